Context: an optimization exercise on an open-source flow, tuned for small area. The choices shown serve that exercise and are no tape-out recipe.
The RTL was checked by simulation tests, not by an equivalence proof against the original design.
The runs stand in the order in which they began. Some may have run side by side, so a run need not build on the results above it, and the first need not be the original design.
Not every run is shown, and edits may drop behaviour that the tests do not exercise.
The flow treats the clock pin as an ideal source, which a real chip does not have.
Power figures rest on the tool's default switching activity, not on a simulated workload.

==> flow/design.v <==
`default_nettype none
package raster_pkg;
   typedef logic [10:0] hcount_t;
   typedef logic [9:0] vcount_t;
   typedef struct packed {
      logic [7:0] red;
      logic [7:0] green;
      logic [7:0] blue;
   } pixel_t;
   typedef enum logic [1:0] {
      mode_game,
      mode_border,
      mode_bars
   } video_mode_t;
endpackage
`default_nettype wire
`default_nettype none
package note_pkg;
   typedef logic [3:0] note_code_t;
   typedef logic [25:0] tempo_t;
   typedef logic [9:0] note_row_t;
   function automatic logic [9:0] note_row_of(input logic [3:0] code);
      logic [9:0] row;
      case (code)
         4'd1, 4'd2, 4'd13: row = 10'(144 + 74 * 6);
         4'd3, 4'd4:        row = 10'(144 + 74 * 5);
         4'd5:              row = 10'(144 + 74 * 4);
         4'd6, 4'd7:        row = 10'(144 + 74 * 3);
         4'd8, 4'd9:        row = 10'(144 + 74 * 2);
         4'd10, 4'd11:      row = 10'(144 + 74 * 1);
         4'd12:             row = 10'(144);
         default:           row = 10'(144 + 768);
      endcase
      note_row_of = row;
   endfunction
   function automatic logic [23:0] note_color_of(input logic [3:0] code);
      logic [23:0] color;
      case (code)
         4'd0:                           color = 24'h0;
         4'd2, 4'd4, 4'd7, 4'd9, 4'd11:  color = 24'h5555FF;
         4'd13:                          color = 24'h00DD00;
         default:                        color = 24'hFFFFFF;
      endcase
      note_color_of = color;
   endfunction
endpackage
`default_nettype wire
`default_nettype none
module rhythm_video_top (
   input  wire logic                    clock_65mhz,
   input  wire logic                    reset,
   input  wire logic [1:0]              mode,
   input  wire logic [63:0]             next_notes,
   input  wire logic [25:0]             tempo,
   input  wire logic                    playing_correct,
   output logic [7:0]                   vga_red,
   output logic [7:0]                   vga_green,
   output logic [7:0]                   vga_blue,
   output logic                         vga_hsync,
   output logic                         vga_vsync,
   output logic                         vga_blank_b
);
   logic [10:0] hcount;
   logic [9:0]  vcount;
   logic        h_last;
   logic        v_last;
   assign h_last = hcount[10] & hcount[8] & (&hcount[5:0]);
   assign v_last = vcount[9] & vcount[8] & vcount[5] & vcount[2] & vcount[0];
   always_ff @(posedge clock_65mhz) begin
      if (reset) begin
         hcount <= '0;
         vcount <= '0;
      end else begin
         hcount <= h_last ? '0 : hcount + 1'b1;
         if (h_last)
            vcount <= v_last ? '0 : vcount + 1'b1;
      end
   end
   logic [25:0] tempo_q;
   logic [25:0] beat_count;
   logic [19:0] move_count;
   logic [25:0] beat_next;
   logic [19:0] move_next;
   logic        beat;
   logic        move;
   assign beat_next = beat_count + 1'b1;
   assign move_next = move_count + 1'b1;
   assign beat = (beat_next == tempo_q);
   assign move = (move_next == tempo_q[25:6]);
   always_ff @(posedge clock_65mhz) begin
      if (reset) begin
         tempo_q    <= tempo;
         beat_count <= '0;
         move_count <= '0;
      end else begin
         beat_count <= beat ? '0 : beat_next;
         move_count <= move ? '0 : move_next;
      end
   end
   logic [10:0] lead_x;
   logic [63:0] codes;
   logic        codes_valid;
   logic        correct_q;
   always_ff @(posedge clock_65mhz) begin
      if (reset) begin
         lead_x <= 11'(1024 - 1);
      end else if (move) begin
         lead_x <= lead_x - 1'b1;
      end else if (beat) begin
         lead_x <= 11'(72);
      end
   end
   always_ff @(posedge clock_65mhz) begin
      if (reset)
         codes_valid <= 1'b0;
      else if (beat)
         codes_valid <= 1'b1;
      if (beat)
         codes <= next_notes;
      correct_q <= playing_correct;
   end
   localparam logic [2:0] C_BLACK = 3'd0;
   localparam logic [2:0] C_STAFF = 3'd1;
   localparam logic [2:0] C_WHITE = 3'd2;
   localparam logic [2:0] C_SHARP = 3'd3;
   localparam logic [2:0] C_HIGHC = 3'd4;
   localparam logic [2:0] C_HIT   = 3'd5;
   localparam logic [2:0] C_MISS  = 3'd6;
   logic [11:0] strip_x;
   logic [3:0]  note_idx;
   logic [3:0]  code;
   logic [2:0]  code_row;
   logic [2:0]  line_row;
   logic        note_on;
   logic        staff_hit;
   logic        in_staff;
   logic        edge_hit;
   logic        blank;
   logic [2:0]  pix_class;
   assign strip_x  = {1'b0, hcount} - {1'b0, lead_x};
   assign note_idx = strip_x[9:6];
   assign code     = codes[4*note_idx +: 4];
   always_comb begin
      case (code)
         4'd1, 4'd2, 4'd13: code_row = 3'd6;
         4'd3, 4'd4:        code_row = 3'd5;
         4'd5:              code_row = 3'd4;
         4'd6, 4'd7:        code_row = 3'd3;
         4'd8, 4'd9:        code_row = 3'd2;
         4'd10, 4'd11:      code_row = 3'd1;
         4'd12:             code_row = 3'd0;
         default:           code_row = 3'd7;
      endcase
   end
   always_comb begin
      line_row = 3'd7;
      for (int r = 0; r < 7; r++) begin
         if (vcount >= 10'(144 + 74 * r) &&
             vcount < 10'(144 + 74 * r + 35))
            line_row = 3'(r);
      end
   end
   assign note_on = codes_valid && strip_x[11:10] == 2'b00 &&
                    hcount > 72 && code_row == line_row &&
                    code_row != 3'd7;
   always_comb begin
      staff_hit = 1'b0;
      for (int i = 0; i < 8; i++) begin
         if (vcount == 128 + 73 * i)
            staff_hit = 1'b1;
      end
   end
   assign in_staff = (vcount >= 128) && (vcount <= 639);
   assign edge_hit = in_staff && (hcount == 72 || hcount == 1024 - 1);
   assign blank    = hcount[10] | (vcount[9] & vcount[8]);
   always_comb begin
      if (blank)
         pix_class = C_BLACK;
      else if (edge_hit)
         pix_class = C_WHITE;
      else if (note_on) begin
         if (note_idx == 4'd0)
            pix_class = correct_q ? C_HIT : C_MISS;
         else if (code == 4'd13)
            pix_class = C_HIGHC;
         else if (code == 4'd2 || code == 4'd4 || code == 4'd7 ||
                  code == 4'd9 || code == 4'd11)
            pix_class = C_SHARP;
         else
            pix_class = C_WHITE;
      end else if (staff_hit && hcount >= 72)
         pix_class = C_STAFF;
      else
         pix_class = C_BLACK;
   end
   logic [2:0] class_q;
   logic       border_q;
   logic [2:0] bars_q;
   logic       vsync_q;
   logic       blank_q;
   always_ff @(posedge clock_65mhz) begin
      class_q  <= pix_class;
      border_q <= (hcount == 0) || (hcount == 1024 - 1) ||
                  (vcount == 0) || (vcount == 768 - 1);
      bars_q   <= hcount[8:6];
      vsync_q  <= !(vcount >= 777 && vcount < 783);
      blank_q  <= blank;
   end
   logic [7:0] game_cols;
   logic [7:0] cols;
   logic [7:0] cols_q;
   always_comb begin
      case (class_q)
         C_STAFF: game_cols = 8'b10_1010_10;
         C_WHITE: game_cols = 8'b11_1111_11;
         C_SHARP: game_cols = 8'b01_0101_11;
         C_HIGHC: game_cols = 8'b00_1101_00;
         C_HIT:   game_cols = 8'b11_1111_00;
         C_MISS:  game_cols = 8'b11_0100_00;
         default: game_cols = 8'b00_0000_00;
      endcase
      case (mode)
         2'd1:    cols = {8{border_q}};
         2'd2:    cols = {{2{bars_q[2]}}, {4{bars_q[1]}}, {2{bars_q[0]}}};
         default: cols = game_cols;
      endcase
   end
   logic hsync_q;
   logic vsync_o;
   logic blank_b_q;
   always_ff @(posedge clock_65mhz) begin
      if (reset) begin
         cols_q    <= '0;
         hsync_q   <= 1'b1;
         vsync_o   <= 1'b1;
         blank_b_q <= 1'b0;
      end else begin
         cols_q    <= cols;
         hsync_q   <= !(hcount > 1048 && hcount <= 1184);
         vsync_o   <= vsync_q;
         blank_b_q <= !blank_q;
      end
   end
   assign vga_red     = {4{cols_q[7], cols_q[6]}};
   assign vga_green   = {cols_q[5], cols_q[4], cols_q[3], cols_q[2],
                         cols_q[5], cols_q[4], cols_q[3], cols_q[4]};
   assign vga_blue    = {4{cols_q[1], cols_q[0]}};
   assign vga_hsync   = hsync_q;
   assign vga_vsync   = vsync_o;
   assign vga_blank_b = blank_b_q;
endmodule
`default_nettype wire
==> flow/run.sh <==
#!/bin/bash
# synth_recipe.tcl (not shown) runs the flow's synth.tcl, then flattens the netlist and writes it again
# the make line also repeats each setting of config.mk as NAME=value (left out here)
make -C /OpenROAD-flow-scripts/flow DESIGN_CONFIG=/design/flow/config.mk WORK_HOME=/design/flow/orfs CLKGATE_MAP_FILE= SYNTH_SCRIPT=/design/flow/synth_recipe.tcl finish
==> flow/config.mk <==
export PLATFORM = sky130hd
export DESIGN_NAME = rhythm_video_top
export DESIGN_NICKNAME = rhythm_video_top
export VERILOG_FILES = /design/flow/design.v
export SDC_FILE = /design/flow/constraint.sdc
export NUM_CORES = 4
export LEC_CHECK = 0
export CAP_MARGIN = 20
export CORE_MARGIN = 2
export CORE_UTILIZATION = 40
export SLEW_MARGIN = 20
==> flow/constraint.sdc <==
create_clock -name core_clock -period 15.0 [get_ports {clock_65mhz}]
set_input_delay 3.0000 -clock core_clock [delete_from_list [all_inputs] [get_ports {clock_65mhz}]]
set_output_delay 3.0000 -clock core_clock [all_outputs]
set_load 0.01 [all_outputs]
==> impl_metrics.yaml, run 1 <==
timing:
  max_slew_margin: 0.383
  finalMaxSlewViolations: 0
  clock_skew_ns: 0.0114
  worstMarginPinSlew_ns: 0.923
  unrepaired_setup_endpoints_after_global_routing: "false"
  timing_hold_violations_final: 0
  fin_crit_ns: 4.46
  final.setup.worst_slack_ns: 10.54
  fin_tns_setup_ns: 0
  finalSetupViolCount: 0
  fin_crit_share: 0.297
  max_freq_ghz: 0.224
logic_synthesis:
  dominantRegCellSynth: "dfxtp_1"
  post_synthesis_cell_area_mm2: 0.00934
  fraction_of_post_synthesis_cell_area_in_the_top_cell_type_by_area: 0.289
  yosys-top-cells-count: "nor2_1 (106), dfxtp_1 (100), edfxtp_1 (90)"
  netlist.top_cell.by_area: "edfxtp_1"
  synth.most_common_cell: "nor2_1"
  async_reset_ff_frac: 0
  mappedNetlistNets: 986
  sequential_element_share_of_the_synthesized_area: 0.504
  syn-mean-instance-area_um2: 10.8
  synth_cell_type_count: 78
  synth.yosys.warnings: 1
  synth_top_cells_by_area: "edfxtp_1 (29%), dfxtp_1 (21%), xor2_1 (6.6%)"
  number_of_flops_mapped_to_enable_cells_by_yosys: 90
  count_of_mapped_cells_out_of_synthesis: 863
  post_synthesis_register_bit_count: 190
critical_path:
  setup.worst_path.end_class: "flop"
  worstPathRequired_ns: 15.29
  criticalPathCategory: "in -> reg"
  worst-path-max-fanout: 44
  critPathArrivalTime_ns: 4.75
  worst_setup_path_start_kind: "input pin"
place:
  pre_cts_ws_ns: 10.03
  dp_hpwl_mm: 13.9
  gp_routability_congestion: 0.839
  port_buffers: 121
pwr:
  worst_case_vdd_ir_drop_mv: 0.0659
  leakage_nw: 3.97
  power_per_cell_area_mw_per_mm2: 95.5
layout:
  multi_input_area_mm2: 0.00421
  fill_cells: 2066
  num_antenna_cells: 0
  drive_gt1_frac: 0.0833
  seq_area_mm2: 0.00470
  area.growth.synth_to_final_pct: 20.8
  finish.net_count: 1082
global_route:
  global_route_wire_length_before_repair_mm: 31.5
  groute.usage.overall: 0.163
  grt_remaining_overflow: 0
  number_of_global_route_vias_before_repair: 6206
  largest_net_degree_at_the_start_of_global_routing: 65
  antenna_found_initial: 0
clock_network:
  number_of_setup_buffers_added_after_cts: 0
  postCtsHoldBufs: 0
  path_clk_slew_ns: 0.07
  tritoncts: "built"
  cts-buffers-inserted: 17
  cts_root_buf: "clkbuf_16"
  worstSkewPairLatency_ns: 0.43
  clockBufferDepth: 2
  htree_levels: 4
  post_cts.resized_instances: 0
  numClockSinks: 190
route:
  dr.pass1.iters: 5
  totalWireLength_mm: 19.2
  wire_per_inst_um: 14.9
  first_drt_iteration_drcs: 348
  dr_total_vias: 6439
  post_route_ant_nets: 0
  drcViolationCount: 0
  vias_per_cell: 5.01
floorplanning:
  die_x_um: 157
  row_count: 55
  floorplan.initialDensity: 0.410
  fp.coreArea_mm2: 0.0228
  dieArea_mm2: 0.0246
  floorplan.die.height_um: 157
  boundaryPins: 122
worst_hold_path:
  holdCritPathClass: "reg -> reg"
run:
  maxCapViolCount: 0
run_status:
  run_status: "finished clean"
[cells in the final DEF, fill, tap and decap left out, types with 21 or more instances in the layout]
cell type / Yosys / final
ha_1: 28 / 28
clkdlybuf4s50_1: 0 / 120
nand2_1: 60 / 60
xor2_1: 70 / 70
inv_1: 38 / 37
nand3_1: 35 / 35
a21oi_1: 34 / 34
xnor2_1: 35 / 35
dfxtp_1: 100 / 100
nand4_1: 21 / 21
edfxtp_1: 90 / 90
nor2_1: 106 / 106
[routing by layer]
metal	part of all wire	track usage
met2	0.48	0.271
met1	0.47	0.215
met5	0	0
met3	0.043	0.0354
met4	0.011	0.0424
[worst max-delay path, stage by stage]
cell     delay [ns]
buf_2          0.07
buf_4          0.46
inv_1          0.46
a21oi_1        0.61
nor3_1         0.12
[report_power, final]
| part | switching, mW | leakage [nW] | total [mW] | internal [mW] |
|---|---|---|---|---|
| Clock | 0.212 | 0.293 | 0.454 | 0.241 |
| Sequential | 0.00913 | 1.64 | 0.561 | 0.552 |
| Combinational | 0.0234 | 2.04 | 0.0626 | 0.0392 |
[cell families (layout without fill, tap and decap cells)]
| group | Yosys count | in the layout | share of synthesized area |
|---|---|---|---|
| AND/OR/NAND/NOR | 315 | 315 | 0.171 |
| adder cells (fa/ha/maj) | 28 | 28 | 0.0375 |
| flip-flops | 190 | 190 | 0.504 |
| XOR/XNOR | 109 | 109 | 0.107 |
| AO/OA/AOI/OAI | 97 | 97 | 0.0713 |
| buffers and inverters | 86 | 195 | 0.0453 |
| multiplexers | 38 | 38 | 0.0650 |
[registers in the layout, indices dropped and copies added, names as in the netlist]
name / count
vsync_o: 1
bars_q: 3
blank_b_q: 1
blank_q: 1
beat_count: 26
correct_q: 1
tempo_q: 26
hcount: 11
class_q: 3
lead_x: 11
codes: 64
move_count: 20
vsync_q: 1
codes_valid: 1
vcount: 10
hsync_q: 1
cols_q: 8
border_q: 1
[worst paths after layout]
check	start	endpoint	slack, ns	depth (start not counted)
setup reg to reg	hcount[2]$_SDFF_PP0_	class_q[0]$_SDFF_PP0_	10.57	14
hold / removal	blank_q$_DFF_P_	blank_b_q$_SDFF_PP0_	0.38	1
setup / recovery	reset	vcount[8]$_SDFFE_PP0P_	10.54	5
hold reg to reg	blank_q$_DFF_P_	blank_b_q$_SDFF_PP0_	0.38	1
[stage by stage]
| step | hold WS (ns) | cells | instance area [um2] | power [mW] | util |
|---|---|---|---|---|---|
| finish | 0.384 | 1285 | 11300 | 1.08 | 0.495 |
| global route | 0.399 | 1285 | 11300 | 1.12 | 0.495 |
| CTS | 0.389 | 1285 | 11300 | 1.09 | 0.495 |
| detailed placement | 0.378 | 1253 | 10700 | 0.636 | 0.469 |
| global placement | 0.373 | 1253 | 10700 | 0.636 | 0.469 |
| floorplan | 0.354 | 863 | 9340 | 0.598 | - |
[area by class of cell]
class / count / area share
repair buffers: 124 / 0.109
flip-flops and latches: 190 / 0.417
clock buffers: 19 / 0.0393
well taps: 313 / 0.0347
multi-input cells: 587 / 0.373
inverters: 39 / 0.0130
clock inverters: 13 / 0.0136
==> run 2: changes to the inputs <==
--- a/flow/design.v
+++ b/flow/design.v
@@ -46,24 +46,14 @@
 endpackage
 `default_nettype wire
 `default_nettype none
-module rhythm_video_top (
-   input  wire logic                    clock_65mhz,
-   input  wire logic                    reset,
-   input  wire logic [1:0]              mode,
-   input  wire logic [63:0]             next_notes,
-   input  wire logic [25:0]             tempo,
-   input  wire logic                    playing_correct,
-   output logic [7:0]                   vga_red,
-   output logic [7:0]                   vga_green,
-   output logic [7:0]                   vga_blue,
-   output logic                         vga_hsync,
-   output logic                         vga_vsync,
-   output logic                         vga_blank_b
-);
-   logic [10:0] hcount;
-   logic [9:0]  vcount;
-   logic        h_last;
-   logic        v_last;
+module raster_timing (
+   input  wire logic           clock_65mhz,
+   input  wire logic           reset,
+   output raster_pkg::hcount_t hcount,
+   output raster_pkg::vcount_t vcount
+);
+   logic h_last;
+   logic v_last;
    assign h_last = hcount[10] & hcount[8] & (&hcount[5:0]);
    assign v_last = vcount[9] & vcount[8] & vcount[5] & vcount[2] & vcount[0];
    always_ff @(posedge clock_65mhz) begin
@@ -76,39 +66,41 @@
             vcount <= v_last ? '0 : vcount + 1'b1;
       end
    end
+endmodule
+`default_nettype wire
+`default_nettype none
+module note_lane (
+   input  wire logic        clock_65mhz,
+   input  wire logic        reset,
+   input  wire logic [63:0] next_notes,
+   input  wire logic [25:0] tempo,
+   input  wire logic        playing_correct,
+   output logic [10:0]      lead_x,
+   output logic [63:0]      codes,
+   output logic             codes_valid,
+   output logic             correct_q
+);
    logic [25:0] tempo_q;
+   logic [25:0] tempo_d;
    logic [25:0] beat_count;
    logic [19:0] move_count;
-   logic [25:0] beat_next;
-   logic [19:0] move_next;
    logic        beat;
    logic        move;
-   assign beat_next = beat_count + 1'b1;
-   assign move_next = move_count + 1'b1;
-   assign beat = (beat_next == tempo_q);
-   assign move = (move_next == tempo_q[25:6]);
-   always_ff @(posedge clock_65mhz) begin
-      if (reset) begin
-         tempo_q    <= tempo;
-         beat_count <= '0;
-         move_count <= '0;
-      end else begin
-         beat_count <= beat ? '0 : beat_next;
-         move_count <= move ? '0 : move_next;
-      end
-   end
-   logic [10:0] lead_x;
-   logic [63:0] codes;
-   logic        codes_valid;
-   logic        correct_q;
-   always_ff @(posedge clock_65mhz) begin
-      if (reset) begin
+   assign tempo_d = reset ? tempo : tempo_q;
+   assign beat    = (beat_count == 26'd1);
+   assign move    = (move_count == 20'd1);
+   always_ff @(posedge clock_65mhz) begin
+      tempo_q    <= tempo_d;
+      beat_count <= (reset | beat) ? tempo_d : beat_count - 1'b1;
+      move_count <= (reset | move) ? tempo_d[25:6] : move_count - 1'b1;
+   end
+   always_ff @(posedge clock_65mhz) begin
+      if (reset)
          lead_x <= 11'(1024 - 1);
-      end else if (move) begin
+      else if (move)
          lead_x <= lead_x - 1'b1;
-      end else if (beat) begin
+      else if (beat)
          lead_x <= 11'(72);
-      end
    end
    always_ff @(posedge clock_65mhz) begin
       if (reset)
@@ -119,13 +111,23 @@
          codes <= next_notes;
       correct_q <= playing_correct;
    end
-   localparam logic [2:0] C_BLACK = 3'd0;
-   localparam logic [2:0] C_STAFF = 3'd1;
-   localparam logic [2:0] C_WHITE = 3'd2;
-   localparam logic [2:0] C_SHARP = 3'd3;
-   localparam logic [2:0] C_HIGHC = 3'd4;
-   localparam logic [2:0] C_HIT   = 3'd5;
-   localparam logic [2:0] C_MISS  = 3'd6;
+endmodule
+`default_nettype wire
+`default_nettype none
+module note_renderer (
+   input  wire logic                clock_65mhz,
+   input  wire raster_pkg::hcount_t hcount,
+   input  wire raster_pkg::vcount_t vcount,
+   input  wire logic [10:0]         lead_x,
+   input  wire logic [63:0]         codes,
+   input  wire logic                codes_valid,
+   input  wire logic                correct_q,
+   output logic [2:0]               class_q,
+   output logic                     border_q,
+   output logic [2:0]               bars_q,
+   output logic                     vsync_q,
+   output logic                     blank_q
+);
    logic [11:0] strip_x;
    logic [3:0]  note_idx;
    logic [3:0]  code;
@@ -175,29 +177,24 @@
    assign blank    = hcount[10] | (vcount[9] & vcount[8]);
    always_comb begin
       if (blank)
-         pix_class = C_BLACK;
+         pix_class = 3'd0;
       else if (edge_hit)
-         pix_class = C_WHITE;
+         pix_class = 3'd2;
       else if (note_on) begin
          if (note_idx == 4'd0)
-            pix_class = correct_q ? C_HIT : C_MISS;
+            pix_class = correct_q ? 3'd5 : 3'd6;
          else if (code == 4'd13)
-            pix_class = C_HIGHC;
+            pix_class = 3'd4;
          else if (code == 4'd2 || code == 4'd4 || code == 4'd7 ||
                   code == 4'd9 || code == 4'd11)
-            pix_class = C_SHARP;
+            pix_class = 3'd3;
          else
-            pix_class = C_WHITE;
+            pix_class = 3'd2;
       end else if (staff_hit && hcount >= 72)
-         pix_class = C_STAFF;
+         pix_class = 3'd1;
       else
-         pix_class = C_BLACK;
-   end
-   logic [2:0] class_q;
-   logic       border_q;
-   logic [2:0] bars_q;
-   logic       vsync_q;
-   logic       blank_q;
+         pix_class = 3'd0;
+   end
    always_ff @(posedge clock_65mhz) begin
       class_q  <= pix_class;
       border_q <= (hcount == 0) || (hcount == 1024 - 1) ||
@@ -206,17 +203,40 @@
       vsync_q  <= !(vcount >= 777 && vcount < 783);
       blank_q  <= blank;
    end
+endmodule
+`default_nettype wire
+`default_nettype none
+module video_output (
+   input  wire logic                clock_65mhz,
+   input  wire logic                reset,
+   input  wire logic [1:0]          mode,
+   input  wire raster_pkg::hcount_t hcount,
+   input  wire logic [2:0]          class_q,
+   input  wire logic                border_q,
+   input  wire logic [2:0]          bars_q,
+   input  wire logic                vsync_q,
+   input  wire logic                blank_q,
+   output logic [7:0]               vga_red,
+   output logic [7:0]               vga_green,
+   output logic [7:0]               vga_blue,
+   output logic                     vga_hsync,
+   output logic                     vga_vsync,
+   output logic                     vga_blank_b
+);
    logic [7:0] game_cols;
    logic [7:0] cols;
    logic [7:0] cols_q;
+   logic       hsync_q;
+   logic       vsync_o;
+   logic       blank_b_q;
    always_comb begin
       case (class_q)
-         C_STAFF: game_cols = 8'b10_1010_10;
-         C_WHITE: game_cols = 8'b11_1111_11;
-         C_SHARP: game_cols = 8'b01_0101_11;
-         C_HIGHC: game_cols = 8'b00_1101_00;
-         C_HIT:   game_cols = 8'b11_1111_00;
-         C_MISS:  game_cols = 8'b11_0100_00;
+         3'd1:    game_cols = 8'b10_1010_10;    
+         3'd2:    game_cols = 8'b11_1111_11;    
+         3'd3:    game_cols = 8'b01_0101_11;    
+         3'd4:    game_cols = 8'b00_1101_00;    
+         3'd5:    game_cols = 8'b11_1111_00;    
+         3'd6:    game_cols = 8'b11_0100_00;    
          default: game_cols = 8'b00_0000_00;
       endcase
       case (mode)
@@ -225,9 +245,6 @@
          default: cols = game_cols;
       endcase
    end
-   logic hsync_q;
-   logic vsync_o;
-   logic blank_b_q;
    always_ff @(posedge clock_65mhz) begin
       if (reset) begin
          cols_q    <= '0;
@@ -250,3 +267,79 @@
    assign vga_blank_b = blank_b_q;
 endmodule
 `default_nettype wire
+`default_nettype none
+module rhythm_video_top (
+   input  wire logic                    clock_65mhz,
+   input  wire logic                    reset,
+   input  wire logic [1:0]              mode,
+   input  wire logic [63:0]             next_notes,
+   input  wire logic [25:0]             tempo,
+   input  wire logic                    playing_correct,
+   output logic [7:0]                   vga_red,
+   output logic [7:0]                   vga_green,
+   output logic [7:0]                   vga_blue,
+   output logic                         vga_hsync,
+   output logic                         vga_vsync,
+   output logic                         vga_blank_b
+);
+   raster_pkg::hcount_t hcount;
+   raster_pkg::vcount_t vcount;
+   logic [10:0] lead_x;
+   logic [63:0] codes;
+   logic        codes_valid;
+   logic        correct_q;
+   logic [2:0]  class_q;
+   logic        border_q;
+   logic [2:0]  bars_q;
+   logic        vsync_q;
+   logic        blank_q;
+   raster_timing u_raster_timing (
+      .clock_65mhz (clock_65mhz),
+      .reset       (reset),
+      .hcount      (hcount),
+      .vcount      (vcount)
+   );
+   note_lane u_note_lane (
+      .clock_65mhz     (clock_65mhz),
+      .reset           (reset),
+      .next_notes      (next_notes),
+      .tempo           (tempo),
+      .playing_correct (playing_correct),
+      .lead_x          (lead_x),
+      .codes           (codes),
+      .codes_valid     (codes_valid),
+      .correct_q       (correct_q)
+   );
+   note_renderer u_note_renderer (
+      .clock_65mhz (clock_65mhz),
+      .hcount      (hcount),
+      .vcount      (vcount),
+      .lead_x      (lead_x),
+      .codes       (codes),
+      .codes_valid (codes_valid),
+      .correct_q   (correct_q),
+      .class_q     (class_q),
+      .border_q    (border_q),
+      .bars_q      (bars_q),
+      .vsync_q     (vsync_q),
+      .blank_q     (blank_q)
+   );
+   video_output u_video_output (
+      .clock_65mhz (clock_65mhz),
+      .reset       (reset),
+      .mode        (mode),
+      .hcount      (hcount),
+      .class_q     (class_q),
+      .border_q    (border_q),
+      .bars_q      (bars_q),
+      .vsync_q     (vsync_q),
+      .blank_q     (blank_q),
+      .vga_red     (vga_red),
+      .vga_green   (vga_green),
+      .vga_blue    (vga_blue),
+      .vga_hsync   (vga_hsync),
+      .vga_vsync   (vga_vsync),
+      .vga_blank_b (vga_blank_b)
+   );
+endmodule
+`default_nettype wire
==> flow/flow/run.sh (new file) <==
#!/bin/bash
# standard layout, with the port buffers made of the smallest buffer cell
set -euo pipefail
export BUFFER_PORTS_ARGS="-buffer_cell sky130_fd_sc_hd__buf_1"
bash standard.sh > standard_make.log 2>&1
==> flow/standard.sh (new file) <==
#!/bin/bash
# synth_recipe.tcl (not shown) runs the flow's synth.tcl, then flattens the netlist and writes it again
# the make line also repeats each setting of config.mk as NAME=value (left out here)
make -C /OpenROAD-flow-scripts/flow DESIGN_CONFIG=/design/flow/config.mk WORK_HOME=/design/flow/orfs CLKGATE_MAP_FILE= SYNTH_SCRIPT=/design/flow/synth_recipe.tcl "${@:-finish}"
--- a/flow/config.mk
+++ b/flow/config.mk
@@ -7,5 +7,6 @@
 export LEC_CHECK = 0
 export CAP_MARGIN = 20
 export CORE_MARGIN = 2
-export CORE_UTILIZATION = 40
+export CORE_UTILIZATION = 70
+export CTS_BUF_LIST = sky130_fd_sc_hd__clkbuf_8
 export SLEW_MARGIN = 20
removed: flow/run.sh
==> impl_metrics.yaml, run 2 <==
clock_network:
  tritoncts: "built"
  post_cts.resized_instances: 0
  cts_root_buf: "clkbuf_8"
  cts-buffers-inserted: 17
  numClockSinks: 190
  path_clk_slew_ns: 0.09
  postCtsHoldBufs: 0
  worstSkewPairLatency_ns: 0.46
  number_of_setup_buffers_added_after_cts: 0
  htree_levels: 4
  clockBufferDepth: 2
floorplanning:
  die_x_um: 120
  dieArea_mm2: 0.0144
  floorplan.initialDensity: 0.713
  floorplan.die.height_um: 120
  row_count: 42
  fp.coreArea_mm2: 0.0132
  boundaryPins: 122
layout:
  largest-register: "u_note_lane.codes"
  max_reg_flops: 64
  most-common-layout-cells: "dfxtp_1 (126), buf_1 (120), nor2_1 (97)"
  top_flop_regs: "u_note_lane.codes (64), u_note_lane.beat_count (26), u_note_lane.tempo_q (26)"
  num_antenna_cells: 0
  drive_gt1_frac: 0.0553
  finish.net_count: 1180
  area.growth.synth_to_final_pct: 8.55
  layout_commonest_cell: "dfxtp_1"
timing:
  fin_tns_setup_ns: 0
  unrepaired_setup_endpoints_after_global_routing: "false"
  worstMarginPinSlew_ns: 1.01
  final.setup.worst_slack_ns: 9.96
  max_freq_ghz: 0.198
  clock_skew_ns: 0.0118
  fin_crit_share: 0.336
  finalSetupViolCount: 0
  max_slew_margin: 0.324
  timing_hold_violations_final: 0
  finalMaxSlewViolations: 0
  fin_crit_ns: 5.04
run:
  maxCapViolCount: 0
logic_synthesis:
  mappedNetlistNets: 1089
  async_reset_ff_frac: 0
  synth.most_common_cell: "dfxtp_1"
  dominantRegCellSynth: "dfxtp_1"
  post_synthesis_register_bit_count: 190
  synth_top_cells_by_area: "dfxtp_1 (27%), edfxtp_1 (20%), mux2i_1 (5.2%)"
  yosys-top-cells-count: "dfxtp_1 (126), nor2_1 (98), nand2_1 (77)"
  fraction_of_post_synthesis_cell_area_in_the_top_cell_type_by_area: 0.268
  post_synthesis_cell_area_mm2: 0.00941
  netlist.top_cell.by_area: "dfxtp_1"
  count_of_mapped_cells_out_of_synthesis: 962
  syn-mean-instance-area_um2: 9.78
  number_of_flops_mapped_to_enable_cells_by_yosys: 64
  sequential_element_share_of_the_synthesized_area: 0.472
  synth_cell_type_count: 77
  synth.yosys.warnings: 4
route:
  dr.pass1.iters: 5
  dr_total_vias: 7159
  wire_per_inst_um: 15.0
  totalWireLength_mm: 18.6
  vias_per_cell: 5.76
  drcViolationCount: 0
  first_drt_iteration_drcs: 619
  post_route_ant_nets: 0
global_route:
  number_of_global_route_vias_before_repair: 6716
  groute.usage.overall: 0.267
  global_route_wire_length_before_repair_mm: 31.2
  largest_net_degree_at_the_start_of_global_routing: 69
  antenna_found_initial: 0
  grt_remaining_overflow: 0
critical_path:
  critPathArrivalTime_ns: 5.41
  worstPathRequired_ns: 15.37
  startpoint: "u_note_lane.lead_x[7]$_SDFFE_PP1P_"
  criticalPathCategory: "reg -> reg"
  worst-path-max-fanout: 20
  setup.worst_path.end_class: "flop"
  reg2reg_from: "u_note_lane.lead_x[7]$_SDFFE_PP1P_"
  worst_setup_path_start_kind: "flop"
  reg2reg_setup_slack_ns: 9.96
worst_hold_path:
  hp-start: "u_note_renderer.blank_q$_DFF_P_"
  holdCritPathClass: "reg -> reg"
run_status:
  run_status: "finished clean"
place:
  port_buffers: 121
  dp_hpwl_mm: 13.2
  pre_cts_ws_ns: 10.01
  gp_routability_congestion: 0.921
pwr:
  worst_case_vdd_ir_drop_mv: 0.0873
  power_per_cell_area_mw_per_mm2: 96.1
  leakage_nw: 3.99
[run 2: per-stage QoR]
| stage | instances | instance area [um2] | hold slack (ns) | util | power, mW |
|---|---|---|---|---|---|
| 2_1_floorplan | 962 | 9410 | 0.354 | - | 0.649 |
| 3_3_place_gp | 1210 | 9850 | 0.366 | 0.747 | 0.670 |
| 3_5_place_dp | 1210 | 9850 | 0.373 | 0.747 | 0.673 |
| 4_1_cts | 1242 | 10200 | 0.386 | 0.774 | 0.987 |
| 5_1_grt | 1242 | 10200 | 0.400 | 0.774 | 1.02 |
| 6_report | 1242 | 10200 | 0.384 | 0.774 | 0.982 |
[run 2: worst max-delay path, stage by stage, from the launching register on]
cell and delay [ns]:
dfxtp_1 0.40, inv_1 0.09, ha_1 0.53, or3b_1 0.17
o21ai_0 0.10, a21oi_1 0.24, nand3_1 0.67, nor3_1 0.38
a311oi_1 0.08, a311oi_1 0.45, nor2_1 0.24, ha_1 0.32
a21o_1 0.16, a41oi_1 0.29, mux2i_1 0.12, or3_4 0.36
o41ai_2 0.31
[run 2: per-layer routing]
layer | vias to the layer above | part of all wire | GRT usage
met1 | 3307 | 0.44 | 0.357
met2 | 228 | 0.49 | 0.441
met4 | 0 | 0.013 | 0.0772
met3 | 21 | 0.056 | 0.0542
met5 | - | 0 | 0
li1 | 3603 | - | -
[run 2: power breakdown]
| group | switching [mW] | total [mW] | leakage (nW) | internal (mW) |
|---|---|---|---|---|
| clock network | 0.175 | 0.319 | 0.185 | 0.144 |
| registers | 0.0220 | 0.581 | 1.62 | 0.559 |
| logic | 0.0427 | 0.0817 | 2.18 | 0.0390 |
| total | 0.239 | 0.982 | 3.99 | 0.743 |
[run 2: logic make-up (layout without fill, tap and decap cells)]
logic type      after synthesis  after routing  synth area share
compound gates              175            175             0.130
xor+xnor                     56             56            0.0529
fa+ha+maj                    32             32            0.0426
buf+inv                     112            216            0.0529
flops                       190            190             0.472
mux                          61             61            0.0729
simple gates                336            336             0.176
[run 2: worst paths after layout]
kind | to | depth (start not counted)
worst max register to register | u_note_renderer.class_q[0]$_SDFF_PP0_ | 16
worst min register to register | u_video_output.blank_b_q$_SDFF_PP0_ | 1
worst max-delay path | u_note_renderer.class_q[0]$_SDFF_PP0_ | 16
worst min-delay path | u_video_output.blank_b_q$_SDFF_PP0_ | 1
[run 2: cell type report]
| class | instances | area, um2 |
|---|---|---|
| Clock buffer | 17 | 234 |
| Sequential cell | 190 | 4440 |
| Multi-Input combinational cell | 660 | 4480 |
| Inverter | 59 | 221 |
| Tap cell | 176 | 220 |
| Clock inverter | 15 | 133 |
| Timing Repair Buffer | 125 | 485 |
| Fill cell | 937 | 2980 |
==> run 3: changes to the inputs <==
==> flow/flow/run.sh (replaced) <==
#!/bin/bash
# The standard layout (standard.sh), with two changes:
# - synthesis maps with an area-oriented ABC script (abc_area_map.script)
#   in place of ORFS's speed script; everything else in synthesis is as
#   standard (same scripts, copied so the one file can be replaced)
# - the port buffers are the smallest buffer cell
set -euo pipefail
W=$(pwd)
rm -rf "$W/orfs_scripts"
cp -r "$FLOW_HOME/scripts" "$W/orfs_scripts"
cp "$W/flow/abc_area_map.script" "$W/orfs_scripts/abc_speed.script"
export SCRIPTS_DIR="$W/orfs_scripts"
export BUFFER_PORTS_ARGS="-buffer_cell sky130_fd_sc_hd__buf_1"
bash standard.sh > "$W/standard_make.log" 2>&1
==> flow/flow/abc_area_map.script (new file) <==
strash
dc2
dch -f
amap
topo
dnsize
==> impl_metrics.yaml, run 3 <==
layout:
  drive_gt1_frac: 0.0360
  largest-register: "u_note_lane.codes"
  multi_input_area_mm2: 0.00356
  fill_cells: 804
  area.growth.synth_to_final_pct: 12.2
  finish.net_count: 1170
  final_core_utilization: 0.801
  num_antenna_cells: 0
  top_flop_regs: "u_note_lane.codes (64), u_note_lane.beat_count (26), u_note_lane.tempo_q (26)"
  layout_commonest_cell: "nor2_1"
  max_reg_flops: 64
  seq_area_mm2: 0.00444
  most-common-layout-cells: "nor2_1 (130), dfxtp_1 (126), buf_1 (120)"
logic_synthesis:
  dominantRegCellSynth: "dfxtp_1"
  fraction_of_post_synthesis_cell_area_in_the_top_cell_type_by_area: 0.295
  yosys-top-cells-count: "nor2_1 (130), dfxtp_1 (126), clkinv_1 (113)"
  sequential_element_share_of_the_synthesized_area: 0.520
  syn-mean-instance-area_um2: 9.38
  synth_top_cells_by_area: "dfxtp_1 (30%), edfxtp_1 (22%), nor2_1 (5.7%)"
  netlist.top_cell.by_area: "dfxtp_1"
  synth.yosys.warnings: 4
  number_of_flops_mapped_to_enable_cells_by_yosys: 64
  count_of_mapped_cells_out_of_synthesis: 911
  synth.most_common_cell: "nor2_1"
  async_reset_ff_frac: 0
  mappedNetlistNets: 1038
  post_synthesis_register_bit_count: 190
  synth_cell_type_count: 47
  post_synthesis_cell_area_mm2: 0.00854
floorplanning:
  fp.coreArea_mm2: 0.0120
  row_count: 40
  dieArea_mm2: 0.0131
  floorplan.die.height_um: 114
  die_x_um: 114
  floorplan.initialDensity: 0.714
  boundaryPins: 122
timing:
  clock_skew_ns: 0.0139
  fin_crit_ns: 6.15
  timing_hold_violations_final: 0
  unrepaired_setup_endpoints_after_global_routing: "false"
  fin_tns_setup_ns: 0
  finalMaxSlewViolations: 0
  finalSetupViolCount: 0
  worstMarginPinSlew_ns: 0.936
  max_slew_margin: 0.360
  max_freq_ghz: 0.163
  fin_crit_share: 0.410
critical_path:
  critPathArrivalTime_ns: 6.54
  criticalPathCategory: "reg -> reg"
  worstPathRequired_ns: 15.38
  setup.worst_path.end_class: "flop"
  worst-path-max-fanout: 34
  worst_setup_path_start_kind: "flop"
clock_network:
  postCtsHoldBufs: 0
  cts_root_buf: "clkbuf_8"
  clockBufferDepth: 2
  number_of_setup_buffers_added_after_cts: 0
  tritoncts: "built"
  cts-buffers-inserted: 17
  worstSkewPairLatency_ns: 0.46
  htree_levels: 4
  path_clk_slew_ns: 0.10
  numClockSinks: 190
  post_cts.resized_instances: 0
worst_hold_path:
  holdCritPathClass: "reg -> reg"
global_route:
  grt_remaining_overflow: 0
  antenna_found_initial: 0
  number_of_global_route_vias_before_repair: 6667
  global_route_wire_length_before_repair_mm: 30.5
  largest_net_degree_at_the_start_of_global_routing: 70
  groute.usage.overall: 0.295
pwr:
  leakage_nw: 3.31
  power_per_cell_area_mw_per_mm2: 107
  worst_case_vdd_ir_drop_mv: 0.0996
route:
  first_drt_iteration_drcs: 668
  detailroute.wirelength.met2_mm: 9.09
  drcViolationCount: 0
  routed.top_layer: "met4"
  m1WireLength_mm: 8.18
  dr_total_vias: 7255
  met3WireLength_mm: 1.03
  post_route_ant_nets: 0
  wire_per_inst_um: 15.7
  totalWireLength_mm: 18.9
  dr.pass1.iters: 5
  vias_per_cell: 6.03
place:
  gp_routability_congestion: 0.991
  dp_hpwl_mm: 13.4
  port_buffers: 121
run_status:
  run_status: "finished clean"
run:
  maxCapViolCount: 0
-- run 3: changes by cell type in the layout (fill, tap and decap cells not counted), sizes merged, moves of 11 or more --
| cell | change |
|---|---|
| nand2b | -15 |
| nand2 | -22 |
| o21a | +11 |
| xor2 | -24 |
| mux2i | -49 |
| nor2 | +32 |
| a21oi | -14 |
| o22ai | +66 |
| inv | -57 |
| o22a | +23 |
| xnor2 | -32 |
| nand3 | -15 |
| a22oi | +29 |
| clkinv | +112 |
-- run 3: cells by family after synthesis --
family          count (synthesis)  share of synthesized area
simple gates                  293                      0.156
compound gates                267                      0.214
flops                         190                      0.520
buf+inv                       129                     0.0637
fa+ha+maj                      32                     0.0469
-- run 3: layout make-up --
cell class	instances	share of cell area
Inverter	113	0.0443
Timing Repair Buffer	129	0.0538
Clock inverter	14	0.0210
Sequential cell	190	0.464
Clock buffer	18	0.0259
Multi-Input combinational cell	592	0.372
Tap cell	147	0.0192
-- run 3: worst paths after layout --
| check | startpoint | end | slack (ns) | cells after the start |
|---|---|---|---|---|
| max | u_note_lane.lead_x[1]$_SDFFE_PP1P_ | u_note_renderer.class_q[0]$_SDFF_PP0_ | 8.85 | 22 |
| min | u_note_renderer.blank_q$_DFF_P_ | u_video_output.blank_b_q$_SDFF_PP0_ | 0.38 | 1 |
| max reg2reg | u_note_lane.lead_x[1]$_SDFFE_PP1P_ | u_note_renderer.class_q[0]$_SDFF_PP0_ | 8.85 | 22 |
| min reg2reg | u_note_renderer.blank_q$_DFF_P_ | u_video_output.blank_b_q$_SDFF_PP0_ | 0.38 | 1 |
-- run 3: routing by layer --
layer | vias to the layer above | global-route usage
met5 | - | 0
met3 | 55 | 0.0588
li1 | 3616 | -
met1 | 3307 | 0.372
met2 | 277 | 0.492
met4 | 0 | 0.136
-- run 3: metrics by stage --
stage	hold slack [ns]	power (mW)	instances	cell area, um2	setup WS [ns]
floorplan	0.363	0.633	911	8540	3.15
global placement	0.368	0.655	1171	9130	9.28
detailed placement	0.367	0.659	1171	9130	9.06
CTS	0.379	1.03	1203	9580	9.00
global route	0.384	1.06	1203	9580	8.53
finish	0.379	1.02	1203	9580	8.85
-- run 3: critical path: stages, from the launching register on --
cell      delay, ns
dfxtp_1        0.32
clkinv_1       0.11
ha_1           0.29
o21a_1         0.10
o21a_1         0.16
o21a_1         0.16
o21a_1         0.16
o21a_1         0.16
nor2_1         0.15
nor2_1         0.09
a21oi_2        0.14
buf_4          0.36
clkinv_1       0.79
a221o_1        0.60
a32oi_1        0.22
o22ai_1        0.20
ha_1           0.37
a221oi_1       0.49
nor2_1         0.11
o22a_1         0.17
or4_1          0.45
o32a_1         0.30
nor3_1         0.15
-- run 3: report_power, final --
part	leakage [nW]	switching, mW	total (mW)	internal [mW]
combinational	1.44	0.0439	0.0761	0.0322
clock	0.244	0.174	0.375	0.201
sequential	1.62	0.0178	0.573	0.555
==> run 4: changes to the inputs <==
--- a/flow/config.mk
+++ b/flow/config.mk
@@ -9,4 +9,6 @@
 export CORE_MARGIN = 2
 export CORE_UTILIZATION = 70
 export CTS_BUF_LIST = sky130_fd_sc_hd__clkbuf_8
+export CTS_CLUSTER_DIAMETER = 300
+export CTS_CLUSTER_SIZE = 30
 export SLEW_MARGIN = 20
==> impl_metrics.yaml, run 4 <==
logic_synthesis:
  post_synthesis_register_bit_count: 190
  synth.most_common_cell: "nor2_1"
  synth.yosys.warnings: 4
  sequential_element_share_of_the_synthesized_area: 0.520
  dominantRegCellSynth: "dfxtp_1"
  count_of_mapped_cells_out_of_synthesis: 911
  synth_top_cells_by_area: "dfxtp_1 (30%), edfxtp_1 (22%), nor2_1 (5.7%)"
  yosys-top-cells-count: "nor2_1 (130), dfxtp_1 (126), clkinv_1 (113)"
  fraction_of_post_synthesis_cell_area_in_the_top_cell_type_by_area: 0.295
  mappedNetlistNets: 1038
  number_of_flops_mapped_to_enable_cells_by_yosys: 64
  async_reset_ff_frac: 0
  synth_cell_type_count: 47
  post_synthesis_cell_area_mm2: 0.00854
  syn-mean-instance-area_um2: 9.38
  netlist.top_cell.by_area: "dfxtp_1"
critical_path:
  reg2reg_setup_slack_ns: 8.85
  worst-path-max-fanout: 34
  worstPathCellList: "clkinv_1 > ha_1 > o21a_1 > o21a_1 > o21a_1 > o21a_1 > o21a_1 > nor2_1 > nor2_1 > a21oi_2 > buf_4 > clkinv_1 > a221o_1 > a32oi_1 > o22ai_1 > ha_1 > a221oi_1 > nor2_1 > o22a_1 > or4_1 > o32a_1 > nor3_1"
  worst_setup_path_start_kind: "flop"
  criticalPathCategory: "reg -> reg"
  critical-path-max-stage-delay_ns: 0.79
  worst-r2r-cell-count: 22
  critical-path-top-cell-by-count: "o21a_1"
  crit_buf_inv: 3
  crit_family: "compound AO/OA/AOI/OAI gates"
  critPathArrivalTime_ns: 6.54
  crit_slowest_cell: "clkinv_1"
  reg2reg_from: "u_note_lane.lead_x[1]$_SDFFE_PP1P_"
  setup.worst_path.end_class: "flop"
  worstPathRequired_ns: 15.38
  r2r_end: "u_note_renderer.class_q[0]$_SDFF_PP0_"
global_route:
  groute.usage.overall: 0.295
  antenna_found_initial: 0
  grt_remaining_overflow: 0
  global_route_wire_length_before_repair_mm: 30.5
  largest_net_degree_at_the_start_of_global_routing: 70
  number_of_global_route_vias_before_repair: 6667
pwr:
  power_per_cell_area_mw_per_mm2: 107
  worst_case_vdd_ir_drop_mv: 0.0996
  leakage_nw: 3.31
clock_network:
  path_clk_slew_ns: 0.10
  htree_levels: 4
  cts-buffers-inserted: 17
  worstSkewPairLatency_ns: 0.46
  number_of_setup_buffers_added_after_cts: 0
  tritoncts: "built"
  clockBufferDepth: 2
  cts_root_buf: "clkbuf_8"
  post_cts.resized_instances: 0
  numClockSinks: 190
  postCtsHoldBufs: 0
worst_hold_path:
  hp-start: "u_note_renderer.blank_q$_DFF_P_"
  hold_end: "u_video_output.blank_b_q$_SDFF_PP0_"
  holdCritPathClass: "reg -> reg"
  holdPathStages: 1
timing:
  worstMarginPinSlew_ns: 0.936
  unrepaired_setup_endpoints_after_global_routing: "false"
  max_slew_margin: 0.360
  finalMaxSlewViolations: 0
  fin_tns_setup_ns: 0
  clock_skew_ns: 0.0139
  timing_hold_violations_final: 0
  final.setup.worst_slack_ns: 8.85
  fin_crit_share: 0.410
  max_freq_ghz: 0.163
  finalSetupViolCount: 0
  fin_crit_ns: 6.15
floorplanning:
  floorplan.initialDensity: 0.714
  row_count: 40
  die_x_um: 114
  dieArea_mm2: 0.0131
  fp.coreArea_mm2: 0.0120
  floorplan.die.height_um: 114
  boundaryPins: 122
route:
  dr.pass1.iters: 5
  dr_total_vias: 7255
  first_drt_iteration_drcs: 668
  drcViolationCount: 0
  totalWireLength_mm: 18.9
  vias_per_cell: 6.03
  wire_per_inst_um: 15.7
  post_route_ant_nets: 0
layout:
  stdcell_area_mm2: 0.00958
  num_antenna_cells: 0
  finish.net_count: 1170
  most-common-layout-cells: "nor2_1 (130), dfxtp_1 (126), buf_1 (120)"
  largest-register: "u_note_lane.codes"
  drive_gt1_frac: 0.0360
  max_reg_flops: 64
  top_flop_regs: "u_note_lane.codes (64), u_note_lane.beat_count (26), u_note_lane.tempo_q (26)"
  fill_cells: 804
  layout_commonest_cell: "nor2_1"
  area.growth.synth_to_final_pct: 12.2
place:
  dp_hpwl_mm: 13.4
  detailed_place.area_mm2: 0.00913
  gp_routability_congestion: 0.991
  port_buffers: 121
  pre_cts_ws_ns: 9.06
run_status:
  run_status: "finished clean"
run:
  maxCapViolCount: 0
run 4: cell counts after synthesis:
No cell type changed its count.
run 4: where the power goes:
part | leakage [nW] | switching [mW] | internal (mW)
registers | 1.62 | 0.0178 | 0.555
clock network | 0.244 | 0.174 | 0.201
logic | 1.44 | 0.0439 | 0.0322
total | 3.31 | 0.235 | 0.789
run 4: area by class of cell:
type | count | area [um2] | share of cell area
Sequential cell | 190 | 4440 | 0.464
Multi-Input combinational cell | 592 | 3560 | 0.372
Timing Repair Buffer | 129 | 515 | 0.0538
Inverter | 113 | 424 | 0.0443
Clock buffer | 18 | 248 | 0.0259
Clock inverter | 14 | 201 | 0.0210
Tap cell | 147 | 184 | 0.0192
run 4: worst max-delay path by stage:
stage / startpoint / to / slack [ns] / cells past startpoint
2_1_floorplan: u_note_lane.beat_count[14]$_DFF_P_ / u_note_lane.beat_count[10]$_DFF_P_ / 3.15 / 6
6_report: u_note_lane.lead_x[1]$_SDFFE_PP1P_ / u_note_renderer.class_q[0]$_SDFF_PP0_ / 8.85 / 22
5_1_grt: u_note_lane.lead_x[1]$_SDFFE_PP1P_ / u_note_renderer.class_q[0]$_SDFF_PP0_ / 8.53 / 24
3_5_place_dp: u_note_lane.lead_x[1]$_SDFFE_PP1P_ / u_note_renderer.class_q[0]$_SDFF_PP0_ / 9.06 / 22
3_3_place_gp: u_note_lane.lead_x[1]$_SDFFE_PP1P_ / u_note_renderer.class_q[0]$_SDFF_PP0_ / 9.28 / 22
4_1_cts: u_note_lane.lead_x[1]$_SDFFE_PP1P_ / u_note_renderer.class_q[0]$_SDFF_PP0_ / 9.00 / 22
run 4: logic make-up (layout without fill, tap and decap cells):
family | Yosys count | count (layout) | share of synthesized area
AO/OA/AOI/OAI | 267 | 267 | 0.214
AND/OR/NAND/NOR | 293 | 293 | 0.156
buffers and inverters | 129 | 274 | 0.0637
adder cells (fa/ha/maj) | 32 | 32 | 0.0469
flip-flops | 190 | 190 | 0.520
run 4: stage by stage:
step | hold WS [ns] | power [mW] | util | std cells
after CTS | 0.379 | 1.03 | 0.801 | 1203
after global routing | 0.384 | 1.06 | 0.801 | 1203
after detailed placement | 0.367 | 0.659 | 0.763 | 1171
after global placement | 0.368 | 0.655 | 0.763 | 1171
after floorplan | 0.363 | 0.633 | - | 911
final | 0.379 | 1.02 | 0.801 | 1203
run 4: routing by layer:
| layer | GRT usage | routed length (um) |
|---|---|---|
| met4 | 0.136 | 639 |
| met2 | 0.492 | 9090 |
| met3 | 0.0588 | 1030 |
| met1 | 0.372 | 8180 |
| met5 | 0 | 0 |
==> run 5: changes to the inputs <==
--- a/flow/design.v
+++ b/flow/design.v
@@ -82,26 +82,42 @@
 );
    logic [25:0] tempo_q;
    logic [25:0] tempo_d;
-   logic [25:0] beat_count;
-   logic [19:0] move_count;
+   logic [25:0] beat_count_n;
+   logic [19:0] move_count_n;
+   logic [10:0] lead_x_n;
    logic        beat;
    logic        move;
    assign tempo_d = reset ? tempo : tempo_q;
-   assign beat    = (beat_count == 26'd1);
-   assign move    = (move_count == 20'd1);
+   assign beat    = (beat_count_n == ~26'd1);
+   assign move    = (move_count_n == ~20'd1);
+   logic [25:0] beat_inc;
+   logic [19:0] move_inc;
+   logic [26:0] beat_cy;
+   logic [20:0] move_cy;
+   assign beat_cy[0] = 1'b1;
+   assign move_cy[0] = 1'b1;
+   for (genvar i = 0; i < 26; i++) begin : g_beat
+      assign beat_inc[i]  = beat_count_n[i] ^ beat_cy[i];
+      assign beat_cy[i+1] = beat_cy[i] & beat_count_n[i];
+   end
+   for (genvar i = 0; i < 20; i++) begin : g_move
+      assign move_inc[i]  = move_count_n[i] ^ move_cy[i];
+      assign move_cy[i+1] = move_cy[i] & move_count_n[i];
+   end
    always_ff @(posedge clock_65mhz) begin
-      tempo_q    <= tempo_d;
-      beat_count <= (reset | beat) ? tempo_d : beat_count - 1'b1;
-      move_count <= (reset | move) ? tempo_d[25:6] : move_count - 1'b1;
+      tempo_q      <= tempo_d;
+      beat_count_n <= (reset | beat) ? ~tempo_d : beat_inc;
+      move_count_n <= (reset | move) ? ~tempo_d[25:6] : move_inc;
    end
    always_ff @(posedge clock_65mhz) begin
       if (reset)
-         lead_x <= 11'(1024 - 1);
+         lead_x_n <= 11'h400;    
       else if (move)
-         lead_x <= lead_x - 1'b1;
+         lead_x_n <= lead_x_n + 1'b1;
       else if (beat)
-         lead_x <= 11'(72);
+         lead_x_n <= 11'h7B7;    
    end
+   assign lead_x = ~lead_x_n;
    always_ff @(posedge clock_65mhz) begin
       if (reset)
          codes_valid <= 1'b0;
@@ -139,8 +155,17 @@
    logic        edge_hit;
    logic        blank;
    logic [2:0]  pix_class;
-   assign strip_x  = {1'b0, hcount} - {1'b0, lead_x};
-   assign note_idx = strip_x[9:6];
+   logic [10:0] lead_x_n;
+   logic [11:0] carry;
+   assign lead_x_n = ~lead_x;
+   assign carry[0] = 1'b1;
+   for (genvar i = 0; i < 11; i++) begin : g_strip
+      assign strip_x[i]  = hcount[i] ^ lead_x_n[i] ^ carry[i];
+      assign carry[i+1]  = (hcount[i] & lead_x_n[i]) |
+                           (carry[i] & (hcount[i] | lead_x_n[i]));
+   end
+   assign strip_x[11] = ~carry[11];
+   assign note_idx    = strip_x[9:6];
    assign code     = codes[4*note_idx +: 4];
    always_comb begin
       case (code)
@@ -223,14 +248,39 @@
    output logic                     vga_vsync,
    output logic                     vga_blank_b
 );
-   logic [7:0] game_cols;
-   logic [7:0] cols;
-   logic [7:0] cols_q;
+   logic       pick_border;
+   logic       pick_bars;
+   logic [2:0] pick_bits;
+   logic       pick_border_q;
+   logic       pick_bars_q;
+   logic [2:0] pick_bits_q;
    logic       hsync_q;
    logic       vsync_o;
    logic       blank_b_q;
+   logic [7:0] game_cols;
+   logic [7:0] cols;
+   assign pick_border = (mode == 2'd1);
+   assign pick_bars   = (mode == 2'd2);
+   assign pick_bits   = pick_bars ? bars_q : (pick_border ? {2'b00, border_q} : class_q);
+   always_ff @(posedge clock_65mhz) begin
+      if (reset) begin
+         pick_border_q <= 1'b0;
+         pick_bars_q   <= 1'b0;
+         pick_bits_q   <= '0;
+         hsync_q       <= 1'b1;
+         vsync_o       <= 1'b1;
+         blank_b_q     <= 1'b0;
+      end else begin
+         pick_border_q <= pick_border;
+         pick_bars_q   <= pick_bars;
+         pick_bits_q   <= pick_bits;
+         hsync_q       <= !(hcount > 1048 && hcount <= 1184);
+         vsync_o       <= vsync_q;
+         blank_b_q     <= !blank_q;
+      end
+   end
    always_comb begin
-      case (class_q)
+      case (pick_bits_q)
          3'd1:    game_cols = 8'b10_1010_10;    
          3'd2:    game_cols = 8'b11_1111_11;    
          3'd3:    game_cols = 8'b01_0101_11;    
@@ -239,29 +289,17 @@
          3'd6:    game_cols = 8'b11_0100_00;    
          default: game_cols = 8'b00_0000_00;
       endcase
-      case (mode)
-         2'd1:    cols = {8{border_q}};
-         2'd2:    cols = {{2{bars_q[2]}}, {4{bars_q[1]}}, {2{bars_q[0]}}};
-         default: cols = game_cols;
-      endcase
-   end
-   always_ff @(posedge clock_65mhz) begin
-      if (reset) begin
-         cols_q    <= '0;
-         hsync_q   <= 1'b1;
-         vsync_o   <= 1'b1;
-         blank_b_q <= 1'b0;
-      end else begin
-         cols_q    <= cols;
-         hsync_q   <= !(hcount > 1048 && hcount <= 1184);
-         vsync_o   <= vsync_q;
-         blank_b_q <= !blank_q;
-      end
+      if (pick_border_q)
+         cols = {8{pick_bits_q[0]}};
+      else if (pick_bars_q)
+         cols = {{2{pick_bits_q[2]}}, {4{pick_bits_q[1]}}, {2{pick_bits_q[0]}}};
+      else
+         cols = game_cols;
    end
-   assign vga_red     = {4{cols_q[7], cols_q[6]}};
-   assign vga_green   = {cols_q[5], cols_q[4], cols_q[3], cols_q[2],
-                         cols_q[5], cols_q[4], cols_q[3], cols_q[4]};
-   assign vga_blue    = {4{cols_q[1], cols_q[0]}};
+   assign vga_red     = {4{cols[7], cols[6]}};
+   assign vga_green   = {cols[5], cols[4], cols[3], cols[2],
+                         cols[5], cols[4], cols[3], cols[4]};
+   assign vga_blue    = {4{cols[1], cols[0]}};
    assign vga_hsync   = hsync_q;
    assign vga_vsync   = vsync_o;
    assign vga_blank_b = blank_b_q;
==> flow/flow/abc_area_map.script (replaced) <==
strash
dc2
dch -f
amap -m
topo
dnsize
--- a/flow/config.mk
+++ b/flow/config.mk
@@ -9,6 +9,4 @@
 export CORE_MARGIN = 2
 export CORE_UTILIZATION = 70
 export CTS_BUF_LIST = sky130_fd_sc_hd__clkbuf_8
-export CTS_CLUSTER_DIAMETER = 300
-export CTS_CLUSTER_SIZE = 30
 export SLEW_MARGIN = 20
==> impl_metrics.yaml, run 5 <==
global_route:
  groute.usage.overall: 0.323
  largest_net_degree_at_the_start_of_global_routing: 69
  grt_remaining_overflow: 0
  global_route_wire_length_before_repair_mm: 32.5
  antenna_found_initial: 0
  number_of_global_route_vias_before_repair: 6849
pwr:
  power_switching_share: 0.236
  leakage_nw: 3.37
  combinationalPowerShare: 0.066
  share_seq_of_total_power: 0.568
  worst_case_vdd_ir_drop_mv: 0.109
  power_report.internal_total_mw: 0.757
  share_clk_of_total_power: 0.365
  power_per_cell_area_mw_per_mm2: 107
  net-switching-power_mw: 0.234
clock_network:
  cts_root_buf: "clkbuf_8"
  postCtsHoldBufs: 0
  path_clk_slew_ns: 0.10
  number_of_setup_buffers_added_after_cts: 0
  cts-buffers-inserted: 17
  clockBufferDepth: 2
  tritoncts: "built"
  post_cts.resized_instances: 0
  worstSkewPairLatency_ns: 0.47
  numClockSinks: 187
  htree_levels: 4
timing:
  unrepaired_setup_endpoints_after_global_routing: "false"
  fin_crit_ns: 6.80
  worstMarginPinSlew_ns: 1.00
  max_freq_ghz: 0.147
  fin_crit_share: 0.453
  timing_hold_violations_final: 0
  finalSetupViolCount: 0
  fin_tns_setup_ns: 0
  max_slew_margin: 0.330
  finalMaxSlewViolations: 0
  clock_skew_ns: 0.0109
critical_path:
  worst_setup_path_start_kind: "flop"
  worst-path-max-fanout: 18
  criticalPathCategory: "reg -> reg"
  critPathArrivalTime_ns: 7.21
  worstPathRequired_ns: 15.41
  setup.worst_path.end_class: "flop"
layout:
  most-common-layout-cells: "dfxtp_1 (123), buf_1 (120), nor2_1 (92)"
  finish.net_count: 1104
  layout_commonest_cell: "dfxtp_1"
  largest-register: "u_note_lane.codes"
  max_reg_flops: 64
  top_flop_regs: "u_note_lane.codes (64), u_note_lane.beat_count_n (26), u_note_lane.tempo_q (26)"
  drive_gt1_frac: 0.0395
  final_core_utilization: 0.808
  fill_cells: 692
  area.growth.synth_to_final_pct: 12.1
  num_antenna_cells: 0
logic_synthesis:
  dominantRegCellSynth: "dfxtp_1"
  mappedNetlistNets: 975
  synth.most_common_cell: "dfxtp_1"
  synth.yosys.warnings: 4
  number_of_flops_mapped_to_enable_cells_by_yosys: 64
  post_synthesis_register_bit_count: 187
  fraction_of_post_synthesis_cell_area_in_the_top_cell_type_by_area: 0.298
  yosys-top-cells-count: "dfxtp_1 (123), nor2_1 (94), nand2_1 (85)"
  synth_cell_type_count: 50
  post_synthesis_cell_area_mm2: 0.00826
  async_reset_ff_frac: 0
  synth_top_cells_by_area: "dfxtp_1 (30%), edfxtp_1 (23%), ha_1 (8.3%)"
  sequential_element_share_of_the_synthesized_area: 0.531
  syn-mean-instance-area_um2: 10.1
  count_of_mapped_cells_out_of_synthesis: 820
  netlist.top_cell.by_area: "dfxtp_1"
floorplanning:
  boundaryPins: 122
  row_count: 39
  floorplan.die.height_um: 113
  floorplan.initialDensity: 0.720
  dieArea_mm2: 0.0127
  fp.coreArea_mm2: 0.0115
  die_x_um: 113
route:
  post_route_ant_nets: 0
  totalWireLength_mm: 20.4
  dr.pass1.iters: 5
  wire_per_inst_um: 18.5
  drcViolationCount: 0
  vias_per_cell: 6.41
  dr_total_vias: 7082
  first_drt_iteration_drcs: 701
place:
  dp_hpwl_mm: 14.1
  port_buffers: 121
  gp_routability_congestion: 0.930
run_status:
  run_status: "finished clean"
run:
  maxCapViolCount: 0
worst_hold_path:
  holdCritPathClass: "reg -> reg"
==> run 5: changes by cell type in the layout (fill, tap and decap cells not counted), sizes merged, moves of 22 or more <==
cell	before	now
a21oi	44	22
clkinv	114	70
nor2	130	94
o21ai	28	61
ha	32	55
a22o	6	34
o22ai	68	24
nand2	55	85
==> run 5: area by class of cell <==
class | instances | area (um2) | area share
flip-flops and latches | 187 | 4380 | 0.473
clock buffers | 17 | 234 | 0.0253
multi-input cells | 550 | 3510 | 0.380
well taps | 143 | 179 | 0.0193
clock inverters | 15 | 196 | 0.0212
inverters | 67 | 251 | 0.0272
repair buffers | 126 | 500 | 0.0540
==> run 5: cells by family (layout without fill, tap and decap cells) <==
kind of cell / count (synthesis) / count (layout) / synth area share
simple gates: 266 / 266 / 0.142
compound gates: 223 / 223 / 0.186
buf+inv: 83 / 225 / 0.0450
flops: 187 / 187 / 0.531
xor+xnor: 1 / 1 / 0.00106
fa+ha+maj: 60 / 60 / 0.0954
==> run 5: metrics by stage <==
step / hold WS, ns / total power [mW] / std cells / setup slack (ns) / cell area, um2
4_1_cts: 0.390 / 0.989 / 1104 / 8.41 / 9250
5_1_grt: 0.392 / 1.02 / 1105 / 7.78 / 9260
3_5_place_dp: 0.377 / 0.637 / 1072 / 8.45 / 8810
2_1_floorplan: 0.355 / 0.609 / 820 / 3.74 / 8260
6_report: 0.392 / 0.991 / 1105 / 8.20 / 9260
3_3_place_gp: 0.368 / 0.629 / 1072 / 9.08 / 8810
==> run 5: layer usage <==
metal / track usage / vias to the layer above / wire, um
met3: 0.0734 / 65 / 1300
met2: 0.580 / 348 / 10600
li1: - / 3314 / -
met4: 0.149 / 0 / 735
met1: 0.366 / 3355 / 7750
met5: 0 / - / 0
==> run 5: power by group through the flow <==
stage,clock network (mW),logic [mW],registers (mW)
after detailed placement,0,0.0633,0.573
after global placement,0,0.0578,0.571
after global routing,0.380,0.0748,0.565
after floorplan,0,0.0399,0.569
final,0.362,0.0659,0.563
after CTS,0.361,0.0654,0.562
==> run 5: path summary, 6_finish.rpt <==
path / cells past startpoint / from / slack, ns / to
worst min-delay path: 1 / u_note_renderer.blank_q$_DFF_P_ / 0.39 / u_video_output.blank_b_q$_SDFF_PP0_
worst max register to register: 23 / u_note_lane.lead_x_n[2]$_SDFFE_PP0P_ / 8.20 / u_note_renderer.class_q[1]$_SDFF_PP0_
worst max-delay path: 23 / u_note_lane.lead_x_n[2]$_SDFFE_PP0P_ / 8.20 / u_note_renderer.class_q[1]$_SDFF_PP0_
worst min register to register: 1 / u_note_renderer.blank_q$_DFF_P_ / 0.39 / u_video_output.blank_b_q$_SDFF_PP0_
==> run 5: critical path: stages, from the launching register on <==
cell and delay [ns]:
dfxtp_1 0.42, clkinv_1 0.11, o221ai_1 0.21, o221ai_1 0.14
o21ai_0 0.09, o21a_1 0.14, o32ai_1 0.10, fa_1 0.43
fa_1 0.43, fa_1 0.95, clkinv_1 0.61, nor2_1 0.33
clkinv_1 0.19, o21ai_0 0.68, clkinv_1 0.30, ha_1 0.37
nor2_1 0.05, a211oi_1 0.27, and2_0 0.20, o2111ai_1 0.21
a21o_1 0.22, a21oi_1 0.13, nor2_1 0.06, nor2_1 0.08
==> run 6: changes to the inputs <==
--- a/flow/flow/run.sh
+++ b/flow/flow/run.sh
@@ -4,6 +4,7 @@
 #   in place of ORFS's speed script; everything else in synthesis is as
 #   standard (same scripts, copied so the one file can be replaced)
 # - the port buffers are the smallest buffer cell
+# - clock tree synthesis with clkbuf_8 only and without dummy loads
 set -euo pipefail
 W=$(pwd)
 rm -rf "$W/orfs_scripts"
@@ -11,4 +12,5 @@
 cp "$W/flow/abc_area_map.script" "$W/orfs_scripts/abc_speed.script"
 export SCRIPTS_DIR="$W/orfs_scripts"
 export BUFFER_PORTS_ARGS="-buffer_cell sky130_fd_sc_hd__buf_1"
+export CTS_ARGS="-sink_clustering_enable -repair_clock_nets -buf_list sky130_fd_sc_hd__clkbuf_8 -dont_use_dummy_load"
 bash standard.sh > "$W/standard_make.log" 2>&1
==> impl_metrics.yaml, run 6 <==
layout:
  stdcell_area_mm2: 0.00906
  largest-register: "u_note_lane.codes"
  drive_gt1_frac: 0.0275
  max_reg_flops: 64
  num_antenna_cells: 0
  layout_commonest_cell: "dfxtp_1"
  area.growth.synth_to_final_pct: 9.74
  finish.net_count: 1104
  fill_cells: 736
  most-common-layout-cells: "dfxtp_1 (123), buf_1 (120), nor2_1 (92)"
  top_flop_regs: "u_note_lane.codes (64), u_note_lane.beat_count_n (26), u_note_lane.tempo_q (26)"
timing:
  fin_crit_share: 0.453
  clock_skew_ns: 0.0270
  max_slew_margin: 0.346
  unrepaired_setup_endpoints_after_global_routing: "false"
  fin_tns_setup_ns: 0
  final.setup.worst_slack_ns: 8.21
  timing_hold_violations_final: 0
  max_freq_ghz: 0.147
  finalSetupViolCount: 0
  finalMaxSlewViolations: 0
  fin_crit_ns: 6.79
  worstMarginPinSlew_ns: 0.980
  worst_hold_slack_ns: 0.381
clock_network:
  htree_levels: 4
  number_of_setup_buffers_added_after_cts: 0
  postCtsHoldBufs: 0
  numClockSinks: 187
  post_cts.resized_instances: 0
  clockBufferDepth: 2
  tritoncts: "built"
  cts_root_buf: "clkbuf_8"
  cts-buffers-inserted: 17
  path_clk_slew_ns: 0.08
  worstSkewPairLatency_ns: 0.46
route:
  vias_per_cell: 6.29
  dr.pass1.iters: 8
  drcViolationCount: 0
  dr_total_vias: 6851
  wire_per_inst_um: 18.2
  totalWireLength_mm: 19.8
  post_route_ant_nets: 0
  first_drt_iteration_drcs: 627
floorplanning:
  die_x_um: 113
  dieArea_mm2: 0.0127
  floorplan.die.height_um: 113
  floorplan.initialDensity: 0.720
  fp.coreArea_mm2: 0.0115
  boundaryPins: 122
  row_count: 39
global_route:
  number_of_global_route_vias_before_repair: 6742
  groute.usage.overall: 0.312
  largest_net_degree_at_the_start_of_global_routing: 69
  global_route_wire_length_before_repair_mm: 31.6
  antenna_found_initial: 0
  grt_remaining_overflow: 0
worst_hold_path:
  holdCritPathClass: "reg -> reg"
pwr:
  leakage_nw: 3.27
  power_per_cell_area_mw_per_mm2: 96.7
  worst_case_vdd_ir_drop_mv: 0.0965
place:
  pre_cts_ws_ns: 8.45
  dp_hpwl_mm: 14.1
  gp_routability_congestion: 0.930
  port_buffers: 121
  detailed_place.area_mm2: 0.00881
logic_synthesis:
  syn-mean-instance-area_um2: 10.1
  mappedNetlistNets: 975
  count_of_mapped_cells_out_of_synthesis: 820
  synth_top_cells_by_area: "dfxtp_1 (30%), edfxtp_1 (23%), ha_1 (8.3%)"
  synth.yosys.warnings: 4
  sequential_element_share_of_the_synthesized_area: 0.531
  async_reset_ff_frac: 0
  dominantRegCellSynth: "dfxtp_1"
  netlist.top_cell.by_area: "dfxtp_1"
  post_synthesis_register_bit_count: 187
  yosys-top-cells-count: "dfxtp_1 (123), nor2_1 (94), nand2_1 (85)"
  post_synthesis_cell_area_mm2: 0.00826
  synth.most_common_cell: "dfxtp_1"
  synth_cell_type_count: 50
  fraction_of_post_synthesis_cell_area_in_the_top_cell_type_by_area: 0.298
  number_of_flops_mapped_to_enable_cells_by_yosys: 64
critical_path:
  worst_setup_path_start_kind: "flop"
  criticalPathCategory: "reg -> reg"
  worstPathRequired_ns: 15.39
  worst-path-max-fanout: 18
  critPathArrivalTime_ns: 7.18
  setup.worst_path.end_class: "flop"
run_status:
  run_status: "finished clean"
run:
  maxCapViolCount: 0
[run 6: cell counts after synthesis]
No cell type changed its count.
[run 6: through the flow]
step	util	std cells	power (mW)
3_5_place_dp	0.769	1072	0.637
4_1_cts	0.789	1089	0.876
2_1_floorplan	-	820	0.609
3_3_place_gp	0.769	1072	0.629
6_report	0.790	1090	0.877
5_1_grt	0.790	1090	0.902
[run 6: worst max-delay path, stage by stage (launching register included)]
cell and delay (ns):
dfxtp_1 0.40, clkinv_1 0.11, o221ai_1 0.21, o221ai_1 0.15
o21ai_0 0.09, o21a_1 0.14, o32ai_1 0.09, fa_1 0.43
fa_1 0.42, fa_1 0.97, clkinv_1 0.63, nor2_1 0.33
clkinv_1 0.18, o21ai_0 0.67, clkinv_1 0.32, ha_1 0.37
nor2_1 0.05, a211oi_1 0.27, and2_0 0.20, o2111ai_1 0.20
a21o_1 0.22, a21oi_1 0.13, nor2_1 0.06, nor2_1 0.08
[run 6: cell type report]
type | count | area, um2 | share of cell area
Sequential cell | 187 | 4380 | 0.484
Multi-Input combinational cell | 550 | 3510 | 0.388
Timing Repair Buffer | 126 | 500 | 0.0552
Inverter | 67 | 251 | 0.0277
Clock buffer | 17 | 234 | 0.0258
Tap cell | 143 | 179 | 0.0197
[run 6: metal layers]
layer	global-route usage	routed length, um	part of all wire
met1	0.355	7720	0.39
met2	0.567	10300	0.52
met3	0.0691	1150	0.058
met4	0.129	597	0.030
met5	0	0	0
[run 6: final timing paths]
check	to	slack, ns	cells past startpoint	start
min reg2reg	u_note_renderer.bars_q[2]$_DFF_P_	0.38	0	u_raster_timing.hcount[8]$_SDFF_PP0_
max	u_note_renderer.class_q[1]$_SDFF_PP0_	8.21	23	u_note_lane.lead_x_n[2]$_SDFFE_PP0P_
min	u_note_renderer.bars_q[2]$_DFF_P_	0.38	0	u_raster_timing.hcount[8]$_SDFF_PP0_
max reg2reg	u_note_renderer.class_q[1]$_SDFF_PP0_	8.21	23	u_note_lane.lead_x_n[2]$_SDFFE_PP0P_
[run 6: cell families after synthesis]
| logic type | share of synthesized area |
|---|---|
| xor+xnor | 0.00106 |
| compound gates | 0.186 |
| flops | 0.531 |
| simple gates | 0.142 |
| buf+inv | 0.0450 |
| fa+ha+maj | 0.0954 |
[run 6: power breakdown]
part	internal (mW)	switching, mW
logic	0.0275	0.0377
registers	0.547	0.0157
clock network	0.100	0.149
==> run 7: changes to the inputs <==
--- a/flow/flow/run.sh
+++ b/flow/flow/run.sh
@@ -1,5 +1,5 @@
 #!/bin/bash
-# The standard layout (standard.sh), with two changes:
+# The standard layout (standard.sh), with these changes:
 # - synthesis maps with an area-oriented ABC script (abc_area_map.script)
 #   in place of ORFS's speed script; everything else in synthesis is as
 #   standard (same scripts, copied so the one file can be replaced)
==> flow/flow/abc_area_map.script (replaced) <==
strash
&get -n
&fraig -x
&put
dc2
dch -f
amap -m
topo
dnsize
==> impl_metrics.yaml, run 7 <==
run_status:
  run_status: "finished clean"
logic_synthesis:
  synth.most_common_cell: "dfxtp_1"
  synth_cell_type_count: 47
  post_synthesis_register_bit_count: 187
  async_reset_ff_frac: 0
  yosys-top-cells-count: "dfxtp_1 (123), nor2_1 (92), nand2_1 (85)"
  dominantRegCellSynth: "dfxtp_1"
  sequential_element_share_of_the_synthesized_area: 0.538
  post_synthesis_cell_area_mm2: 0.00815
  fraction_of_post_synthesis_cell_area_in_the_top_cell_type_by_area: 0.302
  syn-mean-instance-area_um2: 10.2
  mappedNetlistNets: 958
  synth.yosys.warnings: 4
  synth_top_cells_by_area: "dfxtp_1 (30%), edfxtp_1 (24%), ha_1 (8.4%)"
  netlist.top_cell.by_area: "dfxtp_1"
  number_of_flops_mapped_to_enable_cells_by_yosys: 64
  count_of_mapped_cells_out_of_synthesis: 803
timing:
  fin_crit_ns: 6.25
  max_freq_ghz: 0.160
  worstMarginPinSlew_ns: 0.943
  clock_skew_ns: 0.0301
  finalMaxSlewViolations: 0
  max_slew_margin: 0.370
  unrepaired_setup_endpoints_after_global_routing: "false"
  finalSetupViolCount: 0
  fin_tns_setup_ns: 0
  timing_hold_violations_final: 0
  fin_crit_share: 0.417
  final.setup.worst_slack_ns: 8.75
global_route:
  grt_remaining_overflow: 0
  number_of_global_route_vias_before_repair: 6635
  global_route_wire_length_before_repair_mm: 31.3
  largest_net_degree_at_the_start_of_global_routing: 69
  antenna_found_initial: 0
  groute.usage.overall: 0.312
critical_path:
  worst-path-max-fanout: 15
  critPathArrivalTime_ns: 6.60
  worst_setup_path_start_kind: "flop"
  crit_buf_inv: 3
  crit_slowest_cell: "fa_1"
  worstPathCellList: "clkinv_1 > o221ai_1 > o221ai_1 > o21ai_0 > a21oi_1 > a21oi_1 > o22ai_1 > fa_1 > fa_1 > fa_1 > clkinv_1 > or3_1 > a31oi_1 > clkinv_1 > ha_1 > nor2_1 > a211oi_1 > nor2_1 > a211oi_1 > nand2_1 > nor3_1 > nor2_1 > nor3_1"
  criticalPathCategory: "reg -> reg"
  critical-path-max-stage-delay_ns: 0.86
  crit_family: "adder cells"
  worstPathRequired_ns: 15.35
  setup.worst_path.end_class: "flop"
clock_network:
  postCtsHoldBufs: 0
  clockBufferDepth: 2
  htree_levels: 4
  numClockSinks: 187
  tritoncts: "built"
  number_of_setup_buffers_added_after_cts: 0
  cts_root_buf: "clkbuf_8"
  post_cts.resized_instances: 0
  worstSkewPairLatency_ns: 0.46
  cts-buffers-inserted: 17
  path_clk_slew_ns: 0.09
layout:
  finish.net_count: 1087
  drive_gt1_frac: 0.0280
  max_reg_flops: 64
  most-common-layout-cells: "dfxtp_1 (123), buf_1 (120), nor2_1 (90)"
  top_flop_regs: "u_note_lane.codes (64), u_note_lane.beat_count_n (26), u_note_lane.tempo_q (26)"
  stdcell_area_mm2: 0.00897
  num_antenna_cells: 0
  layout_commonest_cell: "dfxtp_1"
  largest-register: "u_note_lane.codes"
  final_core_utilization: 0.789
  area.growth.synth_to_final_pct: 10.0
pwr:
  worst_case_vdd_ir_drop_mv: 0.114
  power_per_cell_area_mw_per_mm2: 97.2
  leakage_nw: 3.21
  power_mw: 0.872
place:
  detailed_place.area_mm2: 0.00871
  gp_routability_congestion: 0.932
  dp_hpwl_mm: 13.7
  port_buffers: 121
  pre_cts_ws_ns: 8.97
floorplanning:
  dieArea_mm2: 0.0125
  floorplan.initialDensity: 0.717
  floorplan.die.height_um: 112
  row_count: 39
  fp.coreArea_mm2: 0.0114
  die_x_um: 112
  boundaryPins: 122
route:
  first_drt_iteration_drcs: 770
  vias_per_cell: 6.40
  drcViolationCount: 0
  totalWireLength_mm: 19.2
  post_route_ant_nets: 0
  dr.pass1.iters: 7
  dr_total_vias: 6871
  wire_per_inst_um: 17.9
worst_hold_path:
  holdCritPathClass: "reg -> reg"
run:
  maxCapViolCount: 0
run 7: cell count changes in the layout (fill, tap and decap cells not counted), sizes merged, moves of 4 or more:
cell | previous run | this run
a221oi | 2 | 15
o21a | 9 | 2
a21oi | 22 | 17
a2111oi | 3 | 7
a22o | 34 | 30
nor4 | 8 | 12
o221ai | 7 | 3
or3 | 6 | 2
run 7: path summary, 6_finish.rpt:
kind,from,endpoint,slack [ns],cells past startpoint
max reg2reg,u_note_lane.lead_x_n[2]$_SDFFE_PP0P_,u_note_renderer.class_q[0]$_SDFF_PP0_,8.75,23
min,u_raster_timing.hcount[8]$_SDFF_PP0_,u_note_renderer.bars_q[2]$_DFF_P_,0.40,0
max,u_note_lane.lead_x_n[2]$_SDFFE_PP0P_,u_note_renderer.class_q[0]$_SDFF_PP0_,8.75,23
min reg2reg,u_raster_timing.hcount[8]$_SDFF_PP0_,u_note_renderer.bars_q[2]$_DFF_P_,0.40,0
run 7: final cells by class:
class / instances / area, um2
clock buffer: 17 / 234
fill: 707 / 2400
inverter: 70 / 263
multi-input combinational: 530 / 3400
sequential: 187 / 4380
tap: 143 / 179
timing repair buffer: 126 / 513
run 7: routing by layer:
layer / wire length [um] / track usage / vias to the layer above
met5: 0 / 0 / -
met3: 1450 / 0.0762 / 72
met1: 7760 / 0.391 / 3208
met4: 595 / 0.125 / 0
li1: - / - / 3228
met2: 9380 / 0.525 / 363
run 7: kinds of logic (layout without fill, tap and decap cells):
logic type | Yosys count | in the layout | synth area share
fa+ha+maj | 60 | 60 | 0.0967
simple gates | 251 | 251 | 0.133
flops | 187 | 187 | 0.538
compound gates | 219 | 219 | 0.186
buf+inv | 86 | 213 | 0.0470
run 7: stage by stage:
stage,std cells,hold WS (ns)
after global placement,1055,0.362
final,1073,0.402
after global routing,1073,0.413
after detailed placement,1055,0.381
after floorplan,803,0.355
after CTS,1072,0.403
run 7: report_power, final:
| group | internal (mW) | leakage, nW | total [mW] | switching, mW |
|---|---|---|---|---|
| Combinational | 0.0273 | 1.49 | 0.0642 | 0.0370 |
| Clock | 0.100 | 0.122 | 0.247 | 0.146 |
| Sequential | 0.547 | 1.59 | 0.561 | 0.0143 |
| Total | 0.674 | 3.21 | 0.872 | 0.198 |
==> run 8: changes to the inputs <==
--- a/flow/design.v
+++ b/flow/design.v
@@ -144,6 +144,13 @@
    output logic                     vsync_q,
    output logic                     blank_q
 );
+   localparam logic [2:0] C_BLACK = 3'd5;
+   localparam logic [2:0] C_STAFF = 3'd7;
+   localparam logic [2:0] C_WHITE = 3'd2;
+   localparam logic [2:0] C_SHARP = 3'd4;
+   localparam logic [2:0] C_HIGHC = 3'd3;
+   localparam logic [2:0] C_HIT   = 3'd6;
+   localparam logic [2:0] C_MISS  = 3'd1;
    logic [11:0] strip_x;
    logic [3:0]  note_idx;
    logic [3:0]  code;
@@ -202,23 +209,23 @@
    assign blank    = hcount[10] | (vcount[9] & vcount[8]);
    always_comb begin
       if (blank)
-         pix_class = 3'd0;
+         pix_class = C_BLACK;
       else if (edge_hit)
-         pix_class = 3'd2;
+         pix_class = C_WHITE;
       else if (note_on) begin
          if (note_idx == 4'd0)
-            pix_class = correct_q ? 3'd5 : 3'd6;
+            pix_class = correct_q ? C_HIT : C_MISS;
          else if (code == 4'd13)
-            pix_class = 3'd4;
+            pix_class = C_HIGHC;
          else if (code == 4'd2 || code == 4'd4 || code == 4'd7 ||
                   code == 4'd9 || code == 4'd11)
-            pix_class = 3'd3;
+            pix_class = C_SHARP;
          else
-            pix_class = 3'd2;
+            pix_class = C_WHITE;
       end else if (staff_hit && hcount >= 72)
-         pix_class = 3'd1;
+         pix_class = C_STAFF;
       else
-         pix_class = 3'd0;
+         pix_class = C_BLACK;
    end
    always_ff @(posedge clock_65mhz) begin
       class_q  <= pix_class;
@@ -264,7 +271,7 @@
    assign pick_bits   = pick_bars ? bars_q : (pick_border ? {2'b00, border_q} : class_q);
    always_ff @(posedge clock_65mhz) begin
       if (reset) begin
-         pick_border_q <= 1'b0;
+         pick_border_q <= 1'b1;
          pick_bars_q   <= 1'b0;
          pick_bits_q   <= '0;
          hsync_q       <= 1'b1;
@@ -281,13 +288,13 @@
    end
    always_comb begin
       case (pick_bits_q)
-         3'd1:    game_cols = 8'b10_1010_10;    
+         3'd7:    game_cols = 8'b10_1010_10;    
          3'd2:    game_cols = 8'b11_1111_11;    
-         3'd3:    game_cols = 8'b01_0101_11;    
-         3'd4:    game_cols = 8'b00_1101_00;    
-         3'd5:    game_cols = 8'b11_1111_00;    
-         3'd6:    game_cols = 8'b11_0100_00;    
-         default: game_cols = 8'b00_0000_00;
+         3'd4:    game_cols = 8'b01_0101_11;    
+         3'd3:    game_cols = 8'b00_1101_00;    
+         3'd6:    game_cols = 8'b11_1111_00;    
+         3'd1:    game_cols = 8'b11_0100_00;    
+         default: game_cols = 8'b00_0000_00;    
       endcase
       if (pick_border_q)
          cols = {8{pick_bits_q[0]}};
==> flow/flow/abc_area_map.script (replaced) <==
strash
dc2
dch -f
amap -m
topo
dnsize
==> impl_metrics.yaml, run 8 <==
critical_path:
  worstPathRequired_ns: 15.39
  criticalPathCategory: "reg -> reg"
  worst-r2r-cell-count: 24
  r2r_end: "u_note_renderer.class_q[1]$_SDFF_PP0_"
  reg2reg_from: "u_raster_timing.hcount[1]$_SDFF_PP0_"
  worst_setup_path_start_kind: "flop"
  crit_end: "u_note_renderer.class_q[1]$_SDFF_PP0_"
  setup.worst_path.end_class: "flop"
  critPathArrivalTime_ns: 7.18
  reg2reg_setup_slack_ns: 8.21
  worst-path-max-fanout: 18
  startpoint: "u_raster_timing.hcount[1]$_SDFF_PP0_"
logic_synthesis:
  fraction_of_post_synthesis_cell_area_in_the_top_cell_type_by_area: 0.297
  post_synthesis_cell_area_mm2: 0.00830
  count_of_mapped_cells_out_of_synthesis: 821
  number_of_flops_mapped_to_enable_cells_by_yosys: 64
  post_synthesis_register_bit_count: 187
  dominantRegCellSynth: "dfxtp_1"
  synth_top_cells_by_area: "dfxtp_1 (30%), edfxtp_1 (23%), ha_1 (8.6%)"
  sequential_element_share_of_the_synthesized_area: 0.528
  synth.yosys.warnings: 4
  netlist.top_cell.by_area: "dfxtp_1"
  mappedNetlistNets: 978
  synth.most_common_cell: "dfxtp_1"
  async_reset_ff_frac: 0
  yosys-top-cells-count: "dfxtp_1 (123), nor2_1 (101), nand2_1 (75)"
  synth_cell_type_count: 47
  syn-mean-instance-area_um2: 10.1
clock_network:
  worstSkewPairLatency_ns: 0.47
  clockBufferDepth: 2
  tritoncts: "built"
  number_of_setup_buffers_added_after_cts: 0
  numClockSinks: 187
  post_cts.resized_instances: 0
  cts_root_buf: "clkbuf_8"
  path_clk_slew_ns: 0.08
  htree_levels: 4
  cts-buffers-inserted: 17
  postCtsHoldBufs: 0
route:
  routed.top_layer: "met4"
  vias_per_cell: 6.57
  totalWireLength_mm: 20.6
  drcViolationCount: 0
  first_drt_iteration_drcs: 777
  met3WireLength_mm: 1.59
  m1WireLength_mm: 7.95
  detailroute.wirelength.met2_mm: 10.5
  wire_per_inst_um: 18.9
  dr.pass1.iters: 24
  post_route_ant_nets: 0
  dr_total_vias: 7160
global_route:
  number_of_global_route_vias_before_repair: 6914
  groute.usage.overall: 0.330
  largest_net_degree_at_the_start_of_global_routing: 69
  antenna_found_initial: 0
  grt_remaining_overflow: 0
  global_route_wire_length_before_repair_mm: 33.3
layout:
  area.growth.synth_to_final_pct: 9.51
  max_reg_flops: 64
  num_antenna_cells: 0
  layout_commonest_cell: "dfxtp_1"
  drive_gt1_frac: 0.0264
  largest-register: "u_note_lane.codes"
  most-common-layout-cells: "dfxtp_1 (123), buf_1 (120), nor2_1 (99)"
  top_flop_regs: "u_note_lane.codes (64), u_note_lane.beat_count_n (26), u_note_lane.tempo_q (26)"
  finish.net_count: 1106
  layout.cells.non_filler: 1090
  fill_cells: 658
timing:
  worst_hold_slack_ns: 0.386
  timing_hold_violations_final: 0
  worstMarginPinSlew_ns: 1.06
  fin_tns_setup_ns: 0
  unrepaired_setup_endpoints_after_global_routing: "false"
  fin_crit_ns: 6.79
  finalSetupViolCount: 0
  max_freq_ghz: 0.147
  finalMaxSlewViolations: 0
  max_slew_margin: 0.289
  fin_crit_share: 0.453
  clock_skew_ns: 0.0264
run_status:
  run_status: "finished clean"
floorplanning:
  floorplan.die.height_um: 113
  boundaryPins: 122
  fp.coreArea_mm2: 0.0115
  dieArea_mm2: 0.0127
  floorplan.initialDensity: 0.721
  die_x_um: 113
  row_count: 39
place:
  placed_cells_incl_taps: 1073
  dp_hpwl_mm: 15.2
  port_buffers: 121
  gp_routability_congestion: 0.915
pwr:
  power_per_cell_area_mw_per_mm2: 97.8
  leakage_nw: 3.25
  worst_case_vdd_ir_drop_mv: 0.0915
run:
  maxCapViolCount: 0
worst_hold_path:
  holdCritPathClass: "reg -> reg"
  hp-start: "u_raster_timing.hcount[7]$_SDFF_PP0_"
[run 8: stage by stage]
step | utilization | power, mW | instance area (um2) | worst slack (ns)
CTS | 0.789 | 0.887 | 9090 | 8.33
finish | 0.789 | 0.889 | 9090 | 8.21
global placement | 0.769 | 0.640 | 8850 | 8.88
floorplan | - | 0.620 | 8300 | 3.72
detailed placement | 0.769 | 0.650 | 8850 | 8.37
global route | 0.789 | 0.920 | 9090 | 7.60
[run 8: per-layer routing]
metal | vias up | global-route usage
li1 | 3303 | -
met1 | 3369 | 0.400
met2 | 427 | 0.576
met3 | 61 | 0.0745
met4 | 0 | 0.131
met5 | - | 0
[run 8: area by class of cell]
type                       count  area (um2)  share of cell area
timing repair buffer         125         485              0.0534
inverter                      69         259              0.0285
clock buffer                  17         234              0.0257
sequential                   187        4380               0.482
multi-input combinational    549        3550               0.390
tap                          143         179              0.0197
[run 8: report_power, final]
group          leakage, nW  switching, mW  internal [mW]
Sequential            1.60         0.0180          0.547
Clock                0.122          0.147          0.100
Combinational         1.53         0.0451         0.0305
[run 8: worst min-delay path by stage]
stage | end | slack (ns) | cells after the start
finish | u_note_renderer.bars_q[1]$_DFF_P_ | 0.39 | 0
global route | u_note_renderer.bars_q[1]$_DFF_P_ | 0.39 | 0
CTS | u_note_renderer.bars_q[1]$_DFF_P_ | 0.38 | 0
detailed placement | u_note_renderer.bars_q[1]$_DFF_P_ | 0.37 | 0
global placement | u_note_renderer.bars_q[1]$_DFF_P_ | 0.37 | 0
floorplan | u_note_renderer.bars_q[1]$_DFF_P_ | 0.36 | 0
[run 8: kinds of logic (layout without fill, tap and decap cells)]
kind of cell,count (synthesis),count (layout),synth area share
fa+ha+maj,62,62,0.0980
buf+inv,85,211,0.0457
simple gates,254,254,0.135
compound gates,233,233,0.193
flops,187,187,0.528
[run 8: critical path, stage by stage (launching register included)]
cell	delay (ns)
dfxtp_1	0.37
clkinv_1	0.13
a22oi_1	0.21
a221oi_1	0.07
a221oi_1	0.22
a21oi_1	0.07
o21ai_0	0.08
a32oi_1	0.15
fa_1	0.45
fa_1	0.44
fa_1	0.96
clkinv_1	0.59
a221oi_1	0.43
o21ai_0	0.16
a31oi_1	0.47
clkinv_1	0.24
ha_1	0.26
nor2_1	0.11
nor2_1	0.06
a221oi_1	0.34
o211a_1	0.23
o2111ai_1	0.13
o21bai_1	0.21
or2_0	0.20
a31oi_1	0.15
==> run 9: changes to the inputs <==
==> flow/design.v: back to that of run 5 <==
--- a/flow/flow/run.sh
+++ b/flow/flow/run.sh
@@ -4,7 +4,9 @@
 #   in place of ORFS's speed script; everything else in synthesis is as
 #   standard (same scripts, copied so the one file can be replaced)
 # - the port buffers are the smallest buffer cell
-# - clock tree synthesis with clkbuf_8 only and without dummy loads
+# - clock tree synthesis with clkbuf_8 only and without dummy loads; then
+#   each clock buffer whose clock pins keep a low slew with clkbuf_4 gets
+#   clkbuf_4 (clock_leaf_downsize.tcl)
 set -euo pipefail
 W=$(pwd)
 rm -rf "$W/orfs_scripts"
@@ -12,5 +14,6 @@
 cp "$W/flow/abc_area_map.script" "$W/orfs_scripts/abc_speed.script"
 export SCRIPTS_DIR="$W/orfs_scripts"
 export BUFFER_PORTS_ARGS="-buffer_cell sky130_fd_sc_hd__buf_1"
+export POST_CTS_TCL="$W/flow/clock_leaf_downsize.tcl"
 export CTS_ARGS="-sink_clustering_enable -repair_clock_nets -buf_list sky130_fd_sc_hd__clkbuf_8 -dont_use_dummy_load"
 bash standard.sh > "$W/standard_make.log" 2>&1
==> flow/flow/abc_area_map.script (replaced) <==
strash
&get -n
&fraig -x
&put
dc2
dch -f
amap -m
topo
dnsize
==> flow/flow/clock_leaf_downsize.tcl (new file) <==
# After clock tree synthesis: give each leaf clock buffer (one that drives
# register clock pins only) the smallest cell of CLK_DOWNSIZE_CELLS that keeps
# the slew at every pin it drives under CLK_DOWNSIZE_SLEW (ns, as estimated
# from placement). The root buffer keeps its cell.
set cells [expr {[info exists ::env(CLK_DOWNSIZE_CELLS)] ? $::env(CLK_DOWNSIZE_CELLS) : "sky130_fd_sc_hd__clkbuf_4"}]
set limit [expr {[info exists ::env(CLK_DOWNSIZE_SLEW)] ? $::env(CLK_DOWNSIZE_SLEW) : 0.105}]
proc clk_sink_slew {inst} {
  set worst 0.0
  foreach opin [get_pins -of_objects $inst -filter "direction==output"] {
    set net [get_nets -of_objects $opin]
    foreach p [get_pins -of_objects $net -filter "direction==input"] {
      set s [get_property $p slew_max]
      if {$s > $worst} { set worst $s }
    }
  }
  return $worst
}
estimate_parasitics -placement
set swapped 0
proc drives_only_registers {inst} {
  foreach opin [get_pins -of_objects $inst -filter "direction==output"] {
    foreach p [get_pins -of_objects [get_nets -of_objects $opin] -filter "direction==input"] {
      # register clock pins are named CLK on this platform
      if {[get_property $p name] ne "CLK"} { return 0 }
    }
  }
  return 1
}
foreach inst [get_cells clkbuf_*] {
  if {![drives_only_registers $inst]} { continue }
  set orig [get_property $inst ref_name]
  foreach c $cells {
    replace_cell $inst $c
    estimate_parasitics -placement
    if {[clk_sink_slew $inst] <= $limit} {
      incr swapped
      puts "clock_leaf_downsize: [get_property $inst name] $orig -> $c"
      break
    }
    replace_cell $inst $orig
    estimate_parasitics -placement
  }
}
puts "clock_leaf_downsize: $swapped buffers resized"
==> impl_metrics.yaml, run 9 <==
logic_synthesis:
  count_of_mapped_cells_out_of_synthesis: 803
  post_synthesis_register_bit_count: 187
  synth_cell_type_count: 47
  netlist.top_cell.by_area: "dfxtp_1"
  dominantRegCellSynth: "dfxtp_1"
  synth_top_cells_by_area: "dfxtp_1 (30%), edfxtp_1 (24%), ha_1 (8.4%)"
  post_synthesis_cell_area_mm2: 0.00815
  mappedNetlistNets: 958
  synth.yosys.warnings: 4
  number_of_flops_mapped_to_enable_cells_by_yosys: 64
  async_reset_ff_frac: 0
  sequential_element_share_of_the_synthesized_area: 0.538
  yosys-top-cells-count: "dfxtp_1 (123), nor2_1 (92), nand2_1 (85)"
  synth.most_common_cell: "dfxtp_1"
  syn-mean-instance-area_um2: 10.2
  fraction_of_post_synthesis_cell_area_in_the_top_cell_type_by_area: 0.302
route:
  vias_per_cell: 6.42
  first_drt_iteration_drcs: 727
  dr.pass1.iters: 7
  drcViolationCount: 0
  wire_per_inst_um: 17.9
  totalWireLength_mm: 19.2
  dr_total_vias: 6889
  post_route_ant_nets: 0
pwr:
  worst_case_vdd_ir_drop_mv: 0.115
  net-switching-power_mw: 0.197
  power_per_cell_area_mw_per_mm2: 95.6
  power_report.internal_total_mw: 0.658
  share_seq_of_total_power: 0.657
  power_mw: 0.854
  combinationalPowerShare: 0.075
  share_clk_of_total_power: 0.268
  power_switching_share: 0.230
  leakage_nw: 3.19
critical_path:
  setup.worst_path.end_class: "flop"
  worst-path-max-fanout: 15
  criticalPathCategory: "reg -> reg"
  worst_setup_path_start_kind: "flop"
  critPathArrivalTime_ns: 6.58
  worstPathRequired_ns: 15.37
place:
  detailed_place.area_mm2: 0.00871
  placed_cells_incl_taps: 1055
  port_buffers: 121
  gp_routability_congestion: 0.932
  dp_hpwl_mm: 13.7
timing:
  clock_skew_ns: 0.0291
  timing_hold_violations_final: 0
  max_slew_margin: 0.377
  fin_crit_ns: 6.21
  worstMarginPinSlew_ns: 0.933
  fin_tns_setup_ns: 0
  finalSetupViolCount: 0
  max_freq_ghz: 0.161
  fin_crit_share: 0.414
  unrepaired_setup_endpoints_after_global_routing: "false"
  finalMaxSlewViolations: 0
  worst_hold_slack_ns: 0.405
global_route:
  global_route_wire_length_before_repair_mm: 31.3
  number_of_global_route_vias_before_repair: 6644
  groute.usage.overall: 0.312
  grt_remaining_overflow: 0
  largest_net_degree_at_the_start_of_global_routing: 69
  antenna_found_initial: 0
floorplanning:
  dieArea_mm2: 0.0125
  fp.coreArea_mm2: 0.0114
  floorplan.die.height_um: 112
  floorplan.initialDensity: 0.717
  die_x_um: 112
  boundaryPins: 122
  row_count: 39
layout:
  num_antenna_cells: 0
  stdcell_area_mm2: 0.00893
  most-common-layout-cells: "dfxtp_1 (123), buf_1 (120), nor2_1 (90)"
  layout_commonest_cell: "dfxtp_1"
  drive_gt1_frac: 0.0280
  finish.net_count: 1087
  layout.cells.non_filler: 1073
  fill_cells: 714
  largest-register: "u_note_lane.codes"
  top_flop_regs: "u_note_lane.codes (64), u_note_lane.beat_count_n (26), u_note_lane.tempo_q (26)"
  area.growth.synth_to_final_pct: 9.56
  max_reg_flops: 64
clock_network:
  numClockSinks: 187
  tritoncts: "built"
  worstSkewPairLatency_ns: 0.46
  path_clk_slew_ns: 0.09
worst_hold_path:
  holdCritPathClass: "reg -> reg"
run_status:
  run_status: "finished clean"
run:
  maxCapViolCount: 0
==> run 9: final cells by class <==
class / count / area (um2) / area share
inverter: 70 / 263 / 0.0294
multi-input combinational: 530 / 3400 / 0.380
sequential: 187 / 4380 / 0.491
timing repair buffer: 126 / 513 / 0.0574
tap: 143 / 179 / 0.0200
clock buffer: 17 / 196 / 0.0220
==> run 9: per-stage QoR <==
stage,util,worst slack (ns)
2_1_floorplan,-,3.74
3_3_place_gp,0.766,9.34
3_5_place_dp,0.766,8.97
5_1_grt,0.786,8.34
6_report,0.786,8.79
==> run 9: worst paths after layout <==
| kind | startpoint | endpoint | slack [ns] | depth (start not counted) |
|---|---|---|---|---|
| setup / recovery | u_note_lane.lead_x_n[2]$_SDFFE_PP0P_ | u_note_renderer.class_q[0]$_SDFF_PP0_ | 8.79 | 23 |
| hold / removal | u_raster_timing.hcount[8]$_SDFF_PP0_ | u_note_renderer.bars_q[2]$_DFF_P_ | 0.41 | 0 |
| setup reg to reg | u_note_lane.lead_x_n[2]$_SDFFE_PP0P_ | u_note_renderer.class_q[0]$_SDFF_PP0_ | 8.79 | 23 |
| hold reg to reg | u_raster_timing.hcount[8]$_SDFF_PP0_ | u_note_renderer.bars_q[2]$_DFF_P_ | 0.41 | 0 |
==> run 9: logic make-up (layout without fill, tap and decap cells) <==
kind of cell    Yosys count  in the layout  synth area share
simple gates            251            251             0.133
compound gates          219            219             0.186
flops                   187            187             0.538
buf+inv                  86            213            0.0470
fa+ha+maj                60             60            0.0967
==> run 9: per-layer routing <==
metal / wire (um) / part of all wire / GRT usage
met4: 568 / 0.030 / 0.125
met2: 9400 / 0.49 / 0.525
met1: 7830 / 0.41 / 0.390
met3: 1370 / 0.071 / 0.0762
met5: 0 / 0 / 0
==> run 9: worst max-delay path, stage by stage, from the launching register on <==
cell and delay (ns):
dfxtp_1 0.41, clkinv_1 0.12, o221ai_1 0.19, o221ai_1 0.13, o21ai_0 0.10, a21oi_1 0.06, a21oi_1 0.12, o22ai_1 0.11
fa_1 0.43, fa_1 0.42, fa_1 0.84, clkinv_1 0.47, or3_1 0.48, a31oi_1 0.43, clkinv_1 0.24, ha_1 0.33
nor2_1 0.04, a211oi_1 0.38, nor2_1 0.11, a211oi_1 0.22, nand2_1 0.12, nor3_1 0.15, nor2_1 0.06, nor3_1 0.15
==> run 9: power groups by stage <==
stage	clock network (mW)	logic [mW]	registers [mW]
5_1_grt	0.248	0.0733	0.563
6_report	0.229	0.0643	0.561
2_1_floorplan	0	0.0393	0.568
3_5_place_dp	0	0.0628	0.571
3_3_place_gp	0	0.0566	0.569
==> run 10: changes to the inputs <==
--- a/flow/config.mk
+++ b/flow/config.mk
@@ -5,8 +5,9 @@
 export SDC_FILE = /design/flow/constraint.sdc
 export NUM_CORES = 4
 export LEC_CHECK = 0
-export CAP_MARGIN = 20
+export CAP_MARGIN = 5
 export CORE_MARGIN = 2
 export CORE_UTILIZATION = 70
 export CTS_BUF_LIST = sky130_fd_sc_hd__clkbuf_8
-export SLEW_MARGIN = 20
+export GPL_TIMING_DRIVEN = 0
+export SLEW_MARGIN = 5
==> impl_metrics.yaml, run 10 <==
route:
  first_drt_iteration_drcs: 701
  post_route_ant_nets: 0
  dr.pass1.iters: 7
  dr_total_vias: 7030
  drcViolationCount: 0
  wire_per_inst_um: 18.4
  totalWireLength_mm: 20.1
  vias_per_cell: 6.43
logic_synthesis:
  yosys-top-cells-count: "dfxtp_1 (123), nor2_1 (92), nand2_1 (85)"
  number_of_flops_mapped_to_enable_cells_by_yosys: 64
  async_reset_ff_frac: 0
  count_of_mapped_cells_out_of_synthesis: 803
  fraction_of_post_synthesis_cell_area_in_the_top_cell_type_by_area: 0.302
  mappedNetlistNets: 958
  synth.most_common_cell: "dfxtp_1"
  post_synthesis_cell_area_mm2: 0.00815
  syn-mean-instance-area_um2: 10.2
  post_synthesis_register_bit_count: 187
  dominantRegCellSynth: "dfxtp_1"
  synth_cell_type_count: 47
  sequential_element_share_of_the_synthesized_area: 0.538
  synth_top_cells_by_area: "dfxtp_1 (30%), edfxtp_1 (24%), ha_1 (8.4%)"
  synth.yosys.warnings: 4
  netlist.top_cell.by_area: "dfxtp_1"
timing:
  final.setup.worst_slack_ns: 8.67
  max_slew_margin: 0.306
  clock_skew_ns: 0.0277
  max_freq_ghz: 0.158
  worstMarginPinSlew_ns: 1.03
  unrepaired_setup_endpoints_after_global_routing: "false"
  worst_hold_slack_ns: 0.383
  timing_hold_violations_final: 0
  finalMaxSlewViolations: 0
  fin_crit_ns: 6.33
  finalSetupViolCount: 0
  fin_crit_share: 0.422
layout:
  num_antenna_cells: 0
  largest-register: "u_note_lane.codes"
  multi_input_area_mm2: 0.00340
  top_flop_regs: "u_note_lane.codes (64), u_note_lane.beat_count_n (26), u_note_lane.tempo_q (26)"
  fill_cells: 682
  final_core_utilization: 0.801
  seq_area_mm2: 0.00438
  stdcell_area_mm2: 0.00911
  most-common-layout-cells: "dfxtp_1 (123), buf_1 (120), nor2_1 (90)"
  layout.cells.non_filler: 1094
  area.growth.synth_to_final_pct: 11.8
  layout_commonest_cell: "dfxtp_1"
  drive_gt1_frac: 0.0494
  max_reg_flops: 64
  finish.net_count: 1108
critical_path:
  critPathArrivalTime_ns: 6.72
  worst-path-max-fanout: 15
  setup.worst_path.end_class: "flop"
  worst_setup_path_start_kind: "flop"
  worstPathRequired_ns: 15.39
  worstPathCellList: "clkinv_1 > o221ai_1 > o221ai_1 > o21ai_0 > a21oi_1 > a21oi_1 > o22ai_1 > fa_1 > fa_1 > fa_1 > clkinv_1 > or3_1 > a31oi_1 > clkinv_1 > ha_1 > nor2_1 > a211oi_1 > nor2_1 > a211oi_1 > nand2_1 > nor3_1 > nor2_1 > nor3_1"
  criticalPathCategory: "reg -> reg"
  critical-path-max-stage-delay_ns: 0.92
  crit_slowest_cell: "fa_1"
place:
  detailed_place.area_mm2: 0.00890
  pre_cts_ws_ns: 8.77
  port_buffers: 121
  dp_hpwl_mm: 14.1
  gp_routability_congestion: 0.928
  placed_cells_incl_taps: 1077
pwr:
  worst_case_vdd_ir_drop_mv: 0.137
  combinationalPowerShare: 0.079
  share_clk_of_total_power: 0.275
  net-switching-power_mw: 0.202
  leakage_nw: 3.31
  power_per_cell_area_mw_per_mm2: 95.2
  power_switching_share: 0.233
  share_seq_of_total_power: 0.647
  power_report.internal_total_mw: 0.665
clock_network:
  path_clk_slew_ns: 0.10
  tritoncts: "built"
  numClockSinks: 187
  worstSkewPairLatency_ns: 0.47
global_route:
  global_route_wire_length_before_repair_mm: 32.8
  groute.usage.overall: 0.331
  grt_remaining_overflow: 0
  antenna_found_initial: 0
  number_of_global_route_vias_before_repair: 6927
  largest_net_degree_at_the_start_of_global_routing: 50
floorplanning:
  dieArea_mm2: 0.0125
  boundaryPins: 122
  row_count: 39
  fp.coreArea_mm2: 0.0114
  floorplan.die.height_um: 112
  floorplan.initialDensity: 0.717
  die_x_um: 112
run:
  maxCapViolCount: 0
worst_hold_path:
  holdCritPathClass: "reg -> reg"
run_status:
  run_status: "finished clean"
run 10: cell counts after synthesis:
No cell type changed its count.
run 10: final timing paths:
kind,start,endpoint,slack [ns],depth (start not counted)
max,u_note_lane.lead_x_n[2]$_SDFFE_PP0P_,u_note_renderer.class_q[0]$_SDFF_PP0_,8.67,23
min,u_note_renderer.blank_q$_DFF_P_,u_video_output.blank_b_q$_SDFF_PP0_,0.38,1
max reg2reg,u_note_lane.lead_x_n[2]$_SDFFE_PP0P_,u_note_renderer.class_q[0]$_SDFF_PP0_,8.67,23
min reg2reg,u_note_renderer.blank_q$_DFF_P_,u_video_output.blank_b_q$_SDFF_PP0_,0.38,1
run 10: kinds of logic (layout without fill, tap and decap cells):
family | after synthesis | count (layout) | synth area share
buffers and inverters | 86 | 234 | 0.0470
adder cells (fa/ha/maj) | 60 | 60 | 0.0967
flip-flops | 187 | 187 | 0.538
AND/OR/NAND/NOR | 251 | 251 | 0.133
AO/OA/AOI/OAI | 219 | 219 | 0.186
run 10: power by group through the flow:
stage,Combinational (mW),Clock (mW),Sequential [mW]
floorplan,0.0393,0,0.568
global placement,0.0589,0,0.570
detailed placement,0.0661,0,0.571
global route,0.0762,0.259,0.563
finish,0.0684,0.238,0.561
run 10: final cells by class:
| class | instances | area share |
|---|---|---|
| flip-flops and latches | 187 | 0.481 |
| clock buffers | 17 | 0.0229 |
| inverters | 70 | 0.0288 |
| plain buffers | 16 | 0.0132 |
| well taps | 143 | 0.0196 |
| multi-input cells | 530 | 0.373 |
| repair buffers | 131 | 0.0608 |
run 10: worst max-delay path: cells and delay by family, from the launching register on:
kind | cells | cell delay [ns]
adders and majority gates | 4 | 2.10
DFF | 1 | 0.42
and+or+nand+nor | 7 | 1.14
buffers and inverters | 3 | 0.88
AOI/OAI and AO/OA | 9 | 1.73
run 10: routing by layer:
metal / GRT usage / routed length, um / vias to the layer above
met4: 0.148 / 605 / 0
li1: - / - / 3269
met5: 0 / 0 / -
met2: 0.552 / 9850 / 391
met3: 0.0893 / 1650 / 72
met1: 0.406 / 8010 / 3298
run 10: metrics by stage:
stage | power, mW | setup TNS (ns)
final | 0.867 | 0
after global routing | 0.898 | 0
after detailed placement | 0.637 | 0
after global placement | 0.628 | -8.19
after floorplan | 0.607 | 0
==> run 11: changes to the inputs <==
--- a/flow/config.mk
+++ b/flow/config.mk
@@ -9,5 +9,4 @@
 export CORE_MARGIN = 2
 export CORE_UTILIZATION = 70
 export CTS_BUF_LIST = sky130_fd_sc_hd__clkbuf_8
-export GPL_TIMING_DRIVEN = 0
 export SLEW_MARGIN = 5
==> impl_metrics.yaml, run 11 <==
timing:
  worstMarginPinSlew_ns: 1.05
  finalSetupViolCount: 0
  timing_hold_violations_final: 0
  unrepaired_setup_endpoints_after_global_routing: "false"
  max_slew_margin: 0.298
  finalMaxSlewViolations: 0
  fin_tns_setup_ns: 0
  max_freq_ghz: 0.160
  clock_skew_ns: 0.0293
  fin_crit_share: 0.417
  fin_crit_ns: 6.25
layout:
  layout_commonest_cell: "dfxtp_1"
  seq_area_mm2: 0.00438
  fill_cells: 719
  num_antenna_cells: 0
  max_reg_flops: 64
  top_flop_regs: "u_note_lane.codes (64), u_note_lane.beat_count_n (26), u_note_lane.tempo_q (26)"
  area.growth.synth_to_final_pct: 9.22
  most-common-layout-cells: "dfxtp_1 (123), buf_1 (120), nor2_1 (90)"
  largest-register: "u_note_lane.codes"
  drive_gt1_frac: 0.0269
  stdcell_area_mm2: 0.00891
  multi_input_area_mm2: 0.00340
  finish.net_count: 1086
floorplanning:
  boundaryPins: 122
  floorplan.die.height_um: 112
  floorplan.initialDensity: 0.717
  die_x_um: 112
  fp.coreArea_mm2: 0.0114
  row_count: 39
  dieArea_mm2: 0.0125
route:
  wire_per_inst_um: 17.7
  post_route_ant_nets: 0
  dr.pass1.iters: 8
  dr_total_vias: 6836
  drcViolationCount: 0
  vias_per_cell: 6.38
  first_drt_iteration_drcs: 867
  totalWireLength_mm: 19.0
critical_path:
  crit_buf_inv: 3
  worst-path-max-fanout: 15
  crit_slowest_cell: "fa_1"
  criticalPathCategory: "reg -> reg"
  worstPathCellList: "clkinv_1 > o221ai_1 > o221ai_1 > o21ai_0 > a21oi_1 > a21oi_1 > o22ai_1 > fa_1 > fa_1 > fa_1 > clkinv_1 > or3_1 > a31oi_1 > clkinv_1 > ha_1 > nor2_1 > a211oi_1 > nor2_1 > a211oi_1 > nand2_1 > nor3_1 > nor2_1 > nor3_1"
  setup.worst_path.end_class: "flop"
  crit_family: "adder cells"
  worstPathRequired_ns: 15.36
  worst_setup_path_start_kind: "flop"
  critPathArrivalTime_ns: 6.61
  critical-path-max-stage-delay_ns: 0.85
logic_synthesis:
  number_of_flops_mapped_to_enable_cells_by_yosys: 64
  count_of_mapped_cells_out_of_synthesis: 803
  post_synthesis_cell_area_mm2: 0.00815
  mappedNetlistNets: 958
  netlist.top_cell.by_area: "dfxtp_1"
  sequential_element_share_of_the_synthesized_area: 0.538
  async_reset_ff_frac: 0
  synth.most_common_cell: "dfxtp_1"
  fraction_of_post_synthesis_cell_area_in_the_top_cell_type_by_area: 0.302
  post_synthesis_register_bit_count: 187
  dominantRegCellSynth: "dfxtp_1"
  syn-mean-instance-area_um2: 10.2
  synth_top_cells_by_area: "dfxtp_1 (30%), edfxtp_1 (24%), ha_1 (8.4%)"
  yosys-top-cells-count: "dfxtp_1 (123), nor2_1 (92), nand2_1 (85)"
  synth_cell_type_count: 47
  synth.yosys.warnings: 4
global_route:
  grt_remaining_overflow: 0
  global_route_wire_length_before_repair_mm: 31.3
  antenna_found_initial: 0
  groute.usage.overall: 0.312
  largest_net_degree_at_the_start_of_global_routing: 69
  number_of_global_route_vias_before_repair: 6644
place:
  detailed_place.area_mm2: 0.00871
  port_buffers: 121
  gp_routability_congestion: 0.932
  dp_hpwl_mm: 13.7
clock_network:
  tritoncts: "built"
  worstSkewPairLatency_ns: 0.46
  path_clk_slew_ns: 0.09
  numClockSinks: 187
pwr:
  worst_case_vdd_ir_drop_mv: 0.115
  leakage_nw: 3.18
  power_mw: 0.851
  power_per_cell_area_mw_per_mm2: 95.6
worst_hold_path:
  holdCritPathClass: "reg -> reg"
run:
  maxCapViolCount: 0
run_status:
  run_status: "finished clean"
==> run 11: cell counts after synthesis <==
Identical to the previous run, type by type.
==> run 11: layout make-up <==
cell class	instances	share of cell area
clock buffer	17	0.0221
sequential	187	0.492
timing repair buffer	125	0.0545
inverter	70	0.0295
tap	143	0.0201
multi-input combinational	530	0.382
==> run 11: where the power goes <==
part	total, mW	internal, mW	leakage (nW)	switching [mW]
Combinational	0.0632	0.0266	1.48	0.0366
Sequential	0.561	0.547	1.59	0.0140
Clock	0.227	0.0837	0.107	0.144
==> run 11: path summary, 6_finish.rpt <==
kind | cells after the start | endpoint | slack (ns) | startpoint
setup / recovery | 23 | u_note_renderer.class_q[0]$_SDFF_PP0_ | 8.75 | u_note_lane.lead_x_n[2]$_SDFFE_PP0P_
hold / removal | 0 | u_note_renderer.bars_q[2]$_DFF_P_ | 0.40 | u_raster_timing.hcount[8]$_SDFF_PP0_
setup reg to reg | 23 | u_note_renderer.class_q[0]$_SDFF_PP0_ | 8.75 | u_note_lane.lead_x_n[2]$_SDFFE_PP0P_
hold reg to reg | 0 | u_note_renderer.bars_q[2]$_DFF_P_ | 0.40 | u_raster_timing.hcount[8]$_SDFF_PP0_
==> run 11: logic make-up (layout without fill, tap and decap cells) <==
logic type	after synthesis	after routing	synth area share
buf+inv	86	212	0.0470
flops	187	187	0.538
simple gates	251	251	0.133
fa+ha+maj	60	60	0.0967
compound gates	219	219	0.186
==> run 11: metal layers <==
layer	GRT usage	wire, um	up-vias
met1	0.390	7700	3172
met2	0.525	9270	355
met3	0.0762	1400	84
li1	-	-	3225
met5	0	0	-
met4	0.125	642	0
==> run 11: per-stage QoR <==
step           worst slack (ns)   util  hold slack (ns)  std cells
6_report                   8.75  0.783            0.403       1072
5_1_grt                    8.34  0.783            0.415       1072
3_5_place_dp               8.97  0.766            0.381       1055
3_3_place_gp               9.34  0.766            0.362       1055
2_1_floorplan              3.74      -            0.355        803
==> run 12: changes to the inputs <==
--- a/flow/design.v
+++ b/flow/design.v
@@ -147,8 +147,6 @@
    logic [11:0] strip_x;
    logic [3:0]  note_idx;
    logic [3:0]  code;
-   logic [2:0]  code_row;
-   logic [2:0]  line_row;
    logic        note_on;
    logic        staff_hit;
    logic        in_staff;
@@ -167,29 +165,25 @@
    assign strip_x[11] = ~carry[11];
    assign note_idx    = strip_x[9:6];
    assign code     = codes[4*note_idx +: 4];
+   logic [6:0] code_rows;
+   logic [6:0] line_rows;
    always_comb begin
       case (code)
-         4'd1, 4'd2, 4'd13: code_row = 3'd6;
-         4'd3, 4'd4:        code_row = 3'd5;
-         4'd5:              code_row = 3'd4;
-         4'd6, 4'd7:        code_row = 3'd3;
-         4'd8, 4'd9:        code_row = 3'd2;
-         4'd10, 4'd11:      code_row = 3'd1;
-         4'd12:             code_row = 3'd0;
-         default:           code_row = 3'd7;
+         4'd1, 4'd2, 4'd13: code_rows = 7'b1000000;
+         4'd3, 4'd4:        code_rows = 7'b0100000;
+         4'd5:              code_rows = 7'b0010000;
+         4'd6, 4'd7:        code_rows = 7'b0001000;
+         4'd8, 4'd9:        code_rows = 7'b0000100;
+         4'd10, 4'd11:      code_rows = 7'b0000010;
+         4'd12:             code_rows = 7'b0000001;
+         default:           code_rows = 7'b0000000;
       endcase
-   end
-   always_comb begin
-      line_row = 3'd7;
-      for (int r = 0; r < 7; r++) begin
-         if (vcount >= 10'(144 + 74 * r) &&
-             vcount < 10'(144 + 74 * r + 35))
-            line_row = 3'(r);
-      end
+      for (int r = 0; r < 7; r++)
+         line_rows[r] = vcount >= 10'(144 + 74 * r) &&
+                        vcount < 10'(144 + 74 * r + 35);
    end
    assign note_on = codes_valid && strip_x[11:10] == 2'b00 &&
-                    hcount > 72 && code_row == line_row &&
-                    code_row != 3'd7;
+                    hcount > 72 && |(code_rows & line_rows);
    always_comb begin
       staff_hit = 1'b0;
       for (int i = 0; i < 8; i++) begin
==> impl_metrics.yaml, run 12 <==
logic_synthesis:
  count_of_mapped_cells_out_of_synthesis: 795
  synth_cell_type_count: 43
  mappedNetlistNets: 949
  yosys-top-cells-count: "dfxtp_1 (123), nor2_1 (93), nand2_1 (78)"
  async_reset_ff_frac: 0
  post_synthesis_cell_area_mm2: 0.00812
  synth.yosys.warnings: 4
  synth.most_common_cell: "dfxtp_1"
  syn-mean-instance-area_um2: 10.2
  number_of_flops_mapped_to_enable_cells_by_yosys: 64
  post_synthesis_register_bit_count: 187
  netlist.top_cell.by_area: "dfxtp_1"
  dominantRegCellSynth: "dfxtp_1"
  synth_top_cells_by_area: "dfxtp_1 (30%), edfxtp_1 (24%), ha_1 (8.3%)"
  sequential_element_share_of_the_synthesized_area: 0.540
  fraction_of_post_synthesis_cell_area_in_the_top_cell_type_by_area: 0.303
critical_path:
  worst-path-max-fanout: 16
  setup.worst_path.end_class: "flop"
  critPathArrivalTime_ns: 6.41
  worst_setup_path_start_kind: "flop"
  crit_family: "compound AO/OA/AOI/OAI gates"
  worstPathCellList: "clkinv_1 > o211ai_1 > o221ai_1 > o211ai_1 > o221ai_1 > o21a_1 > fa_1 > fa_1 > fa_1 > clkinv_1 > o221ai_1 > nand3_1 > a31oi_1 > clkinv_1 > nor2_1 > clkinv_1 > nor2_1 > a31oi_1 > nor4_1 > o21ai_0 > nor3_1 > nor2_1 > nor3_1"
  crit_buf_inv: 4
  worstPathRequired_ns: 15.41
  criticalPathCategory: "reg -> reg"
  critical-path-top-cell-by-count: "clkinv_1"
  critical-path-max-stage-delay_ns: 0.90
  crit_slowest_cell: "fa_1"
timing:
  clock_skew_ns: 0.0377
  worstMarginPinSlew_ns: 1.05
  finalMaxSlewViolations: 0
  max_freq_ghz: 0.167
  fin_crit_share: 0.400
  fin_tns_setup_ns: 0
  timing_hold_violations_final: 0
  finalSetupViolCount: 0
  unrepaired_setup_endpoints_after_global_routing: "false"
  fin_crit_ns: 6.00
  max_slew_margin: 0.295
worst_hold_path:
  holdCritPathClass: "reg -> reg"
clock_network:
  numClockSinks: 187
  tritoncts: "built"
  worstSkewPairLatency_ns: 0.47
  path_clk_slew_ns: 0.11
pwr:
  worst_case_vdd_ir_drop_mv: 0.0981
  leakage_nw: 3.13
  power_mw: 0.863
  power_per_cell_area_mw_per_mm2: 97.0
global_route:
  groute.usage.overall: 0.306
  grt_remaining_overflow: 0
  largest_net_degree_at_the_start_of_global_routing: 69
  antenna_found_initial: 0
  number_of_global_route_vias_before_repair: 6487
  global_route_wire_length_before_repair_mm: 30.6
floorplanning:
  die_x_um: 112
  row_count: 39
  boundaryPins: 122
  dieArea_mm2: 0.0125
  floorplan.initialDensity: 0.714
  floorplan.die.height_um: 112
  fp.coreArea_mm2: 0.0114
layout:
  finish.net_count: 1077
  num_antenna_cells: 0
  final_core_utilization: 0.782
  most-common-layout-cells: "dfxtp_1 (123), buf_1 (120), nor2_1 (91)"
  fill_cells: 694
  drive_gt1_frac: 0.0271
  area.growth.synth_to_final_pct: 9.49
  largest-register: "u_note_lane.codes"
  top_flop_regs: "u_note_lane.codes (64), u_note_lane.beat_count_n (26), u_note_lane.tempo_q (26)"
  layout_commonest_cell: "dfxtp_1"
  max_reg_flops: 64
run:
  maxCapViolCount: 0
route:
  vias_per_cell: 6.31
  wire_per_inst_um: 17.6
  first_drt_iteration_drcs: 621
  post_route_ant_nets: 0
  totalWireLength_mm: 18.7
  dr_total_vias: 6710
  dr.pass1.iters: 7
  drcViolationCount: 0
place:
  port_buffers: 121
  gp_routability_congestion: 0.963
  dp_hpwl_mm: 13.4
run_status:
  run_status: "finished clean"
## run 12: layout make-up
| type | instances | area, um2 | share of cell area |
|---|---|---|---|
| inverters | 69 | 259 | 0.0291 |
| well taps | 143 | 179 | 0.0201 |
| multi-input cells | 523 | 3370 | 0.379 |
| repair buffers | 125 | 485 | 0.0546 |
| clock buffers | 17 | 215 | 0.0242 |
| flip-flops and latches | 187 | 4380 | 0.493 |
## run 12: cell families after synthesis
family,synth area share
simple gates,0.137
buf+inv,0.0467
fa+ha+maj,0.0955
compound gates,0.181
flops,0.540
## run 12: report_power, final
part | total (mW) | switching [mW] | leakage, nW | internal (mW)
clock | 0.239 | 0.147 | 0.114 | 0.0920
combinational | 0.0633 | 0.0367 | 1.42 | 0.0266
sequential | 0.560 | 0.0130 | 1.59 | 0.547
## run 12: routing by layer
metal,part of all wire,vias up,GRT usage
met5,0,-,0
met4,0.023,0,0.113
met3,0.074,41,0.0577
met2,0.49,335,0.522
met1,0.41,3130,0.392
li1,-,3204,-
## run 12: metrics by stage
stage	hold WS, ns	worst slack (ns)	std cells	instance area [um2]
floorplan	0.355	3.71	795	8120
global placement	0.364	9.65	1047	8680
detailed placement	0.383	9.13	1047	8680
global route	0.400	8.45	1064	8890
finish	0.392	9.00	1064	8890
## run 12: final timing paths
path                                              from                               endpoint  slack, ns  depth (start not counted)
setup reg to reg  u_raster_timing.hcount[2]$_SDFF_PP0_  u_note_renderer.class_q[0]$_SDFF_PP0_       9.00                         23
hold reg to reg        u_note_renderer.blank_q$_DFF_P_    u_video_output.blank_b_q$_SDFF_PP0_       0.39                          1
hold / removal         u_note_renderer.blank_q$_DFF_P_    u_video_output.blank_b_q$_SDFF_PP0_       0.39                          1
setup / recovery  u_raster_timing.hcount[2]$_SDFF_PP0_  u_note_renderer.class_q[0]$_SDFF_PP0_       9.00                         23
==> run 13: changes to the inputs <==
--- a/flow/design.v
+++ b/flow/design.v
@@ -141,8 +141,7 @@
    output logic [2:0]               class_q,
    output logic                     border_q,
    output logic [2:0]               bars_q,
-   output logic                     vsync_q,
-   output logic                     blank_q
+   output logic                     vsync_q
 );
    logic [11:0] strip_x;
    logic [3:0]  note_idx;
@@ -196,7 +195,7 @@
    assign blank    = hcount[10] | (vcount[9] & vcount[8]);
    always_comb begin
       if (blank)
-         pix_class = 3'd0;
+         pix_class = 3'd7;
       else if (edge_hit)
          pix_class = 3'd2;
       else if (note_on) begin
@@ -220,7 +219,6 @@
                   (vcount == 0) || (vcount == 768 - 1);
       bars_q   <= hcount[8:6];
       vsync_q  <= !(vcount >= 777 && vcount < 783);
-      blank_q  <= blank;
    end
 endmodule
 `default_nettype wire
@@ -234,7 +232,6 @@
    input  wire logic                border_q,
    input  wire logic [2:0]          bars_q,
    input  wire logic                vsync_q,
-   input  wire logic                blank_q,
    output logic [7:0]               vga_red,
    output logic [7:0]               vga_green,
    output logic [7:0]               vga_blue,
@@ -270,7 +267,7 @@
          pick_bits_q   <= pick_bits;
          hsync_q       <= !(hcount > 1048 && hcount <= 1184);
          vsync_o       <= vsync_q;
-         blank_b_q     <= !blank_q;
+         blank_b_q     <= (class_q != 3'd7);
       end
    end
    always_comb begin
@@ -281,7 +278,7 @@
          3'd4:    game_cols = 8'b00_1101_00;    
          3'd5:    game_cols = 8'b11_1111_00;    
          3'd6:    game_cols = 8'b11_0100_00;    
-         default: game_cols = 8'b00_0000_00;
+         default: game_cols = 8'b00_0000_00;    
       endcase
       if (pick_border_q)
          cols = {8{pick_bits_q[0]}};
@@ -324,7 +321,6 @@
    logic        border_q;
    logic [2:0]  bars_q;
    logic        vsync_q;
-   logic        blank_q;
    raster_timing u_raster_timing (
       .clock_65mhz (clock_65mhz),
       .reset       (reset),
@@ -353,8 +349,7 @@
       .class_q     (class_q),
       .border_q    (border_q),
       .bars_q      (bars_q),
-      .vsync_q     (vsync_q),
-      .blank_q     (blank_q)
+      .vsync_q     (vsync_q)
    );
    video_output u_video_output (
       .clock_65mhz (clock_65mhz),
@@ -365,7 +360,6 @@
       .border_q    (border_q),
       .bars_q      (bars_q),
       .vsync_q     (vsync_q),
-      .blank_q     (blank_q),
       .vga_red     (vga_red),
       .vga_green   (vga_green),
       .vga_blue    (vga_blue),
==> impl_metrics.yaml, run 13 <==
timing:
  fin_tns_setup_ns: 0
  fin_crit_share: 0.455
  worst_hold_slack_ns: 0.393
  max_slew_margin: 0.292
  max_freq_ghz: 0.146
  worstMarginPinSlew_ns: 1.05
  final.setup.worst_slack_ns: 8.17
  unrepaired_setup_endpoints_after_global_routing: "false"
  finalMaxSlewViolations: 0
  fin_crit_ns: 6.83
  finalSetupViolCount: 0
  timing_hold_violations_final: 0
  clock_skew_ns: 0.0352
layout:
  top_flop_regs: "u_note_lane.codes (64), u_note_lane.beat_count_n (26), u_note_lane.tempo_q (26)"
  most-common-layout-cells: "dfxtp_1 (122), buf_1 (120), nor2_1 (103)"
  max_reg_flops: 64
  layout_commonest_cell: "dfxtp_1"
  area.growth.synth_to_final_pct: 9.18
  finish.net_count: 1099
  drive_gt1_frac: 0.0267
  fill_cells: 710
  largest-register: "u_note_lane.codes"
  num_antenna_cells: 0
  seq_area_mm2: 0.00436
  multi_input_area_mm2: 0.00345
place:
  gp_routability_congestion: 0.979
  dp_hpwl_mm: 13.7
  pre_cts_ws_ns: 8.28
  port_buffers: 121
global_route:
  grtUsageMet3: 0.0842
  global_route_wire_length_before_repair_mm: 32.1
  grt-busiest-layer: "met2"
  antenna_found_initial: 0
  gr_met2_demand_resource: 0.541
  number_of_global_route_vias_before_repair: 6799
  groute.usage.overall: 0.319
  globalRouteMet1Util: 0.398
  grt_remaining_overflow: 0
  largest_net_degree_at_the_start_of_global_routing: 69
logic_synthesis:
  synth.most_common_cell: "dfxtp_1"
  async_reset_ff_frac: 0
  mappedNetlistNets: 971
  synth_cell_type_count: 47
  synth_top_cells_by_area: "dfxtp_1 (30%), edfxtp_1 (23%), ha_1 (9.0%)"
  post_synthesis_register_bit_count: 186
  syn-mean-instance-area_um2: 10.1
  yosys-top-cells-count: "dfxtp_1 (122), nor2_1 (105), nand2_1 (76)"
  sequential_element_share_of_the_synthesized_area: 0.533
  netlist.top_cell.by_area: "dfxtp_1"
  fraction_of_post_synthesis_cell_area_in_the_top_cell_type_by_area: 0.298
  count_of_mapped_cells_out_of_synthesis: 812
  dominantRegCellSynth: "dfxtp_1"
  number_of_flops_mapped_to_enable_cells_by_yosys: 64
  post_synthesis_cell_area_mm2: 0.00820
  synth.yosys.warnings: 4
route:
  first_drt_iteration_drcs: 559
  vias_per_cell: 6.40
  post_route_ant_nets: 0
  dr.pass1.iters: 5
  totalWireLength_mm: 19.5
  drcViolationCount: 0
  wire_per_inst_um: 18.0
  dr_total_vias: 6919
critical_path:
  reg2reg_from: "u_note_lane.lead_x_n[2]$_SDFFE_PP0P_"
  worst-r2r-cell-count: 22
  critPathArrivalTime_ns: 7.22
  startpoint: "u_note_lane.lead_x_n[2]$_SDFFE_PP0P_"
  criticalPathCategory: "reg -> reg"
  worst-path-max-fanout: 27
  r2r_end: "u_note_renderer.class_q[0]$_SDFF_PP1_"
  setup.worst_path.end_class: "flop"
  crit_end: "u_note_renderer.class_q[0]$_SDFF_PP1_"
  worst_setup_path_start_kind: "flop"
  reg2reg_setup_slack_ns: 8.17
  worstPathRequired_ns: 15.39
floorplanning:
  floorplan.die.height_um: 112
  floorplan.initialDensity: 0.718
  boundaryPins: 122
  fp.coreArea_mm2: 0.0114
  die_x_um: 112
  dieArea_mm2: 0.0126
  row_count: 39
pwr:
  share_seq_of_total_power: 0.654
  power_per_cell_area_mw_per_mm2: 95.5
  net-switching-power_mw: 0.199
  power_switching_share: 0.233
  power_report.internal_total_mw: 0.655
  leakage_nw: 3.22
  share_clk_of_total_power: 0.269
  power_mw: 0.854
  combinationalPowerShare: 0.077
  worst_case_vdd_ir_drop_mv: 0.0949
run:
  maxCapViolCount: 0
worst_hold_path:
  holdCritPathClass: "reg -> reg"
run_status:
  run_status: "finished clean"
clock_network:
  path_clk_slew_ns: 0.11
  numClockSinks: 186
  worstSkewPairLatency_ns: 0.46
  tritoncts: "built"
run 13: cell types whose count changed in the layout (fill, tap and decap cells not counted), moves of 5 or more:
cell	change
o22a_1	-6
a21oi_1	+5
nor4_1	-8
o21ai_0	+7
nor2_1	+12
ha_1	+5
a221oi_1	+7
o221ai_1	-12
run 13: metrics by stage:
| stage | utilization | instances | cell area, um2 |
|---|---|---|---|
| 2_1_floorplan | - | 812 | 8200 |
| 3_3_place_gp | 0.766 | 1064 | 8750 |
| 3_5_place_dp | 0.766 | 1064 | 8750 |
| 5_1_grt | 0.784 | 1081 | 8950 |
| 6_report | 0.784 | 1081 | 8950 |
run 13: area by class of cell:
| cell class | count | area share |
|---|---|---|
| multi-input combinational | 538 | 0.386 |
| tap | 143 | 0.0200 |
| timing repair buffer | 125 | 0.0543 |
| clock buffer | 17 | 0.0220 |
| sequential | 186 | 0.488 |
| inverter | 72 | 0.0302 |
run 13: worst min path at each step:
stage,start,end,depth (start not counted)
floorplan,u_raster_timing.hcount[8]$_SDFF_PP0_,u_note_renderer.bars_q[2]$_DFF_P_,0
global placement,u_raster_timing.hcount[8]$_SDFF_PP0_,u_note_renderer.bars_q[2]$_DFF_P_,0
detailed placement,u_raster_timing.hcount[8]$_SDFF_PP0_,u_note_renderer.bars_q[2]$_DFF_P_,0
global route,u_raster_timing.hcount[8]$_SDFF_PP0_,u_note_renderer.bars_q[2]$_DFF_P_,0
finish,u_raster_timing.hcount[8]$_SDFF_PP0_,u_note_renderer.bars_q[2]$_DFF_P_,0
run 13: logic make-up after synthesis:
kind of cell | after synthesis | synth area share
AO/OA/AOI/OAI | 215 | 0.180
XOR/XNOR | 1 | 0.00107
adder cells (fa/ha/maj) | 64 | 0.102
buffers and inverters | 88 | 0.0476
flip-flops | 186 | 0.533
AND/OR/NAND/NOR | 258 | 0.136
run 13: metal layers:
| metal | vias up | part of all wire |
|---|---|---|
| met2 | 390 | 0.49 |
| met5 | - | 0 |
| met4 | 0 | 0.023 |
| met1 | 3233 | 0.41 |
| li1 | 3242 | - |
| met3 | 54 | 0.085 |
run 13: critical path, stage by stage (launching register included):
cell,delay [ns]
dfxtp_1,0.40
clkinv_1,0.11
o221ai_1,0.20
o221ai_1,0.15
o221ai_1,0.09
o221ai_1,0.14
o21a_1,0.14
fa_1,0.41
fa_1,0.43
fa_1,1.15
clkinv_1,0.90
a2111oi_0,0.64
nor3_1,0.09
a21oi_1,0.30
clkinv_1,0.24
ha_1,0.35
o21a_1,0.21
nor4_1,0.17
a41oi_1,0.08
nand3_1,0.11
nand2_1,0.08
o31a_1,0.24
o21ai_0,0.12
run 13: power groups by stage:
stage	Sequential (mW)	Combinational [mW]	Clock, mW
6_report	0.559	0.0657	0.230
5_1_grt	0.560	0.0747	0.247
3_5_place_dp	0.568	0.0639	0
3_3_place_gp	0.567	0.0585	0
2_1_floorplan	0.565	0.0410	0
==> run 14: changes to the inputs <==
--- a/flow/design.v
+++ b/flow/design.v
@@ -242,7 +242,6 @@
    logic       pick_border;
    logic       pick_bars;
    logic [2:0] pick_bits;
-   logic       pick_border_q;
    logic       pick_bars_q;
    logic [2:0] pick_bits_q;
    logic       hsync_q;
@@ -252,17 +251,15 @@
    logic [7:0] cols;
    assign pick_border = (mode == 2'd1);
    assign pick_bars   = (mode == 2'd2);
-   assign pick_bits   = pick_bars ? bars_q : (pick_border ? {2'b00, border_q} : class_q);
+   assign pick_bits   = pick_bars ? bars_q : (pick_border ? {1'b0, border_q, 1'b0} : class_q);
    always_ff @(posedge clock_65mhz) begin
       if (reset) begin
-         pick_border_q <= 1'b0;
          pick_bars_q   <= 1'b0;
          pick_bits_q   <= '0;
          hsync_q       <= 1'b1;
          vsync_o       <= 1'b1;
          blank_b_q     <= 1'b0;
       end else begin
-         pick_border_q <= pick_border;
          pick_bars_q   <= pick_bars;
          pick_bits_q   <= pick_bits;
          hsync_q       <= !(hcount > 1048 && hcount <= 1184);
@@ -280,9 +277,7 @@
          3'd6:    game_cols = 8'b11_0100_00;    
          default: game_cols = 8'b00_0000_00;    
       endcase
-      if (pick_border_q)
-         cols = {8{pick_bits_q[0]}};
-      else if (pick_bars_q)
+      if (pick_bars_q)
          cols = {{2{pick_bits_q[2]}}, {4{pick_bits_q[1]}}, {2{pick_bits_q[0]}}};
       else
          cols = game_cols;
==> impl_metrics.yaml, run 14 <==
route:
  dr_total_vias: 6701
  wire_per_inst_um: 18.5
  first_drt_iteration_drcs: 555
  totalWireLength_mm: 19.5
  drcViolationCount: 0
  dr.pass1.iters: 5
  vias_per_cell: 6.35
  post_route_ant_nets: 0
run:
  maxCapViolCount: 0
logic_synthesis:
  async_reset_ff_frac: 0
  yosys-top-cells-count: "dfxtp_1 (121), nand2_1 (87), nor2_1 (81)"
  mappedNetlistNets: 942
  post_synthesis_register_bit_count: 185
  count_of_mapped_cells_out_of_synthesis: 785
  synth.most_common_cell: "dfxtp_1"
  synth.yosys.warnings: 4
  syn-mean-instance-area_um2: 10.3
  netlist.top_cell.by_area: "dfxtp_1"
  number_of_flops_mapped_to_enable_cells_by_yosys: 64
  synth_top_cells_by_area: "dfxtp_1 (30%), edfxtp_1 (24%), ha_1 (8.8%)"
  fraction_of_post_synthesis_cell_area_in_the_top_cell_type_by_area: 0.300
  synth_cell_type_count: 46
  dominantRegCellSynth: "dfxtp_1"
  sequential_element_share_of_the_synthesized_area: 0.538
  post_synthesis_cell_area_mm2: 0.00808
layout:
  layout.cells.non_filler: 1055
  final_core_utilization: 0.781
  stdcell_area_mm2: 0.00884
  top_flop_regs: "u_note_lane.codes (64), u_note_lane.beat_count_n (26), u_note_lane.tempo_q (26)"
  drive_gt1_frac: 0.0285
  fill_cells: 717
  max_reg_flops: 64
  finish.net_count: 1071
  largest-register: "u_note_lane.codes"
  layout_commonest_cell: "dfxtp_1"
  most-common-layout-cells: "dfxtp_1 (121), buf_1 (120), nand2_1 (87)"
  num_antenna_cells: 0
  area.growth.synth_to_final_pct: 9.48
critical_path:
  crit_family: "compound AO/OA/AOI/OAI gates"
  worstPathRequired_ns: 15.38
  reg2reg_setup_slack_ns: 8.85
  critical-path-max-stage-delay_ns: 0.85
  crit_end: "u_note_renderer.class_q[0]$_SDFF_PP1_"
  worst_setup_path_start_kind: "flop"
  reg2reg_from: "u_raster_timing.hcount[1]$_SDFF_PP0_"
  worstPathCellList: "clkinv_1 > a22oi_1 > a21oi_1 > o21ai_0 > o221ai_1 > o221ai_1 > a32oi_1 > fa_1 > fa_1 > fa_1 > clkinv_1 > o22ai_1 > o22ai_1 > o221a_1 > nor2_1 > clkinv_1 > nor3_1 > a31oi_1 > a2111oi_0 > o41ai_1 > o32a_1 > o21ai_0"
  crit_slowest_cell: "fa_1"
  startpoint: "u_raster_timing.hcount[1]$_SDFF_PP0_"
  worst-r2r-cell-count: 22
  critPathArrivalTime_ns: 6.53
  worst-path-max-fanout: 15
  criticalPathCategory: "reg -> reg"
  instance_count_on_the_critical_path: 22
  setup.worst_path.end_class: "flop"
  r2r_end: "u_note_renderer.class_q[0]$_SDFF_PP1_"
  crit_buf_inv: 3
global_route:
  antenna_found_initial: 0
  grt-busiest-layer: "met2"
  number_of_global_route_vias_before_repair: 6659
  global_route_wire_length_before_repair_mm: 32.3
  globalRouteMet1Util: 0.422
  groute.usage.overall: 0.328
  gr_met2_demand_resource: 0.541
  grt_remaining_overflow: 0
  largest_net_degree_at_the_start_of_global_routing: 69
  grtUsageMet3: 0.0729
clock_network:
  tritoncts: "built"
  path_clk_slew_ns: 0.10
  numClockSinks: 185
  worstSkewPairLatency_ns: 0.46
pwr:
  power_mw: 0.851
  leakage_nw: 3.19
  worst_case_vdd_ir_drop_mv: 0.0992
  power_per_cell_area_mw_per_mm2: 96.2
place:
  dp_hpwl_mm: 14.4
  pre_cts_ws_ns: 9.03
  port_buffers: 121
  placed_cells_incl_taps: 1038
  gp_routability_congestion: 0.870
  detailed_place.area_mm2: 0.00864
timing:
  finalSetupViolCount: 0
  fin_crit_ns: 6.15
  unrepaired_setup_endpoints_after_global_routing: "false"
  worstMarginPinSlew_ns: 1.02
  worst_hold_slack_ns: 0.371
  max_freq_ghz: 0.163
  finalMaxSlewViolations: 0
  max_slew_margin: 0.317
  timing_hold_violations_final: 0
  fin_crit_share: 0.410
  fin_tns_setup_ns: 0
  clock_skew_ns: 0.0295
  final.setup.worst_slack_ns: 8.85
floorplanning:
  floorplan.die.height_um: 111
  die_x_um: 111
  row_count: 39
  boundaryPins: 122
  fp.coreArea_mm2: 0.0113
  dieArea_mm2: 0.0124
  floorplan.initialDensity: 0.713
run_status:
  run_status: "finished clean"
worst_hold_path:
  holdCritPathClass: "reg -> reg"
-- run 14: cell count changes after synthesis, sizes merged, moves of 5 or more --
cell	previous run	this run
nand3	20	14
nor2	105	81
o21ai	64	55
a22o	26	33
nand2	76	87
a221oi	10	1
clkinv	72	61
a22oi	7	21
o32ai	0	5
o21a	8	2
o221ai	12	7
or2	1	8
o22ai	17	31
-- run 14: cell families after synthesis --
family | share of synthesized area
AO/OA/AOI/OAI | 0.187
adder cells (fa/ha/maj) | 0.101
flip-flops | 0.538
buffers and inverters | 0.0432
AND/OR/NAND/NOR | 0.132
-- run 14: worst min-delay path by stage --
stage                     depth (start not counted)  slack [ns]                            startpoint                                 to
after detailed placement                          0        0.38  u_raster_timing.hcount[6]$_SDFF_PP0_  u_note_renderer.bars_q[0]$_DFF_P_
after global routing                              0        0.39  u_raster_timing.hcount[6]$_SDFF_PP0_  u_note_renderer.bars_q[0]$_DFF_P_
after floorplan                                   0        0.36  u_raster_timing.hcount[6]$_SDFF_PP0_  u_note_renderer.bars_q[0]$_DFF_P_
after global placement                            0        0.38  u_raster_timing.hcount[6]$_SDFF_PP0_  u_note_renderer.bars_q[0]$_DFF_P_
final                                             0        0.37  u_raster_timing.hcount[6]$_SDFF_PP0_  u_note_renderer.bars_q[0]$_DFF_P_
-- run 14: final cells by class --
class	count	area, um2	area share
Sequential cell	185	4340	0.491
Tap cell	143	179	0.0202
Timing Repair Buffer	126	493	0.0558
Inverter	61	229	0.0259
Clock buffer	17	203	0.0229
Multi-Input combinational cell	523	3390	0.384
-- run 14: worst register-to-register path, stage by stage (launching register included) --
cell,delay [ns]
dfxtp_1,0.37
clkinv_1,0.12
a22oi_1,0.22
a21oi_1,0.05
o21ai_0,0.08
o221ai_1,0.15
o221ai_1,0.10
a32oi_1,0.16
fa_1,0.46
fa_1,0.44
fa_1,0.85
clkinv_1,0.47
o22ai_1,0.28
o22ai_1,0.14
o221a_1,0.32
nor2_1,0.30
clkinv_1,0.23
nor3_1,0.22
a31oi_1,0.07
a2111oi_0,0.38
o41ai_1,0.19
o32a_1,0.31
o21ai_0,0.20
-- run 14: power by group --
group / switching (mW) / internal [mW] / total, mW
Combinational: 0.0379 / 0.0274 / 0.0652
Sequential: 0.0140 / 0.541 / 0.555
Clock: 0.143 / 0.0864 / 0.230
Total: 0.195 / 0.655 / 0.851
-- run 14: per-layer routing --
| metal | vias to the layer above | wire length [um] |
|---|---|---|
| met2 | 344 | 9550 |
| li1 | 3172 | - |
| met3 | 60 | 1440 |
| met4 | 0 | 578 |
| met5 | - | 0 |
| met1 | 3125 | 7960 |

[static timing again, ports no longer ideal]
Ports are ideal in the flow. The routed layouts listed here were re-timed in OpenROAD.
Step 1, drivers: a clkbuf_16 drives clock_65mhz and a buf_2 each remaining input, both assumed.
Step 2 moves the port delays by t, midway between the first and last clock arrival at a register: inputs arrive t later, outputs are due t later. That takes back most of the time a late clock gives input paths.
Slacks: ideal / step 1 / step 2; pairs: ideal / step 1.
| run | shift t [ns] | slack for setup (ns) | latest minus earliest clock arrival (ns) | cell pins on the clock port's net |
|---|---|---|---|---|
| run 1 | 0.473 | 10.543 / 10.571 / 10.098 | 0.011 / 0.011 | 1 |
| run 2 | 0.494 | 9.960 / 9.960 / 9.960 | 0.013 / 0.012 | 1 |
| run 3 | 0.494 | 8.846 / 8.846 / 8.846 | 0.014 / 0.013 | 1 |
| run 4 | 0.494 | 8.846 / 8.846 / 8.846 | 0.014 / 0.013 | 1 |
| run 5 | 0.496 | 8.204 / 8.204 / 8.204 | 0.012 / 0.012 | 1 |
| run 6 | 0.482 | 8.205 / 8.205 / 8.205 | 0.027 / 0.027 | 1 |
| run 7 | 0.488 | 8.749 / 8.749 / 8.749 | 0.030 / 0.030 | 1 |
| run 8 | 0.494 | 8.207 / 8.207 / 8.207 | 0.026 / 0.026 | 1 |
| run 9 | 0.483 | 8.788 / 8.788 / 8.788 | 0.030 / 0.030 | 1 |
| run 10 | 0.490 | 8.672 / 8.672 / 8.672 | 0.029 / 0.030 | 1 |
| run 11 | 0.481 | 8.751 / 8.751 / 8.751 | 0.030 / 0.030 | 1 |
| run 12 | 0.489 | 8.996 / 8.996 / 8.996 | 0.037 / 0.037 | 1 |
| run 13 | 0.479 | 8.173 / 8.173 / 8.173 | 0.035 / 0.036 | 1 |
| run 14 | 0.485 | 8.849 / 8.849 / 8.849 | 0.030 / 0.029 | 1 |
After both steps every run listed still meets setup and hold. For run 1, which loses most, drivers alone change the setup slack by +0.028 ns; drivers and shift together by -0.445 ns.
